Background: an optimization exercise with open tools, aiming at small area, a short achievable clock period and few clock cycles per item. Do not read the settings as production practice.
RTL that was checked went through simulation tests only; none was proved equivalent to the original.
Order is by start time. A run may have started before the one above it ended, and the first run may already hold edits.
Some runs may be left out. An edit can pass the tests and still lose a function that they never use.
Function not checked in runs 2 and 3: the RTL went through the layout flow alone.
Power figures rest on the tool's default switching activity, not on a simulated workload.

## flow/design.v

```verilog
    localparam int unsigned XLEN  = 64;
    localparam int unsigned HALF  = XLEN / 2;
    localparam int unsigned ACC_W = 2 * XLEN;
    localparam int unsigned CNT_W = 7;
    localparam logic [3:0] MD_MUL    = 4'd0;
    localparam logic [3:0] MD_MULH   = 4'd1;
    localparam logic [3:0] MD_MULHSU = 4'd2;
    localparam logic [3:0] MD_MULHU  = 4'd3;
    localparam logic [3:0] MD_DIV    = 4'd4;
    localparam logic [3:0] MD_DIVU   = 4'd5;
    localparam logic [3:0] MD_REM    = 4'd6;
    localparam logic [3:0] MD_REMU   = 4'd7;
    localparam logic [3:0] MD_MULW   = 4'd8;
    localparam logic [3:0] MD_DIVW   = 4'd9;
    localparam logic [3:0] MD_DIVUW  = 4'd10;
    localparam logic [3:0] MD_REMW   = 4'd11;
    localparam logic [3:0] MD_REMUW  = 4'd12;
    localparam logic [1:0] MD_IDLE = 2'd0;
    localparam logic [1:0] MD_BUSY = 2'd1;
    localparam logic [1:0] MD_FIX  = 2'd2;
    localparam logic [1:0] MD_DONE = 2'd3;
    function automatic logic is_md_op(input logic [3:0] f_op);
        is_md_op = (f_op <= 4'd12);
    endfunction
    function automatic logic is_div(input logic [3:0] f_op);
        case (f_op)
            MD_DIV, MD_DIVU, MD_REM, MD_REMU,
            MD_DIVW, MD_DIVUW, MD_REMW, MD_REMUW: is_div = 1'b1;
            default:                              is_div = 1'b0;
        endcase
    endfunction
    function automatic logic is_rem(input logic [3:0] f_op);
        case (f_op)
            MD_REM, MD_REMU, MD_REMW, MD_REMUW: is_rem = 1'b1;
            default:                            is_rem = 1'b0;
        endcase
    endfunction
    function automatic logic is_signed_a(input logic [3:0] f_op);
        case (f_op)
            MD_MULH, MD_MULHSU, MD_DIV, MD_REM, MD_DIVW, MD_REMW: is_signed_a = 1'b1;
            default:                                              is_signed_a = 1'b0;
        endcase
    endfunction
    function automatic logic is_signed_b(input logic [3:0] f_op);
        case (f_op)
            MD_MULH, MD_DIV, MD_REM, MD_DIVW, MD_REMW: is_signed_b = 1'b1;
            default:                                   is_signed_b = 1'b0;
        endcase
    endfunction
    function automatic logic is_word(input logic [3:0] f_op);
        case (f_op)
            MD_MULW, MD_DIVW, MD_DIVUW, MD_REMW, MD_REMUW: is_word = 1'b1;
            default:                                       is_word = 1'b0;
        endcase
    endfunction
    function automatic logic is_high(input logic [3:0] f_op);
        case (f_op)
            MD_MULH, MD_MULHSU, MD_MULHU: is_high = 1'b1;
            default:                      is_high = 1'b0;
        endcase
    endfunction
module md_sign_fix
(
    input  logic [3:0]                 op,
    input  logic [127:0]               acc,
    input  logic               neg_a,
    input  logic               neg_b,
    output logic [63:0]                result
);
    localparam int unsigned XLEN  = 64;
    localparam int unsigned HALF  = XLEN / 2;
    localparam int unsigned ACC_W = 2 * XLEN;
    localparam int unsigned CNT_W = 7;
    localparam logic [3:0] MD_MUL    = 4'd0;
    localparam logic [3:0] MD_MULH   = 4'd1;
    localparam logic [3:0] MD_MULHSU = 4'd2;
    localparam logic [3:0] MD_MULHU  = 4'd3;
    localparam logic [3:0] MD_DIV    = 4'd4;
    localparam logic [3:0] MD_DIVU   = 4'd5;
    localparam logic [3:0] MD_REM    = 4'd6;
    localparam logic [3:0] MD_REMU   = 4'd7;
    localparam logic [3:0] MD_MULW   = 4'd8;
    localparam logic [3:0] MD_DIVW   = 4'd9;
    localparam logic [3:0] MD_DIVUW  = 4'd10;
    localparam logic [3:0] MD_REMW   = 4'd11;
    localparam logic [3:0] MD_REMUW  = 4'd12;
    localparam logic [1:0] MD_IDLE = 2'd0;
    localparam logic [1:0] MD_BUSY = 2'd1;
    localparam logic [1:0] MD_FIX  = 2'd2;
    localparam logic [1:0] MD_DONE = 2'd3;
    function automatic logic is_md_op(input logic [3:0] f_op);
        is_md_op = (f_op <= 4'd12);
    endfunction
    function automatic logic is_div(input logic [3:0] f_op);
        case (f_op)
            MD_DIV, MD_DIVU, MD_REM, MD_REMU,
            MD_DIVW, MD_DIVUW, MD_REMW, MD_REMUW: is_div = 1'b1;
            default:                              is_div = 1'b0;
        endcase
    endfunction
    function automatic logic is_rem(input logic [3:0] f_op);
        case (f_op)
            MD_REM, MD_REMU, MD_REMW, MD_REMUW: is_rem = 1'b1;
            default:                            is_rem = 1'b0;
        endcase
    endfunction
    function automatic logic is_signed_a(input logic [3:0] f_op);
        case (f_op)
            MD_MULH, MD_MULHSU, MD_DIV, MD_REM, MD_DIVW, MD_REMW: is_signed_a = 1'b1;
            default:                                              is_signed_a = 1'b0;
        endcase
    endfunction
    function automatic logic is_signed_b(input logic [3:0] f_op);
        case (f_op)
            MD_MULH, MD_DIV, MD_REM, MD_DIVW, MD_REMW: is_signed_b = 1'b1;
            default:                                   is_signed_b = 1'b0;
        endcase
    endfunction
    function automatic logic is_word(input logic [3:0] f_op);
        case (f_op)
            MD_MULW, MD_DIVW, MD_DIVUW, MD_REMW, MD_REMUW: is_word = 1'b1;
            default:                                       is_word = 1'b0;
        endcase
    endfunction
    function automatic logic is_high(input logic [3:0] f_op);
        case (f_op)
            MD_MULH, MD_MULHSU, MD_MULHU: is_high = 1'b1;
            default:                      is_high = 1'b0;
        endcase
    endfunction
    logic [ACC_W-1:0] prod_raw;
    logic [ACC_W-1:0] prod;
    logic [XLEN-1:0]  quo;
    logic [XLEN-1:0]  rem;
    logic [XLEN-1:0]  sel;
    always_comb begin
        prod_raw = is_word(op) ? ACC_W'(acc[XLEN+HALF-1:HALF]) : acc;
        prod     = (neg_a ^ neg_b) ? -prod_raw : prod_raw;
        quo = (neg_a ^ neg_b) ? -acc[XLEN-1:0] : acc[XLEN-1:0];
        rem = neg_a ? -acc[ACC_W-1:XLEN] : acc[ACC_W-1:XLEN];
        if (is_div(op)) begin
            sel = is_rem(op) ? rem : quo;
        end else begin
            sel = is_high(op) ? prod[ACC_W-1:XLEN] : prod[XLEN-1:0];
        end
        result = is_word(op) ? {{HALF{sel[HALF-1]}}, sel[HALF-1:0]} : sel;
    end
endmodule
module md_exec_unit
(
    input  logic               clk,
    input  logic               reset,
    input  logic               req_valid,
    input  logic [3:0]         op,
    input  logic [63:0]        srca,
    input  logic [63:0]        srcb,
    input  logic               hold,
    input  logic               flush,
    output logic               exe_is_waiting,
    output logic               result_valid,
    output logic [63:0]        result
);
    localparam int unsigned XLEN  = 64;
    localparam int unsigned HALF  = XLEN / 2;
    localparam int unsigned ACC_W = 2 * XLEN;
    localparam int unsigned CNT_W = 7;
    localparam logic [3:0] MD_MUL    = 4'd0;
    localparam logic [3:0] MD_MULH   = 4'd1;
    localparam logic [3:0] MD_MULHSU = 4'd2;
    localparam logic [3:0] MD_MULHU  = 4'd3;
    localparam logic [3:0] MD_DIV    = 4'd4;
    localparam logic [3:0] MD_DIVU   = 4'd5;
    localparam logic [3:0] MD_REM    = 4'd6;
    localparam logic [3:0] MD_REMU   = 4'd7;
    localparam logic [3:0] MD_MULW   = 4'd8;
    localparam logic [3:0] MD_DIVW   = 4'd9;
    localparam logic [3:0] MD_DIVUW  = 4'd10;
    localparam logic [3:0] MD_REMW   = 4'd11;
    localparam logic [3:0] MD_REMUW  = 4'd12;
    localparam logic [1:0] MD_IDLE = 2'd0;
    localparam logic [1:0] MD_BUSY = 2'd1;
    localparam logic [1:0] MD_FIX  = 2'd2;
    localparam logic [1:0] MD_DONE = 2'd3;
    function automatic logic is_md_op(input logic [3:0] f_op);
        is_md_op = (f_op <= 4'd12);
    endfunction
    function automatic logic is_div(input logic [3:0] f_op);
        case (f_op)
            MD_DIV, MD_DIVU, MD_REM, MD_REMU,
            MD_DIVW, MD_DIVUW, MD_REMW, MD_REMUW: is_div = 1'b1;
            default:                              is_div = 1'b0;
        endcase
    endfunction
    function automatic logic is_rem(input logic [3:0] f_op);
        case (f_op)
            MD_REM, MD_REMU, MD_REMW, MD_REMUW: is_rem = 1'b1;
            default:                            is_rem = 1'b0;
        endcase
    endfunction
    function automatic logic is_signed_a(input logic [3:0] f_op);
        case (f_op)
            MD_MULH, MD_MULHSU, MD_DIV, MD_REM, MD_DIVW, MD_REMW: is_signed_a = 1'b1;
            default:                                              is_signed_a = 1'b0;
        endcase
    endfunction
    function automatic logic is_signed_b(input logic [3:0] f_op);
        case (f_op)
            MD_MULH, MD_DIV, MD_REM, MD_DIVW, MD_REMW: is_signed_b = 1'b1;
            default:                                   is_signed_b = 1'b0;
        endcase
    endfunction
    function automatic logic is_word(input logic [3:0] f_op);
        case (f_op)
            MD_MULW, MD_DIVW, MD_DIVUW, MD_REMW, MD_REMUW: is_word = 1'b1;
            default:                                       is_word = 1'b0;
        endcase
    endfunction
    function automatic logic is_high(input logic [3:0] f_op);
        case (f_op)
            MD_MULH, MD_MULHSU, MD_MULHU: is_high = 1'b1;
            default:                      is_high = 1'b0;
        endcase
    endfunction
    logic [1:0]         state;
    logic [3:0]         op_q;
    logic [ACC_W-1:0]   acc;
    logic [XLEN-1:0]    mcand;
    logic               neg_a_q;
    logic               neg_b_q;
    logic [CNT_W-1:0]   cnt;
    logic [XLEN-1:0]    result_q;
    logic               word;
    logic               sa;
    logic               sb;
    logic               na;
    logic               nb;
    logic [XLEN-1:0]    a_ext;
    logic [XLEN-1:0]    b_ext;
    logic [XLEN-1:0]    mag_a;
    logic [XLEN-1:0]    mag_b;
    logic [XLEN-1:0]    min_val;
    logic [XLEN-1:0]    special_res;
    logic               div_zero;
    logic               div_ovf;
    logic               accept;
    logic [ACC_W-1:0]   acc_init;
    logic [XLEN:0]      mul_sum;
    logic [ACC_W-1:0]   mul_next;
    logic [XLEN:0]      div_diff;
    logic [ACC_W-1:0]   div_next;
    logic [XLEN-1:0]    fix_res;
    always_comb begin
        word = is_word(op);
        sa   = is_signed_a(op);
        sb   = is_signed_b(op);
        a_ext = srca;
        b_ext = srcb;
        if (word) begin
            a_ext = sa ? {{HALF{srca[HALF-1]}}, srca[HALF-1:0]} : {HALF'(0), srca[HALF-1:0]};
            b_ext = sb ? {{HALF{srcb[HALF-1]}}, srcb[HALF-1:0]} : {HALF'(0), srcb[HALF-1:0]};
        end
        na    = sa & a_ext[XLEN-1];
        nb    = sb & b_ext[XLEN-1];
        mag_a = na ? -a_ext : a_ext;
        mag_b = nb ? -b_ext : b_ext;
        min_val  = word ? {{(HALF+1){1'b1}}, (HALF-1)'(0)} : {1'b1, (XLEN-1)'(0)};
        div_zero = is_div(op) & (b_ext == '0);
        div_ovf  = is_div(op) & sa & (a_ext == min_val) & (b_ext == '1);
        special_res = '0;
        if (div_zero) begin
            special_res = is_rem(op) ? {{HALF{srca[HALF-1]}}, srca[HALF-1:0]} : '1;
            if (!word && is_rem(op)) special_res = srca;
        end else if (div_ovf) begin
            special_res = is_rem(op) ? '0 : (word ? min_val : srca);
        end
        acc_init = {XLEN'(0), (word & is_div(op)) ? {mag_a[HALF-1:0], HALF'(0)} : mag_a};
        accept = (state == MD_IDLE) & req_valid & ~flush & is_md_op(op);
    end
    always_comb begin
        mul_sum  = {1'b0, acc[ACC_W-1:XLEN]} + (acc[0] ? {1'b0, mcand} : (XLEN+1)'(0));
        mul_next = {mul_sum, acc[XLEN-1:1]};
        div_diff = acc[ACC_W-1:XLEN-1] - {1'b0, mcand};
        div_next = div_diff[XLEN] ? {acc[ACC_W-2:0], 1'b0}
                                  : {div_diff[XLEN-1:0], acc[XLEN-2:0], 1'b1};
    end
    md_sign_fix u_sign_fix (
        .op     (op_q),
        .acc    (acc),
        .neg_a  (neg_a_q),
        .neg_b  (neg_b_q),
        .result (fix_res)
    );
    always_ff @(posedge clk or negedge reset) begin
        if (!reset) begin
            state    <= MD_IDLE;
            op_q     <= MD_MUL;
            acc      <= '0;
            mcand    <= '0;
            neg_a_q  <= 1'b0;
            neg_b_q  <= 1'b0;
            cnt      <= '0;
            result_q <= '0;
        end else if (flush) begin
            state    <= MD_IDLE;
            acc      <= '0;
            cnt      <= '0;
            result_q <= '0;
        end else begin
            case (state)
                MD_IDLE: begin
                    if (accept) begin
                        op_q    <= op;
                        neg_a_q <= na;
                        neg_b_q <= nb;
                        mcand   <= mag_b;
                        acc     <= acc_init;
                        cnt     <= word ? CNT_W'(HALF) : CNT_W'(XLEN);
                        if (div_zero || div_ovf) begin
                            result_q <= special_res;
                            state    <= MD_DONE;
                        end else begin
                            state <= MD_BUSY;
                        end
                    end
                end
                MD_BUSY: begin
                    acc <= is_div(op_q) ? div_next : mul_next;
                    cnt <= cnt - CNT_W'(1);
                    if (cnt == CNT_W'(1)) state <= MD_FIX;
                end
                MD_FIX: begin
                    result_q <= fix_res;
                    state    <= MD_DONE;
                end
                MD_DONE: begin
                    if (!hold) begin
                        result_q <= '0;
                        state    <= MD_IDLE;
                    end
                end
                default: state <= MD_IDLE;
            endcase
        end
    end
    assign exe_is_waiting = reset & (accept | (state == MD_BUSY) | (state == MD_FIX));
    assign result_valid   = (state == MD_DONE);
    assign result         = result_q;
endmodule
```

## flow/run.sh

```bash
#!/bin/bash
# synth_recipe.tcl (not shown) runs the flow's synth.tcl, then flattens the netlist and writes it again
# the make line also repeats each setting of config.mk as NAME=value (left out here)
make -C /OpenROAD-flow-scripts/flow DESIGN_CONFIG=/design/flow/config.mk WORK_HOME=/design/flow/orfs CLKGATE_MAP_FILE= SYNTH_SCRIPT=/design/flow/synth_recipe.tcl finish
```

## flow/config.mk

```make
export PLATFORM = sky130hd
export DESIGN_NAME = md_exec_unit
export DESIGN_NICKNAME = md_exec_unit
export VERILOG_FILES = /design/flow/design.v
export SDC_FILE = /design/flow/constraint.sdc
export NUM_CORES = 4
export LEC_CHECK = 0
export CAP_MARGIN = 20
export CORE_MARGIN = 2
export CORE_UTILIZATION = 40
export SLEW_MARGIN = 20
```

## flow/constraint.sdc

```tcl
create_clock -name core_clock -period 5.5 [get_ports {clk}]
set_input_delay 1.1000 -clock core_clock [delete_from_list [all_inputs] [get_ports {clk}]]
set_output_delay 1.1000 -clock core_clock [all_outputs]
set_load 0.01 [all_outputs]
```

==> results by group, run 1 <==
Status
  – Status: no timing/DRC/antenna violations

Cells and area
  – Net count, final: 5593
  – Final Core Density: 46.4%
  – P&R area growth vs syn: 15.3%
  – Share of cells above drive strength 1: 8.91%
  – Diode count: 0

Synth
  – Area leader, netlist: dfrtp_1
  – Post-synth top area share: 18.8%
  – Syn Std Cell Area: 0.0361 mm²
  – Post-synthesis sequential area ratio: a little under a fifth
  – Syn Inst Count: 5237
  – Top cells by area, synth: dfrtp_1, nand2_1, a21oi_1
  – Main flop type after synthesis: dfrtp_1
  – Library cells used by synthesis: 108
  – Mapped Nets: about 5.5k
  – Avg Cell Area, Syn: 6.90 µm²
  – Number of synthesized flops with an enable pin: 0
  – Top cell types by occurrence after synthesis: nand2_1, nor2_1, a21oi_1
  – Synth async-reset ratio: 100%
  – YS warnings: 2
  – Most common cell in the netlist: nand2_1
  – Yosys reg bits: 271

Global route
  – First-pass GRT wire length: 308000 µm
  – Number of global-route vias before repair: 40.8k
  – Initial antenna violation count: 15
  – Largest net degree at the start of global routing: 121
  – Total GRT Usage: 45.5%
  – GRT overflow: 0

CTS
  – TritonCTS clock tree: done
  – PostCTS Resize Cnt: 0
  – Htree depth: 2
  – Clk latency of the worst-skew pair: 630 ps
  – Hold buffer count at CTS: 0
  – Post-CTS Setup Repair Bufs: 0
  – CTS sink count: roughly 270
  – Root Driver: clkbuf_16
  – Worst-path clk slew: 70 ps
  – TritonCTS Buffers: 39
  – Bufs on Longest Clock Path: 3

Placed design
  – Hpwl dp: between 150000 and 200000 µm
  – Routability cong.: 1.10
  – Port bufs: slightly above 200
  – Setup WS pre-CTS: 208 ps

Critical path
  – WP data arrival: 5670 ps
  – Worst Reg-to-Reg Cells: 17
  – Crit path kind: reg -> reg
  – Crit path max fanout: 8
  – CP Launch Type: register
  – Critical path required time: 5960 ps
  – CP Capture Type: register

Power and ir drop
  – Final Power: 27.1 mW
  – VDD IR max: approximately 380 µV
  – P per Cell Area: 650 mW/mm²
  – LEAKAGE: approximately 18 nW

Drt
  – Vias after detailed routing: between 40k and 50k
  – Wire per inst: 33.6 µm
  – DRC: 0
  – Vias/cell: 6.81
  – DRT iter0 DRCs: 7176
  – Final WL: 219000 µm
  – DR pass1 iterations: 6
  – Number of nets with antenna violations after routing: 0

STA
  – Least-Margin Pin Slew: 1070 ps
  – Maximum clock frequency: around 190 MHz
  – Final-report setup violation count: 0
  – Slew Limit Fails: 0
  – Final worst slack: 289 ps
  – Relative slew slack: 28.7%
  – Final period utilization: 94.7%
  – Final min period: 5210 ps
  – Setup Total Neg Slack: 0 ps
  – Unrepaired setup endpoints after global routing: no
  – Final Hold Viols: 0
  – Final Skew: ~31 ps

Floorplan
  – Die Y: just over 300 µm
  – Die ar.: 0.0927 mm²
  – Die span in x: 305 µm
  – Top-level I/O count: 203
  – Starting density of the core: 40.3%
  – Num rows: 110
  – Core footprint: approximately 0.09 mm²

Worst hold path
  – Worst hold path type: in -> async

Flow run
  – Number of max-cap violations: 0
## worst paths after layout
path / slack, ps / start / to
setup / recovery: 290 / op_q[0] / result_q[58]
hold / removal: 360 / reset / acc[70]
setup reg to reg: 290 / op_q[0] / result_q[58]
hold reg to reg: 480 / mcand[15] / mcand[15]
max in group asynchronous: 3710 / reset / result_q[58]
min in group core_clock: 480 / mcand[15] / mcand[15]
## sequential cells by signal (all words and copies together) (netlist names)
signal / count
neg_a_q: 1
acc: 128
mcand: 64
neg_b_q: 1
op_q: 4
cnt: 7
state: 2
result_q: 64
## per-layer routing
| layer | share of wire [%] | vias to the layer above | track usage, % |
|---|---|---|---|
| met2 | 41 | 3064 | 65.4 |
| met5 | 0.019 | - | 0 |
| met1 | 41 | 21600 | 61.8 |
| met4 | 6.7 | 6 | 25.5 |
| met3 | 12 | 526 | 11.3 |
| li1 | - | 19300 | - |
## layout make-up
cell class / instances / area, µm²
fillers: 9441 / 48100
multi-input cells: 4393 / 27300
flip-flops and latches: 271 / 6780
repair buffers: 481 / 4240
well taps: 1176 / 1470
clock buffers: 54 / 1110
inverters: 127 / 477
clock inverters: 18 / 263
## through the flow
| step | instance area (µm²) | hold slack (ps) | instances |
|---|---|---|---|
| 6_report | 41600 | 356 | 6520 |
| 5_1_grt | 41600 | 387 | 6520 |
| 4_1_cts | 41600 | 355 | 6520 |
| 3_5_place_dp | 40300 | 470 | 6448 |
| 3_3_place_gp | 40200 | 464 | 6448 |
| 2_1_floorplan | 36100 | 450 | 5237 |
## where the power goes
part | internal [mW] | total [mW] | switching, mW
Sequential | 2.52 | 3.40 | 0.876
Clock | 1.70 | 2.83 | 1.13
Combinational | 6.27 | 20.9 | 14.6
## layout by cell type (no fill, tap or decap), types with 54 or more instances in the layout
cell and count:
nand2_1 692, nor2_1 536, a21oi_1 488, o21ai_0 446, dfrtp_1 270, buf_4 269
xnor2_1 223, clkdlybuf4s50_1 200, xor2_1 197, nor3_1 147, ha_1 140, inv_1 124
mux2i_1 106, nand3_1 99, nand4_1 98, a21o_1 90, a31oi_1 77, nor4_1 72
o211ai_1 71, o31ai_1 63, a211oi_1 60, a22oi_1 55, or3_1 54
## kinds of logic after synthesis
family / share of synthesized area [%]
flops: 18.8
xor+xnor: 10.3
mux: 3.54
buf+inv: 6.14
simple gates: 25.8
compound gates: 30.5
fa+ha+maj: 4.99
## worst max-delay path: stages, from the launching register on
cell	delay, ps
dfrtp_1	510
o21a_1	350
nor2_4	340
mux2i_1	290
ha_1	210
nor4b_1	340
nand4_1	180
o32a_1	230
nor3_1	360
buf_4	210
and3_1	310
nand2_1	420
o21ai_1	290
xor2_1	190
nor2_1	60
o41ai_1	420
buf_4	260
a211oi_1	80
Testbench counts, summed over its fixed seeds: cycles 128,531, ops 2,400.
==> inputs of run 2 (changes only) <==
==> flow/design.v (replaced) <==
    localparam logic [3:0] MD_MUL    = 4'd0;
    localparam logic [3:0] MD_MULH   = 4'd1;
    localparam logic [3:0] MD_MULHSU = 4'd2;
    localparam logic [3:0] MD_MULHU  = 4'd3;
    localparam logic [3:0] MD_DIV    = 4'd4;
    localparam logic [3:0] MD_DIVU   = 4'd5;
    localparam logic [3:0] MD_REM    = 4'd6;
    localparam logic [3:0] MD_REMU   = 4'd7;
    localparam logic [3:0] MD_MULW   = 4'd8;
    localparam logic [3:0] MD_DIVW   = 4'd9;
    localparam logic [3:0] MD_DIVUW  = 4'd10;
    localparam logic [3:0] MD_REMW   = 4'd11;
    localparam logic [3:0] MD_REMUW  = 4'd12;
module md_sign_fix
(
    input  logic [63:0] hi,
    input  logic [63:0] lo,
    input  logic        sel_hi,
    input  logic        word,
    output logic [63:0] result
);
    logic [63:0] sel;
    always_comb begin
        sel    = sel_hi ? hi : lo;
        result = word ? {{32{sel[31]}}, sel[31:0]} : sel;
    end
endmodule
module md_exec_unit
(
    input  logic               clk,
    input  logic               reset,
    input  logic               req_valid,
    input  logic [3:0]         op,
    input  logic [63:0]        srca,
    input  logic [63:0]        srcb,
    input  logic               hold,
    input  logic               flush,
    output logic               exe_is_waiting,
    output logic               result_valid,
    output logic [63:0]        result
);
    localparam logic [3:0] MD_MUL    = 4'd0;
    localparam logic [3:0] MD_MULH   = 4'd1;
    localparam logic [3:0] MD_MULHSU = 4'd2;
    localparam logic [3:0] MD_MULHU  = 4'd3;
    localparam logic [3:0] MD_DIV    = 4'd4;
    localparam logic [3:0] MD_DIVU   = 4'd5;
    localparam logic [3:0] MD_REM    = 4'd6;
    localparam logic [3:0] MD_REMU   = 4'd7;
    localparam logic [3:0] MD_MULW   = 4'd8;
    localparam logic [3:0] MD_DIVW   = 4'd9;
    localparam logic [3:0] MD_DIVUW  = 4'd10;
    localparam logic [3:0] MD_REMW   = 4'd11;
    localparam logic [3:0] MD_REMUW  = 4'd12;
    logic s_aln, s_mul, s_div, s_res, s_fix, s_done;
    logic idle;
    logic [63:0] H;
    logic [64:0] L;
    logic [64:0] X;
    logic [5:0]  cnt;
    logic        cq;        
    logic        lastneg;   
    logic [6:0]  lza_q, lzb_q;
    logic [5:0]  shm_q;
    logic        f_mul, f_word, f_hi, f_neg, f_na, f_nb, f_swap, f_rem, f_bz;
    logic        f_negx;
    assign idle = ~(s_aln | s_mul | s_div | s_res | s_fix | s_done);
    logic        is_md, word, is_mul, is_rem, sa, sb, hi_sel;
    logic [63:0] ea, eb, ia, ib;
    logic        na, nb, accept, swap;
    logic [6:0]  lza, lzb, lzm;
    logic [5:0]  shm;
    md_lzc64 u_lza (.v(ia), .lz(lza));
    md_lzc64 u_lzb (.v(ib), .lz(lzb));
    always_comb begin
        is_md = ~(op[3] & op[2] & (op[1] | op[0]));
        word  = op[3];
        is_mul = 1'b0; is_rem = 1'b0; sa = 1'b0; sb = 1'b0; hi_sel = 1'b0;
        case (op)
            MD_MUL:    begin is_mul = 1'b1; sa = 1'b1; sb = 1'b1; end
            MD_MULH:   begin is_mul = 1'b1; sa = 1'b1; sb = 1'b1; hi_sel = 1'b1; end
            MD_MULHSU: begin is_mul = 1'b1; sa = 1'b1; hi_sel = 1'b1; end
            MD_MULHU:  begin is_mul = 1'b1; hi_sel = 1'b1; end
            MD_DIV:    begin sa = 1'b1; sb = 1'b1; hi_sel = 1'b1; end
            MD_DIVU:   begin hi_sel = 1'b1; end
            MD_REM:    begin sa = 1'b1; sb = 1'b1; is_rem = 1'b1; end
            MD_REMU:   begin is_rem = 1'b1; end
            MD_MULW:   begin is_mul = 1'b1; sa = 1'b1; sb = 1'b1; end
            MD_DIVW:   begin sa = 1'b1; sb = 1'b1; hi_sel = 1'b1; end
            MD_DIVUW:  begin hi_sel = 1'b1; end
            MD_REMW:   begin sa = 1'b1; sb = 1'b1; is_rem = 1'b1; end
            MD_REMUW:  begin is_rem = 1'b1; end
            default:   ;
        endcase
        ea = word ? {{32{sa & srca[31]}}, srca[31:0]} : srca;
        eb = word ? {{32{sb & srcb[31]}}, srcb[31:0]} : srcb;
        na = sa & ea[63];
        nb = sb & eb[63];
        ia = ea ^ {64{na}};
        ib = eb ^ {64{nb}};
        swap = lza < lzb;
        lzm  = swap ? lzb : lza;
        shm  = (lzm >= 7'd62) ? 6'd62 : {lzm[5:1], 1'b0};
        accept = idle & req_valid & is_md & ~flush;
    end
    logic        last, rneg, fixc, inv0, inv1, en1;
    logic [2:0]  dig;
    logic [66:0] r0, r1, r2, cs_s;
    logic [67:0] cs_c;
    logic [66:0] sum;
    logic        cin, cin2;
    logic [63:0] inc_in, inc_add, inc_out;
    logic        q;
    always_comb begin
        last = (cnt == 6'd0);
        rneg = L[64];
        fixc = s_fix & rneg;
        dig  = {H[63] & H[62] & lastneg, H[63] ^ (H[62] & lastneg), H[62] ^ lastneg};
        inv0 = s_fix ? (~rneg | f_na) : (~s_div & f_na);
        inv1 = s_div ? (~rneg ^ f_nb) : (f_nb ^ f_na);
        en1  = s_div | fixc;
        if (s_mul) begin
            r0 = {1'b0, L[63:0], (f_negx & ~dig[2]) ? dig[1:0] : {2{f_negx & dig[2]}}};
            r1 = dig[2] ? {1'b0, X[63:0], 2'b00}
               : (dig[1] ? {2'b00, X[63:0], 1'b0} : 67'd0);
            r2 = dig[0] ? {3'b000, X[63:0]} : 67'd0;
            cin  = f_negx & dig[2];
            cin2 = 1'b0;
        end else begin
            r0 = {{2{L[64]}}, L} ^ {67{inv0}};
            r1 = ({{2{X[64]}}, X} ^ {67{inv1}}) & {67{en1}};
            r2 = '0;
            cin  = s_div ? inv1 : (fixc ? (f_nb | f_na) : inv0);
            cin2 = fixc & f_na & ~f_nb;
        end
        cs_s = r0 ^ r1 ^ r2;
        cs_c = {(r0 & r1) | (r0 & r2) | (r1 & r2), cin2};
        sum  = cs_s + cs_c[66:0] + {66'd0, cin};
        q    = ~sum[64];
        inc_in  = s_fix ? ~H : H;
        inc_add = s_fix ? {63'd0, ~f_mul | (L[63:0] == 64'd0)} : {61'd0, cq, 2'b00};
        inc_out = inc_in + inc_add;
    end
    logic [5:0]  shd, sh;
    logic [7:0]  dd;
    logic [64:0] bin, bsh;
    logic        div_small;
    always_comb begin
        dd  = {1'b0, lzb_q} - {1'b0, lza_q} + {7'd0, f_na};
        div_small = dd[7];
        if (dd[6:0] > lzb_q)     shd = (lzb_q >= 7'd63) ? 6'd63 : lzb_q[5:0];
        else if (dd[6])          shd = 6'd63;
        else                     shd = dd[5:0];
        sh  = f_mul ? shm_q : shd;
        bin = (f_mul & ~f_swap) ? {1'b0, H} : X;
        bsh = bin << sh;
    end
    logic mul_end, div_end, fix_need;
    assign mul_end  = s_mul & last;
    assign div_end  = s_div & last;
    assign fix_need = f_rem ? (sum[64] | f_na) : f_neg;
    always_ff @(posedge clk or negedge reset) begin
        if (!reset) begin
            s_aln <= 1'b0; s_mul <= 1'b0; s_div <= 1'b0;
            s_res <= 1'b0; s_fix <= 1'b0; s_done <= 1'b0;
        end else if (flush) begin
            s_aln <= 1'b0; s_mul <= 1'b0; s_div <= 1'b0;
            s_res <= 1'b0; s_fix <= 1'b0; s_done <= 1'b0;
        end else begin
            s_aln  <= accept;
            s_mul  <= (s_aln & f_mul) | (s_mul & ~last);
            s_div  <= (s_aln & ~f_mul & ~f_bz & ~div_small) | (s_div & ~last);
            s_res  <= mul_end & f_hi & sum[66];
            s_fix  <= (mul_end & ~(f_hi & sum[66]) & f_neg)
                    | (s_res & f_neg)
                    | (div_end & fix_need);
            s_done <= (s_aln & ~f_mul & (f_bz | div_small))
                    | (mul_end & ~(f_hi & sum[66]) & ~f_neg)
                    | (s_res & ~f_neg)
                    | (div_end & ~fix_need)
                    | s_fix
                    | (s_done & hold);
        end
    end
    always_ff @(posedge clk) begin
        if (accept) begin
            H       <= ia;
            L       <= {1'b0, ea};
            X       <= {nb & ~is_mul, is_mul ? ib : eb};
            lza_q   <= lza;
            lzb_q   <= lzb;
            shm_q   <= shm;
            cnt     <= 6'd31 - {1'b0, shm[5:1]};
            lastneg <= (shm == 6'd62) & (swap ? nb : na);
            f_mul   <= is_mul;
            f_word  <= word;
            f_hi    <= hi_sel;
            f_rem   <= is_rem;
            f_na    <= na;
            f_nb    <= nb;
            f_bz    <= (eb == 64'd0);
            f_swap  <= swap;
            f_negx  <= swap ? na : nb;
            f_neg   <= is_rem ? na : (na ^ nb);
        end else if (s_aln) begin
            if (f_mul) begin
                H   <= bsh[63:0];
                if (f_swap) X <= {1'b0, H};
                L   <= '0;
                cq  <= 1'b0;
            end else if (f_bz) begin
                H   <= '1;
            end else if (div_small) begin
                H   <= '0;
            end else begin
                X   <= bsh;
                L   <= {1'b0, sum[63:0]};
                H   <= '0;
                cnt <= shd;
            end
        end else if (s_mul) begin
            H       <= {inc_out[61:0], sum[65:64]};
            L       <= {1'b0, sum[63:0]};
            cq      <= sum[66];
            lastneg <= (cnt == 6'd1) & (f_swap ? f_nb : f_na);
            cnt     <= cnt - 6'd1;
        end else if (s_div) begin
            L   <= sum[64:0];
            H   <= {H[62:0], q};
            if (!last) X <= {X[64], X[64:1]};
            cnt <= cnt - 6'd1;
        end else if (s_res) begin
            H   <= inc_out;
        end else if (s_fix) begin
            if (f_hi) H <= inc_out;
            else      L <= {1'b0, sum[63:0]};
        end
    end
    assign exe_is_waiting = (reset & req_valid & is_md & idle)
                          | s_aln | s_mul | s_div | s_res | s_fix;
    assign result_valid   = s_done;
    md_sign_fix u_out (
        .hi     (H),
        .lo     (L[63:0]),
        .sel_hi (f_hi),
        .word   (f_word),
        .result (result)
    );
endmodule
module md_lzc64
(
    input  logic [63:0] v,
    output logic [6:0]  lz
);
    logic [31:0] v1;  logic [31:0] p1;
    logic [15:0] v2;  logic [31:0] p2;
    logic [7:0]  v3;  logic [23:0] p3;
    logic [3:0]  v4;  logic [15:0] p4;
    logic [1:0]  v5;  logic [9:0]  p5;
    logic        v6;  logic [5:0]  p6;
    always_comb begin
        for (int i = 0; i < 32; i++) begin
            v1[i] = v[2*i+1] | v[2*i];
            p1[i] = ~v[2*i+1];
        end
        for (int i = 0; i < 16; i++) begin
            v2[i] = v1[2*i+1] | v1[2*i];
            p2[2*i +: 2] = v1[2*i+1] ? {1'b0, p1[2*i+1]} : {1'b1, p1[2*i]};
        end
        for (int i = 0; i < 8; i++) begin
            v3[i] = v2[2*i+1] | v2[2*i];
            p3[3*i +: 3] = v2[2*i+1] ? {1'b0, p2[2*(2*i+1) +: 2]} : {1'b1, p2[2*(2*i) +: 2]};
        end
        for (int i = 0; i < 4; i++) begin
            v4[i] = v3[2*i+1] | v3[2*i];
            p4[4*i +: 4] = v3[2*i+1] ? {1'b0, p3[3*(2*i+1) +: 3]} : {1'b1, p3[3*(2*i) +: 3]};
        end
        for (int i = 0; i < 2; i++) begin
            v5[i] = v4[2*i+1] | v4[2*i];
            p5[5*i +: 5] = v4[2*i+1] ? {1'b0, p4[4*(2*i+1) +: 4]} : {1'b1, p4[4*(2*i) +: 4]};
        end
        v6 = v5[1] | v5[0];
        p6 = v5[1] ? {1'b0, p5[9:5]} : {1'b1, p5[4:0]};
        lz = v6 ? {1'b0, p6} : 7'd64;
    end
endmodule
==> run 2 against run 1 <==
Net effect: the layout now fails its checks (setup timing); final cell count is 5.6% higher; clock power is 15% lower; sequential share of layout area is 2.5 points lower; final area is 23% higher; worst setup slack worse by 540 ps; synthesized cell count is 8.5% lower; maximum frequency is 9.4% lower; clock skew is 4.9 ps lower; utilization is 10 points higher; critical path depth is 5 higher; first-iteration DRC count is 0.60% lower; total power is 41% lower; critical endpoint is now H[56]; highest routed layer unchanged.
==> results by group, run 2 <==
Cells and area
  – Net count, final: 5992 (was 5593)
  – Diode count: 0 (unchanged)
  – Final Core Density: 56.9% (was 46.4%)
  – Leading cell type in the layout, fill and taps excluded: buf_4 (was nand2_1)
  – Post-route insts no fill: 6885 (was 6520)
  – Top flop regs: L: 65 flops, X: 65 flops, H: 64 flops (was acc: 128 flops, mcand: 64 flops, result_q: 64 flops)
  – Design Area, Final: 0.0514 mm² (was 0.0416 mm²)
  – Most frequent cells in the layout: buf_4, nand2_1, nor2_1, a21oi_1, o21ai_0 (was nand2_1, nor2_1, a21oi_1, o21ai_0, dfrtp_1)
  – P&R area growth vs syn: 40.4% (was 15.3%)
  – Share of cells above drive strength 1: 29.2% (was 8.91%)

Critical path
  – Reg2Reg Setup Slack: -250 ps (was 290 ps)
  – RR Endpoint: H[56] (was result_q[58])
  – CP Launch Type: register (unchanged)
  – CP Capture Type: register (unchanged)
  – Critical path required time: 5920 ps (was 5960 ps)
  – WP data arrival: 6180 ps (was 5670 ps)
  – Critical Path Source: lza_q[0] (was op_q[0])
  – FF-to-FF Start: lza_q[0] (was op_q[0])
  – Crit path kind: reg -> reg (unchanged)
  – Crit path max fanout: 5 (was 8)
  – Worst Reg-to-Reg Cells: 22 (was 17)

STA
  – Final Skew: 26.0 ps (was 30.9 ps)
  – Final Hold Viols: 0 (unchanged)
  – Least-Margin Pin Slew: 1230 ps (was 1070 ps)
  – Final worst slack: -254 ps (was 289 ps)
  – WHS: 660 ps (was 356 ps)
  – Maximum clock frequency: 174 MHz (was 192 MHz)
  – Final min period: 5750 ps (was 5210 ps)
  – Slew Limit Fails: 0 (unchanged)
  – Final period utilization: 105% (was 94.7%)
  – Setup Total Neg Slack: -4270 ps (was 0 ps)
  – Final-report setup violation count: 48 (was 0)
  – Relative slew slack: 17.1% (was 28.7%)
  – Unrepaired setup endpoints after global routing: yes (was no)

Floorplan
  – Starting density of the core: 40.5% (was 40.3%)
  – Top-level I/O count: 203 (unchanged)
  – Die ar.: 0.0940 mm² (was 0.0927 mm²)
  – Die span in x: 307 µm (was 305 µm)
  – Core footprint: 0.0904 mm² (was 0.0897 mm²)
  – Num rows: 110 (unchanged)
  – Die Y: 307 µm (was 305 µm)

Drt
  – DR pass1 iterations: 9 (was 6)
  – DRT iter0 DRCs: 7133 (was 7176)
  – DRC: 0 (unchanged)
  – Number of nets with antenna violations after routing: 0 (unchanged)
  – Wire per inst: 32.9 µm (was 33.6 µm)
  – Final WL: 226000 µm (was 219000 µm)
  – Vias/cell: 6.61 (was 6.81)
  – Vias after detailed routing: 45.5k (was 44.4k)

Synth
  – Yosys reg bits: 237 (was 271)
  – Syn Inst Count: 4790 (was 5237)
  – Area leader, netlist: edfxtp_1 (was dfrtp_1)
  – Main flop type after synthesis: edfxtp_1 (was dfrtp_1)
  – Avg Cell Area, Syn: 7.64 µm² (was 6.90 µm²)
  – Mapped Nets: 5098 (was 5517)
  – Syn Std Cell Area: 0.0366 mm² (was 0.0361 mm²)
  – Post-synthesis sequential area ratio: 19.3% (was 18.8%)
  – Post-synth top area share: 18.9% (was 18.8%)
  – Top cells by area, synth: edfxtp_1, xnor2_1, a21oi_1 (was dfrtp_1, nand2_1, a21oi_1)
  – Library cells used by synthesis: 107 (was 108)
  – Most common cell in the netlist: nand2_1 (unchanged)
  – Number of synthesized flops with an enable pin: 230 (was 0)
  – Top cell types by occurrence after synthesis: nand2_1, nor2_1, a21oi_1 (unchanged)
  – YS warnings: 3 (was 2)
  – Synth async-reset ratio: 2.53% (was 100%)

Global route
  – Number of global-route vias before repair: 42.2k (was 40.8k)
  – GRT overflow: 0 (unchanged)
  – Largest net degree at the start of global routing: 101 (was 121)
  – Initial antenna violation count: 6 (was 15)
  – First-pass GRT wire length: 312000 µm (was 308000 µm)
  – Total GRT Usage: 45.8% (was 45.5%)

CTS
  – TritonCTS clock tree: done (unchanged)
  – Htree depth: 2 (unchanged)
  – Bufs on Longest Clock Path: 3 (unchanged)
  – Clk latency of the worst-skew pair: 580 ps (was 630 ps)
  – CTS sink count: 237 (was 271)
  – TritonCTS Buffers: 35 (was 39)
  – Worst-path clk slew: 60 ps (was 70 ps)
  – Root Driver: clkbuf_16 (unchanged)

Worst hold path
  – Worst Hold End: s_fix
  – Worst hold path type: reg -> reg (was in -> async)
  – Hold depth: 2
  – Hold path start: f_neg

Placed design
  – Routability cong.: 1.07 (was 1.10)
  – Hpwl dp: 179000 µm (was 171000 µm)
  – Placed insts: 6716 (was 6448)
  – Setup WS pre-CTS: -662 ps (was 208 ps)
  – Port bufs: 202 (unchanged)
  – Placed instance area: 0.0465 mm² (was 0.0403 mm²)

Power and ir drop
  – Int Pwr: 8.32 mW (was 10.5 mW)
  – Power share of the combinational group: 64.8% (was 77.0%)
  – VDD IR max: 187 µV (was 382 µV)
  – P per Cell Area: 311 mW/mm² (was 650 mW/mm²)
  – Part of the power in registers: 20.1% (was 12.5%)
  – Switching power: 7.66 mW (was 16.6 mW)
  – Sw Share: 47.9% (was 61.3%)
  – LEAKAGE: 20.4 nW (was 17.6 nW)
  – Clock share of power: 15.1% (was 10.5%)
  – Final Power: 16.0 mW (was 27.1 mW)

Flow run
  – Number of max-cap violations: 0 (unchanged)

Status
  – SO Faults: setup timing
  – Status: finished with violations (was no timing/DRC/antenna violations)
-- run 2: changes by cell type after synthesis, sizes merged, moves of 65 or more --
cell | previous run | this run
edfxtp | 0 | 230
nor2 | 544 | 419
nand2 | 696 | 424
a21oi | 488 | 409
o22ai | 16 | 117
mux2i | 109 | 186
dfrtp | 271 | 6
o21ai | 463 | 348
nor3 | 156 | 75
fa | 2 | 67
-- run 2: repair_timing --
item,in CTS,in global routing
setup endpoints to repair,143,151
pin swaps,31,115
cloned,2,11
hold buffers,0,0
resized for setup,160,428
setup buffers,17,86
-- run 2: critical path, cell delays in order (launching register included) --
cell      delay (ps)
edfxtp_1         420
ha_4             290
inv_2             40
ha_4             160
fa_2             360
a211oi_2         270
buf_4            150
o21a_1           150
ha_1             280
a211oi_4         280
o21bai_4         140
o211a_4          320
a211o_4          420
buf_12           170
a211oi_2         350
a221oi_2         160
o311ai_1         370
buf_4            220
o31ai_1           80
buf_4            190
o221a_2          360
o221a_1          280
a21oi_1          120
-- run 2: worst max-delay path by stage --
| stage | to | slack, ps |
|---|---|---|
| 2_1_floorplan | L[48] | 20 |
| 3_3_place_gp | H[41] | -620 |
| 3_5_place_dp | H[41] | -660 |
| 4_1_cts | H[52] | -90 |
| 5_1_grt | H[58] | -340 |
| 6_report | H[56] | -250 |
-- run 2: logic make-up after synthesis --
kind of cell    Yosys count  synth area share (%)
flops                   237                  19.3
fa+ha+maj               171                  7.22
mux                     240                  6.83
buf+inv                 639                  7.00
simple gates           1417                  18.5
compound gates         1679                  31.3
xor+xnor                407                  9.77
-- run 2: layout make-up --
| class | instances | area [µm²] |
|---|---|---|
| Timing Repair Buffer | 1314 | 11400 |
| Multi-Input combinational cell | 3918 | 29600 |
| Clock inverter | 20 | 223 |
| Fill cell | 8556 | 39000 |
| Clock buffer | 42 | 923 |
| Inverter | 178 | 673 |
| Sequential cell | 237 | 7090 |
| Tap cell | 1176 | 1470 |
-- run 2: power groups by stage --
stage,clock (mW),sequential (mW),combinational [mW]
floorplan,0,2.67,4.40
global placement,0,3.21,8.60
detailed placement,0,3.20,8.60
CTS,2.39,3.17,8.94
global route,2.45,3.20,10.7
finish,2.41,3.21,10.4
-- run 2: metal layers --
layer	global-route usage (%)	vias up	routed length, µm
met2	67.9	3126	93100
met4	29.8	10	18500
li1	-	19700	-
met1	58.5	21900	87400
met5	0	-	72
met3	12.3	719	27300
==> inputs of run 3 (changes only) <==
--- a/flow/design.v
+++ b/flow/design.v
@@ -18,2 +18,4 @@
     input  logic        sel_hi,
+    input  logic        hi_zero,
+    input  logic        hi_ones,
     input  logic        word,
@@ -23,3 +25,3 @@
     always_comb begin
-        sel    = sel_hi ? hi : lo;
+        sel    = sel_hi ? ((hi & {64{~hi_zero}}) | {64{hi_ones}}) : lo;
         result = word ? {{32{sel[31]}}, sel[31:0]} : sel;
@@ -61,7 +63,7 @@
     logic        cq;        
-    logic        lastneg;   
     logic [6:0]  lza_q, lzb_q;
-    logic [5:0]  shm_q;
-    logic        f_mul, f_word, f_hi, f_neg, f_na, f_nb, f_swap, f_rem, f_bz;
-    logic        f_negx;
+    logic        f_mul, f_word, f_hi, f_neg, f_na, f_nb, f_swap, f_rem, f_qz, f_qo;
+    logic        f_negx, f_negm;
+    logic        c_mul, c_sel4, c_sel2, c_sel1, c_inv0, c_inv1, c_en1, c_cin, c_cin2;
+    logic [1:0]  c_lo;
     assign idle = ~(s_aln | s_mul | s_div | s_res | s_fix | s_done);
@@ -69,5 +71,4 @@
     logic [63:0] ea, eb, ia, ib;
-    logic        na, nb, accept, swap;
-    logic [6:0]  lza, lzb, lzm;
-    logic [5:0]  shm;
+    logic        na, nb, accept, swap, bz, dsmall, fast;
+    logic [6:0]  lza, lzb;
     md_lzc64 u_lza (.v(ia), .lz(lza));
@@ -101,8 +102,8 @@
         swap = lza < lzb;
-        lzm  = swap ? lzb : lza;
-        shm  = (lzm >= 7'd62) ? 6'd62 : {lzm[5:1], 1'b0};
+        bz    = (eb == 64'd0);
+        dsmall = ({1'b0, lzb} + {7'd0, na}) < {1'b0, lza};
+        fast  = ~is_mul & (bz | dsmall);
         accept = idle & req_valid & is_md & ~flush;
     end
-    logic        last, rneg, fixc, inv0, inv1, en1;
-    logic [2:0]  dig;
+    logic        last;
     logic [66:0] r0, r1, r2, cs_s;
@@ -110,3 +111,2 @@
     logic [66:0] sum;
-    logic        cin, cin2;
     logic [63:0] inc_in, inc_add, inc_out;
@@ -115,25 +115,10 @@
         last = (cnt == 6'd0);
-        rneg = L[64];
-        fixc = s_fix & rneg;
-        dig  = {H[63] & H[62] & lastneg, H[63] ^ (H[62] & lastneg), H[62] ^ lastneg};
-        inv0 = s_fix ? (~rneg | f_na) : (~s_div & f_na);
-        inv1 = s_div ? (~rneg ^ f_nb) : (f_nb ^ f_na);
-        en1  = s_div | fixc;
-        if (s_mul) begin
-            r0 = {1'b0, L[63:0], (f_negx & ~dig[2]) ? dig[1:0] : {2{f_negx & dig[2]}}};
-            r1 = dig[2] ? {1'b0, X[63:0], 2'b00}
-               : (dig[1] ? {2'b00, X[63:0], 1'b0} : 67'd0);
-            r2 = dig[0] ? {3'b000, X[63:0]} : 67'd0;
-            cin  = f_negx & dig[2];
-            cin2 = 1'b0;
-        end else begin
-            r0 = {{2{L[64]}}, L} ^ {67{inv0}};
-            r1 = ({{2{X[64]}}, X} ^ {67{inv1}}) & {67{en1}};
-            r2 = '0;
-            cin  = s_div ? inv1 : (fixc ? (f_nb | f_na) : inv0);
-            cin2 = fixc & f_na & ~f_nb;
-        end
+        r0 = c_mul ? {1'b0, L[63:0], c_lo} : ({{2{L[64]}}, L} ^ {67{c_inv0}});
+        r1 = ({1'b0, X[63:0], 2'b00} & {67{c_sel4}})
+           | ({2'b00, X[63:0], 1'b0} & {67{c_sel2}})
+           | (({{2{X[64]}}, X} ^ {67{c_inv1}}) & {67{c_en1}});
+        r2 = {3'b000, X[63:0]} & {67{c_sel1}};
         cs_s = r0 ^ r1 ^ r2;
-        cs_c = {(r0 & r1) | (r0 & r2) | (r1 & r2), cin2};
-        sum  = cs_s + cs_c[66:0] + {66'd0, cin};
+        cs_c = {(r0 & r1) | (r0 & r2) | (r1 & r2), c_cin2};
+        sum  = cs_s + cs_c[66:0] + {66'd0, c_cin};
         q    = ~sum[64];
@@ -143,9 +128,10 @@
     end
-    logic [5:0]  shd, sh;
+    logic [6:0]  lzm;
+    logic [5:0]  shm, shd, sh;
     logic [7:0]  dd;
     logic [64:0] bin, bsh;
-    logic        div_small;
-    always_comb begin
+    always_comb begin
+        lzm = f_swap ? lzb_q : lza_q;
+        shm = (lzm >= 7'd62) ? 6'd62 : {lzm[5:1], 1'b0};
         dd  = {1'b0, lzb_q} - {1'b0, lza_q} + {7'd0, f_na};
-        div_small = dd[7];
         if (dd[6:0] > lzb_q)     shd = (lzb_q >= 7'd63) ? 6'd63 : lzb_q[5:0];
@@ -153,3 +139,3 @@
         else                     shd = dd[5:0];
-        sh  = f_mul ? shm_q : shd;
+        sh  = f_mul ? shm : shd;
         bin = (f_mul & ~f_swap) ? {1'b0, H} : X;
@@ -157,6 +143,63 @@
     end
-    logic mul_end, div_end, fix_need;
-    assign mul_end  = s_mul & last;
-    assign div_end  = s_div & last;
-    assign fix_need = f_rem ? (sum[64] | f_na) : f_neg;
+    logic mul_end, div_end, fix_need, res_need;
+    logic n_aln, n_mul, n_div, n_res, n_fix, n_done;
+    always_comb begin
+        mul_end  = s_mul & last;
+        div_end  = s_div & last;
+        fix_need = f_rem ? (sum[64] | f_na) : f_neg;
+        res_need = f_hi & sum[66];
+        n_aln  = accept & ~fast;
+        n_mul  = (s_aln & f_mul) | (s_mul & ~last);
+        n_div  = (s_aln & ~f_mul) | (s_div & ~last);
+        n_res  = mul_end & res_need;
+        n_fix  = (mul_end & ~res_need & f_neg) | (s_res & f_neg) | (div_end & fix_need);
+        n_done = (accept & fast)
+               | (mul_end & ~res_need & ~f_neg)
+               | (s_res & ~f_neg)
+               | (div_end & ~fix_need)
+               | s_fix
+               | (s_done & hold);
+        if (flush) begin
+            n_aln = 1'b0; n_mul = 1'b0; n_div = 1'b0;
+            n_res = 1'b0; n_fix = 1'b0; n_done = 1'b0;
+        end
+    end
+    logic [2:0] dig_n;
+    logic       ln;
+    always_comb begin
+        if (s_aln) begin
+            ln    = (lzm >= 7'd62) & f_negm;
+            dig_n = {1'b0, bsh[63:62]} + {2'b00, ln};
+        end else begin
+            ln    = (cnt == 6'd1) & f_negm;
+            dig_n = {1'b0, H[61:60]} + {2'b00, ln};
+        end
+    end
+    always_ff @(posedge clk) begin
+        c_mul  <= n_mul;
+        c_sel4 <= n_mul & dig_n[2];
+        c_sel2 <= n_mul & dig_n[1];
+        c_sel1 <= n_mul & dig_n[0];
+        c_lo   <= (n_mul & f_negx) ? (dig_n[2] ? 2'b11 : dig_n[1:0]) : 2'b00;
+        c_inv0 <= 1'b0; c_inv1 <= 1'b0; c_en1 <= 1'b0; c_cin <= 1'b0; c_cin2 <= 1'b0;
+        if (n_aln) begin
+            c_inv0 <= na;
+            c_cin  <= na;
+        end else if (n_mul) begin
+            c_cin  <= f_negx & dig_n[2];
+        end else if (n_div) begin
+            c_en1  <= 1'b1;
+            c_inv1 <= (s_div ? ~sum[64] : 1'b1) ^ f_nb;
+            c_cin  <= (s_div ? ~sum[64] : 1'b1) ^ f_nb;
+        end else if (n_fix & div_end & sum[64]) begin
+            c_inv0 <= f_na;
+            c_inv1 <= f_nb ^ f_na;
+            c_en1  <= 1'b1;
+            c_cin  <= f_nb | f_na;
+            c_cin2 <= f_na & ~f_nb;
+        end else begin
+            c_inv0 <= 1'b1;
+            c_cin  <= 1'b1;
+        end
+    end
     always_ff @(posedge clk or negedge reset) begin
@@ -165,19 +208,5 @@
             s_res <= 1'b0; s_fix <= 1'b0; s_done <= 1'b0;
-        end else if (flush) begin
-            s_aln <= 1'b0; s_mul <= 1'b0; s_div <= 1'b0;
-            s_res <= 1'b0; s_fix <= 1'b0; s_done <= 1'b0;
         end else begin
-            s_aln  <= accept;
-            s_mul  <= (s_aln & f_mul) | (s_mul & ~last);
-            s_div  <= (s_aln & ~f_mul & ~f_bz & ~div_small) | (s_div & ~last);
-            s_res  <= mul_end & f_hi & sum[66];
-            s_fix  <= (mul_end & ~(f_hi & sum[66]) & f_neg)
-                    | (s_res & f_neg)
-                    | (div_end & fix_need);
-            s_done <= (s_aln & ~f_mul & (f_bz | div_small))
-                    | (mul_end & ~(f_hi & sum[66]) & ~f_neg)
-                    | (s_res & ~f_neg)
-                    | (div_end & ~fix_need)
-                    | s_fix
-                    | (s_done & hold);
+            s_aln <= n_aln; s_mul <= n_mul; s_div <= n_div;
+            s_res <= n_res; s_fix <= n_fix; s_done <= n_done;
         end
@@ -191,5 +220,2 @@
             lzb_q   <= lzb;
-            shm_q   <= shm;
-            cnt     <= 6'd31 - {1'b0, shm[5:1]};
-            lastneg <= (shm == 6'd62) & (swap ? nb : na);
             f_mul   <= is_mul;
@@ -200,4 +226,6 @@
             f_nb    <= nb;
-            f_bz    <= (eb == 64'd0);
+            f_qz    <= ~is_mul & dsmall & ~bz;
+            f_qo    <= ~is_mul & bz;
             f_swap  <= swap;
+            f_negm  <= swap ? nb : na;
             f_negx  <= swap ? na : nb;
@@ -210,6 +238,3 @@
                 cq  <= 1'b0;
-            end else if (f_bz) begin
-                H   <= '1;
-            end else if (div_small) begin
-                H   <= '0;
+                cnt <= 6'd31 - {1'b0, shm[5:1]};
             end else begin
@@ -224,3 +249,2 @@
             cq      <= sum[66];
-            lastneg <= (cnt == 6'd1) & (f_swap ? f_nb : f_na);
             cnt     <= cnt - 6'd1;
@@ -245,2 +269,4 @@
         .sel_hi (f_hi),
+        .hi_zero(f_qz),
+        .hi_ones(f_qo),
         .word   (f_word),
--- a/flow/config.mk
+++ b/flow/config.mk
@@ -10,2 +10,3 @@
 export CORE_UTILIZATION = 40
+export SETUP_SLACK_MARGIN = 1.0
 export SLEW_MARGIN = 20
==> run 3 against run 2 <==
Net effect: still fails the layout checks on setup timing; sequential power grew 15%; die area down 0.50%; final cell count is 2.3% higher; final area increased by 2.8%; largest power group unchanged.
==> results by group, run 3 <==
Floorplan
  – Starting density of the core: 40.4% (was 40.5%)
  – Top-level I/O count: 203 (unchanged)
  – Die span in x: 306 µm (was 307 µm)
  – Die ar.: 0.0935 mm² (was 0.0940 mm²)
  – Die Y: 306 µm (was 307 µm)
  – Num rows: 110 (unchanged)
  – Core footprint: 0.0901 mm² (was 0.0904 mm²)

Critical path
  – Crit path max fanout: 7 (was 5)
  – Reg2Reg Setup Slack: -430 ps (was -250 ps)
  – Most frequent CP cell: ha_4 (was buf_4)
  – Crit path kind: reg -> reg (unchanged)
  – Critical path required time: 5950 ps (was 5920 ps)
  – CP Launch Type: register (unchanged)
  – Delay of the slowest critical-path stage: 470 ps (was 420 ps)
  – CP Capture Type: register (unchanged)
  – WP data arrival: 6380 ps (was 6180 ps)
  – CP max-delay cell: or4_4 (was edfxtp_1)

CTS
  – Clk latency of the worst-skew pair: 590 ps (was 580 ps)
  – Worst-path clk slew: 70 ps (was 60 ps)
  – Root Driver: clkbuf_16 (unchanged)
  – Htree depth: 2 (unchanged)
  – TritonCTS Buffers: 35 (unchanged)
  – Bufs on Longest Clock Path: 3 (unchanged)
  – CTS sink count: 244 (was 237)
  – TritonCTS clock tree: done (unchanged)

Synth
  – Main flop type after synthesis: edfxtp_1 (unchanged)
  – Yosys reg bits: 244 (was 237)
  – Avg Cell Area, Syn: 7.46 µm² (was 7.64 µm²)
  – Syn Inst Count: 4882 (was 4790)
  – Mapped Nets: 5200 (was 5098)
  – Top cells by area, synth: edfxtp_1, a21oi_1, xnor2_1 (was edfxtp_1, xnor2_1, a21oi_1)
  – Library cells used by synthesis: 123 (was 107)
  – YS warnings: 3 (unchanged)
  – Area leader, netlist: edfxtp_1 (unchanged)
  – Most common cell in the netlist: nor2_1 (was nand2_1)
  – Synth async-reset ratio: 2.46% (was 2.53%)
  – Syn Std Cell Area: 0.0364 mm² (was 0.0366 mm²)
  – Top cell types by occurrence after synthesis: nor2_1, a21oi_1, nand2_1 (was nand2_1, nor2_1, a21oi_1)
  – Post-synthesis sequential area ratio: 19.7% (was 19.3%)
  – Number of synthesized flops with an enable pin: 226 (was 230)
  – Post-synth top area share: 18.6% (was 18.9%)

Cells and area
  – Top flop regs: L: 65 flops, X: 65 flops, H: 64 flops (unchanged)
  – Most frequent cells in the layout: buf_4, nor2_1, a21oi_1, nand2_1, xnor2_1 (was buf_4, nand2_1, nor2_1, a21oi_1, o21ai_0)
  – Post-route insts no fill: 7046 (was 6885)
  – P&R area growth vs syn: 45.1% (was 40.4%)
  – Share of cells above drive strength 1: 31.0% (was 29.2%)
  – Leading cell type in the layout, fill and taps excluded: buf_4 (unchanged)
  – Net count, final: 6159 (was 5992)
  – FILL cells: 8464 (was 8556)

Placed design
  – Routability cong.: 1.07 (about the same)
  – Port bufs: 202 (unchanged)
  – Hpwl dp: 176000 µm (was 179000 µm)
  – Placed insts: 6793 (was 6716)

STA
  – Final min period: 5930 ps (was 5750 ps)
  – Final period utilization: 108% (was 105%)
  – Maximum clock frequency: 169 MHz (was 174 MHz)
  – Relative slew slack: 13.1% (was 17.1%)
  – Final-report setup violation count: 118 (was 48)
  – Slew Limit Fails: 0 (unchanged)
  – Final worst slack: -431 ps (was -254 ps)
  – Final Hold Viols: 0 (unchanged)
  – Final Skew: 31.9 ps (was 26.0 ps)
  – Least-Margin Pin Slew: 1300 ps (was 1230 ps)
  – Unrepaired setup endpoints after global routing: yes (unchanged)

Global route
  – Number of global-route vias before repair: 43.0k (was 42.2k)
  – Initial antenna violation count: 13 (was 6)
  – Total GRT Usage: 45.0% (was 45.8%)
  – GRT overflow: 0 (unchanged)
  – First-pass GRT wire length: 307000 µm (was 312000 µm)
  – Largest net degree at the start of global routing: 68 (was 101)

Power and ir drop
  – Part of the power in registers: 16.9% (was 20.1%)
  – VDD IR max: 360 µV (was 187 µV)
  – Clock share of power: 11.9% (was 15.1%)
  – LEAKAGE: 21.6 nW (was 20.4 nW)
  – Int Pwr: 11.2 mW (was 8.32 mW)
  – Switching power: 10.6 mW (was 7.66 mW)
  – Final Power: 21.8 mW (was 16.0 mW)
  – Power share of the combinational group: 71.3% (was 64.8%)
  – Sw Share: 48.6% (was 47.9%)
  – P per Cell Area: 412 mW/mm² (was 311 mW/mm²)

Flow run
  – Number of max-cap violations: 0 (unchanged)

Drt
  – DRC: 0 (unchanged)
  – Number of nets with antenna violations after routing: 0 (unchanged)
  – DR pass1 iterations: 8 (was 9)
  – Final WL: 220000 µm (was 226000 µm)
  – Vias after detailed routing: 45.8k (was 45.5k)
  – DRT iter0 DRCs: 6403 (was 7133)
  – Wire per inst: 31.3 µm (was 32.9 µm)
  – Vias/cell: 6.50 (was 6.61)

Status
  – SO Faults: setup timing (unchanged)
  – Status: finished with violations (unchanged)

Worst hold path
  – Worst hold path type: reg -> reg (unchanged)
## run 3: cell types whose count changed in the layout (fill, tap and decap cells not counted), sizes merged, moves of 27 or more
cell,before,now
inv,179,221
nor2,419,530
a22o,49,13
clkdlybuf4s50,201,174
mux2i,186,136
a21oi,409,508
o21ai,348,308
and3,64,33
mux2,53,10
a2111oi,66,18
and2,22,56
buf,1106,1176
a222oi,38,75
## run 3: power groups by stage
stage	Combinational, mW	Sequential (mW)	Clock (mW)
after floorplan	6.87	3.13	0
after global placement	12.9	3.68	0
after detailed placement	12.9	3.67	0
after CTS	14.2	3.64	2.57
after global routing	16.1	3.68	2.62
final	15.5	3.68	2.58
## run 3: critical path: cells and delay by family, from the launching register on
| family | cells | cell delay [ps] |
|---|---|---|
| AO/OA/AOI/OAI | 8 | 1610 |
| XOR/XNOR | 1 | 200 |
| adder cells (fa/ha/maj) | 6 | 1420 |
| buffers and inverters | 5 | 680 |
| flip-flops | 1 | 410 |
| multiplexers | 4 | 650 |
| AND/OR/NAND/NOR | 4 | 820 |
## run 3: timing repair
| item | CTS | global route |
|---|---|---|
| gates resized for setup | 340 | 343 |
| endpoints found under the setup margin | 194 | 195 |
| setup buffers | 84 | 94 |
| cloned | 5 | 4 |
| pin swaps | 130 | 149 |
| hold buffers | 0 | 0 |
## run 3: worst paths after layout
| check | from | endpoint | cells past startpoint |
|---|---|---|---|
| worst max-delay path | lza_q[0] | c_cin | 28 |
| worst min-delay path | f_negx | c_lo[1] | 2 |
| worst max register to register | lza_q[0] | c_cin | 28 |
| worst min register to register | f_negx | c_lo[1] | 2 |
| max in group asynchronous | reset | s_fix | 1 |
| min in group asynchronous | reset | s_res | 1 |
## run 3: final cells by class
type | count | area, µm² | area share (%)
multi-input combinational | 3961 | 29900 | 56.6
timing repair buffer | 1378 | 12200 | 23.0
sequential | 244 | 7200 | 13.6
tap | 1176 | 1470 | 2.78
clock buffer | 43 | 958 | 1.81
inverter | 221 | 860 | 1.63
clock inverter | 19 | 284 | 0.537
antenna | 4 | 10.0 | 0.0189
## run 3: cells by family (layout without fill, tap and decap cells)
logic type      count (synthesis)  after routing  synth area share (%)
compound gates               1678           1678                  30.6
xor+xnor                      422            422                  10.1
fa+ha+maj                     181            181                  7.60
buf+inv                       680           1661                  7.45
flops                         244            244                  19.7
mux                           155            155                  4.69
other cells                     0              4                     0
simple gates                 1522           1525                  19.8
## run 3: stage by stage
stage | area (µm²) | worst slack [ps] | utilization, % | hold slack [ps] | setup TNS [ps]
6_report | 52900 | -431 | 58.6 | 558 | -24330
5_1_grt | 52800 | -575 | 58.6 | 587 | -42070
4_1_cts | 50500 | -274 | 56.0 | 558 | -9390
3_5_place_dp | 46800 | -831 | 51.9 | 543 | -51810
3_3_place_gp | 46800 | -812 | 51.9 | 522 | -47170
2_1_floorplan | 37300 | -161 | - | 485 | -469
## run 3: routing by layer
| metal | up-vias | global-route usage, % | share of wire (%) |
|---|---|---|---|
| li1 | 20000 | - | - |
| met1 | 22000 | 55.1 | 37 |
| met2 | 2944 | 69.2 | 43 |
| met3 | 819 | 11.4 | 11 |
| met4 | 10 | 31.7 | 8.9 |
| met5 | - | 0 | 0.031 |
==> inputs of run 4 (changes only) <==
--- a/flow/design.v
+++ b/flow/design.v
@@ -72,2 +72,3 @@
     logic        na, nb, accept, swap, bz, dsmall, fast;
+    logic [7:0]  nza, nzb;
     logic [6:0]  lza, lzb;
@@ -101,5 +102,13 @@
         ib = eb ^ {64{nb}};
-        swap = lza < lzb;
         bz    = (eb == 64'd0);
-        dsmall = ({1'b0, lzb} + {7'd0, na}) < {1'b0, lza};
+        for (int i = 0; i < 8; i++) begin
+            nza[i] = |ia[8*i +: 8];
+            nzb[i] = |ib[8*i +: 8];
+        end
+        swap = 1'b0;
+        for (int i = 0; i < 8; i++)
+            if (nza[i] && ((nzb >> i) == 8'd0)) swap = 1'b1;
+        dsmall = 1'b0;
+        for (int i = 1; i < 8; i++)
+            if (nzb[i] && ((nza >> (na ? i - 1 : i)) == 8'd0)) dsmall = 1'b1;
         fast  = ~is_mul & (bz | dsmall);
@@ -117,5 +126,5 @@
         r1 = ({1'b0, X[63:0], 2'b00} & {67{c_sel4}})
-           | ({2'b00, X[63:0], 1'b0} & {67{c_sel2}})
+           | ({2'b00, X[63:0], 1'b0} & {67{c_sel2}});
+        r2 = ({3'b000, X[63:0]} & {67{c_sel1}})
            | (({{2{X[64]}}, X} ^ {67{c_inv1}}) & {67{c_en1}});
-        r2 = {3'b000, X[63:0]} & {67{c_sel1}};
         cs_s = r0 ^ r1 ^ r2;
@@ -136,5 +145,3 @@
         dd  = {1'b0, lzb_q} - {1'b0, lza_q} + {7'd0, f_na};
-        if (dd[6:0] > lzb_q)     shd = (lzb_q >= 7'd63) ? 6'd63 : lzb_q[5:0];
-        else if (dd[6])          shd = 6'd63;
-        else                     shd = dd[5:0];
+        shd = dd[6] ? 6'd63 : dd[5:0];
         sh  = f_mul ? shm : shd;
@@ -152,3 +159,3 @@
         n_mul  = (s_aln & f_mul) | (s_mul & ~last);
-        n_div  = (s_aln & ~f_mul) | (s_div & ~last);
+        n_div  = (s_aln & ~f_mul & ~dd[7]) | (s_div & ~last);
         n_res  = mul_end & res_need;
@@ -156,2 +163,3 @@
         n_done = (accept & fast)
+               | (s_aln & ~f_mul & dd[7])
                | (mul_end & ~res_need & ~f_neg)
@@ -239,2 +247,4 @@
                 cnt <= 6'd31 - {1'b0, shm[5:1]};
+            end else if (dd[7]) begin
+                f_qz <= 1'b1;
             end else begin
--- a/flow/config.mk
+++ b/flow/config.mk
@@ -10,3 +10,4 @@
 export CORE_UTILIZATION = 40
-export SETUP_SLACK_MARGIN = 1.0
+export GPL_TIMING_DRIVEN = 0
+export SETUP_SLACK_MARGIN = 0.8
 export SLEW_MARGIN = 20
==> run 4 against run 3 <==
Net effect: the run now finishes clean; synthesized cell count is 3.2% lower; sequential power decreased by 12%; sequential share of layout area up 1.5 points; global-route usage up 8.2 points; via count increased by 2.9%; total power fell by 24%; clock power barely moved; highest routed layer unchanged; critical path depth decreased by 5; largest power group unchanged; count of clock-buffer cells in the layout down 1; wire length increased by 14%.
==> results by group, run 4 <==
Power and ir drop
  – Clock share of power: 15.5% (was 11.9%)
  – P per Cell Area: 351 mW/mm² (was 412 mW/mm²)
  – Switching power: 8.65 mW (was 10.6 mW)
  – VDD IR max: 205 µV (was 360 µV)
  – Int Pwr: 7.99 mW (was 11.2 mW)
  – LEAKAGE: 17.3 nW (was 21.6 nW)
  – Sw Share: 52.0% (was 48.6%)
  – Power share of the combinational group: 64.9% (was 71.3%)
  – Part of the power in registers: 19.5% (was 16.9%)

Critical path
  – CP max-delay cell: edfxtp_1 (was or4_4)
  – Cell family with most CP delay: compound AO/OA/AOI/OAI gates (unchanged)
  – CP Cell Sequence: ha_1, inv_1, ha_2, inv_2, fa_2, nand2b_4, a211o_1, o2111ai_4, buf_6, buf_6, buf_6, o22ai_4, or3_4, and2_4, a21oi_4, o22ai_1, a211o_2, mux2i_4, ha_4, ha_4, mux2i_4, o22a_1, o31ai_4
  – Delay of the slowest critical-path stage: 530 ps (was 470 ps)
  – Worst Reg-to-Reg Cells: 23 (was 28)
  – Most frequent CP cell: buf_6 (was ha_4)
  – RR Endpoint: c_cin (unchanged)
  – Reg2Reg Setup Slack: 370 ps (was -430 ps)
  – Critical path buffers and inverters: 5 (unchanged)
  – WP data arrival: 5640 ps (was 6380 ps)
  – Crit path kind: reg -> reg (unchanged)
  – FF-to-FF Start: lza_q[0] (unchanged)
  – Critical path required time: 6010 ps (was 5950 ps)
  – CP Capture Type: register (unchanged)
  – CP Launch Type: register (unchanged)
  – Crit path max fanout: 4 (was 7)

Synth
  – Avg Cell Area, Syn: 7.35 µm² (was 7.46 µm²)
  – YS warnings: 3 (unchanged)
  – Yosys reg bits: 244 (unchanged)
  – Library cells used by synthesis: 108 (was 123)
  – Main flop type after synthesis: edfxtp_1 (unchanged)
  – Syn Inst Count: 4726 (was 4882)
  – Most common cell in the netlist: a21oi_1 (was nor2_1)
  – Post-synthesis sequential area ratio: 20.7% (was 19.7%)
  – Number of synthesized flops with an enable pin: 226 (unchanged)
  – Post-synth top area share: 19.5% (was 18.6%)
  – Top cells by area, synth: edfxtp_1, a21oi_1, xnor2_1 (unchanged)
  – Area leader, netlist: edfxtp_1 (unchanged)
  – Top cell types by occurrence after synthesis: a21oi_1, nor2_1, nand2_1 (was nor2_1, a21oi_1, nand2_1)
  – Mapped Nets: 5026 (was 5200)
  – Synth async-reset ratio: 2.46% (unchanged)
  – Syn Std Cell Area: 0.0348 mm² (was 0.0364 mm²)

Global route
  – Total GRT Usage: 53.3% (was 45.0%)
  – Number of global-route vias before repair: 42.1k (was 43.0k)
  – Initial antenna violation count: 15 (was 13)
  – GRT overflow: 0 (unchanged)
  – Largest net degree at the start of global routing: 25 (was 68)
  – First-pass GRT wire length: 335000 µm (was 307000 µm)

STA
  – Final min period: 5130 ps (was 5930 ps)
  – Least-Margin Pin Slew: 1420 ps (was 1300 ps)
  – Final Skew: 47.3 ps (was 31.9 ps)
  – Setup Total Neg Slack: 0 ps (was -24330 ps)
  – Maximum clock frequency: 195 MHz (was 169 MHz)
  – Unrepaired setup endpoints after global routing: yes (unchanged)
  – Relative slew slack: 5.59% (was 13.1%)
  – Slew Limit Fails: 0 (unchanged)
  – Final period utilization: 93.3% (was 108%)
  – Final-report setup violation count: 0 (was 118)
  – Final Hold Viols: 0 (unchanged)

CTS
  – TritonCTS clock tree: done (unchanged)
  – TritonCTS Buffers: 36 (was 35)
  – CTS sink count: 244 (unchanged)
  – Worst-path clk slew: 60 ps (was 70 ps)
  – Htree depth: 2 (unchanged)
  – Clk latency of the worst-skew pair: 620 ps (was 590 ps)
  – Root Driver: clkbuf_16 (unchanged)
  – Bufs on Longest Clock Path: 3 (unchanged)
  – Hold buffer count at CTS: 0 (unchanged)

Cells and area
  – P&R area growth vs syn: 36.4% (was 45.1%)
  – Share of cells above drive strength 1: 23.9% (was 31.0%)
  – Most frequent cells in the layout: a21oi_1, nor2_1, nand2_1, xnor2_1, o21ai_0 (was buf_4, nor2_1, a21oi_1, nand2_1, xnor2_1)
  – Net count, final: 5515 (was 6159)
  – Top flop regs: L: 65 flops, X: 65 flops, H: 64 flops (unchanged)
  – Final Core Density: 54.8% (was 58.6%)
  – Design Area, Final: 0.0474 mm² (was 0.0529 mm²)
  – FILL cells: 8297 (was 8464)
  – Leading cell type in the layout, fill and taps excluded: a21oi_1 (was buf_4)

Worst hold path
  – Hold depth: 2 (unchanged)
  – Hold path start: L[64] (was f_negx)
  – Worst Hold End: L[64] (was c_lo[1])
  – Worst hold path type: reg -> reg (unchanged)

Floorplan
  – Die Y: 299 µm (was 306 µm)
  – Die span in x: 299 µm (was 306 µm)
  – Core footprint: 0.0865 mm² (was 0.0901 mm²)
  – Top-level I/O count: 203 (unchanged)
  – Starting density of the core: 40.2% (was 40.4%)
  – Num rows: 108 (was 110)
  – Die ar.: 0.0893 mm² (was 0.0935 mm²)

Drt
  – Vias/cell: 7.34 (was 6.50)
  – DRT iter0 DRCs: 9402 (was 6403)
  – Wire per inst: 39.2 µm (was 31.3 µm)
  – Vias after detailed routing: 47.1k (was 45.8k)
  – Final WL: 251000 µm (was 220000 µm)
  – DRC: 0 (unchanged)
  – DR pass1 iterations: 13 (was 8)
  – Number of nets with antenna violations after routing: 0 (unchanged)

Placed design
  – Placed instance area: 0.0384 mm² (was 0.0468 mm²)
  – Hpwl dp: 194000 µm (was 176000 µm)
  – Routability cong.: 1.14 (was 1.07)
  – Port bufs: 176 (was 202)

Flow run
  – Number of max-cap violations: 0 (unchanged)

Status
  – Status: no timing/DRC/antenna violations (was finished with violations)
run 4: worst max path at each step:
stage | depth (start not counted) | startpoint | slack (ps) | endpoint
after global routing | 23 | lza_q[0] | 370 | c_cin
final | 23 | lza_q[0] | 370 | c_cin
after global placement | 12 | op[3] | -4370 | H[12]
after CTS | 17 | L[48] | 530 | H[61]
after detailed placement | 21 | f_na | -1930 | c_cin
after floorplan | 12 | f_na | -150 | H[0]
run 4: routing by layer:
metal  global-route usage, %  up-vias  part of all wire, %  wire, µm
met5                       0        -                 0.18       461
met4                    39.6       14                   10     25700
met3                    25.9     1224                   17     42800
met2                    72.3     4750                   38     95200
met1                    64.6    22500                   35     87300
li1                        -    18700                    -         -
run 4: cell type report:
class                   count  area, µm²  share of cell area, %
diodes                     24       60.1                  0.127
plain buffers             431       2830                   5.96
clock buffers              42        966                   2.04
clock inverters            22        251                  0.530
inverters                 225        853                   1.80
multi-input cells        3827      29400                   62.1
flip-flops and latches    244       7190                   15.2
well taps                1155       1450                   3.05
repair buffers            450       4400                   9.28
run 4: stage by stage:
stage               hold WS [ps]  instances  setup slack (ps)  power [mW]
floorplan                    457       4726              -149        7.46
global placement             485       6057             -4370        10.9
detailed placement           473       6075             -1930        10.9
CTS                          509       6275               529        14.7
global route                 541       6399               373        16.7
finish                       511       6420               371        16.6
run 4: cells by family after synthesis:
family,Yosys count,synth area share (%)
AOI/OAI and AO/OA,1813,33.3
and+or+nand+nor,1370,18.6
buffers and inverters,656,7.33
xor gates and xnor gates,342,8.64
DFF,244,20.7
adders and majority gates,163,7.34
muxes,138,4.07
run 4: worst register-to-register path: stages (launching register included):
cell and delay (ps):
edfxtp_1 530, ha_1 340, inv_1 60, ha_2 170
inv_2 40, fa_2 360, nand2b_4 190, a211o_1 320
o2111ai_4 250, buf_6 180, buf_6 80, buf_6 90
o22ai_4 80, or3_4 370, and2_4 160, a21oi_4 160
o22ai_1 120, a211o_2 400, mux2i_4 280, ha_4 190
ha_4 150, mux2i_4 120, o22a_1 300, o31ai_4 90
run 4: what timing repair did:
action | 4_1_cts | 5_1_grt
setup endpoints to repair | 453 | 338
pin swaps | 114 | 188
gates resized for setup | 833 | 581
cloned | 3 | 1
setup buffers | 133 | 120
run 4: power groups by stage:
stage               logic, mW  clock network, mW  registers (mW)
finish                   10.8               2.59            3.25
global route             10.9               2.56            3.23
CTS                      9.03               2.50            3.17
detailed placement       7.75                  0            3.20
global placement         7.64                  0            3.23
floorplan                4.62                  0            2.85
Testbench counts for the RTL of run 4, summed over its fixed seeds: cycles 29,554, ops 2,400.
==> inputs of run 5 (changes only) <==
--- a/flow/design.v
+++ b/flow/design.v
@@ -63,3 +63,5 @@
     logic        cq;        
-    logic [6:0]  lza_q, lzb_q;
+    logic [7:0]  dd_q;
+    logic [5:0]  shm_q;
+    logic        k1_q;      
     logic        f_mul, f_word, f_hi, f_neg, f_na, f_nb, f_swap, f_rem, f_qz, f_qo;
@@ -74,2 +76,5 @@
     logic [6:0]  lza, lzb;
+    logic [7:0]  dd;
+    logic [6:0]  lzm;
+    logic [5:0]  shm;
     md_lzc64 u_lza (.v(ia), .lz(lza));
@@ -114,2 +119,5 @@
         fast  = ~is_mul & (bz | dsmall);
+        dd    = {1'b0, lzb} - {1'b0, lza} + {7'd0, na};
+        lzm   = swap ? lzb : lza;
+        shm   = (lzm >= 7'd62) ? 6'd62 : {lzm[5:1], 1'b0};
         accept = idle & req_valid & is_md & ~flush;
@@ -134,15 +142,10 @@
         inc_in  = s_fix ? ~H : H;
-        inc_add = s_fix ? {63'd0, ~f_mul | (L[63:0] == 64'd0)} : {61'd0, cq, 2'b00};
-        inc_out = inc_in + inc_add;
+        inc_add = s_fix ? 64'd1 : 64'd4;
+        inc_out = (s_fix ? (~f_mul | (L[63:0] == 64'd0)) : cq) ? (inc_in + inc_add) : inc_in;
     end
-    logic [6:0]  lzm;
-    logic [5:0]  shm, shd, sh;
-    logic [7:0]  dd;
+    logic [5:0]  shd, sh;
     logic [64:0] bin, bsh;
     always_comb begin
-        lzm = f_swap ? lzb_q : lza_q;
-        shm = (lzm >= 7'd62) ? 6'd62 : {lzm[5:1], 1'b0};
-        dd  = {1'b0, lzb_q} - {1'b0, lza_q} + {7'd0, f_na};
-        shd = dd[6] ? 6'd63 : dd[5:0];
-        sh  = f_mul ? shm : shd;
+        shd = dd_q[6] ? 6'd63 : dd_q[5:0];
+        sh  = f_mul ? shm_q : shd;
         bin = (f_mul & ~f_swap) ? {1'b0, H} : X;
@@ -159,3 +162,3 @@
         n_mul  = (s_aln & f_mul) | (s_mul & ~last);
-        n_div  = (s_aln & ~f_mul & ~dd[7]) | (s_div & ~last);
+        n_div  = (s_aln & ~f_mul & ~dd_q[7]) | (s_div & ~last);
         n_res  = mul_end & res_need;
@@ -163,3 +166,3 @@
         n_done = (accept & fast)
-               | (s_aln & ~f_mul & dd[7])
+               | (s_aln & ~f_mul & dd_q[7])
                | (mul_end & ~res_need & ~f_neg)
@@ -178,3 +181,3 @@
         if (s_aln) begin
-            ln    = (lzm >= 7'd62) & f_negm;
+            ln    = k1_q & f_negm;
             dig_n = {1'b0, bsh[63:62]} + {2'b00, ln};
@@ -226,4 +229,5 @@
             X       <= {nb & ~is_mul, is_mul ? ib : eb};
-            lza_q   <= lza;
-            lzb_q   <= lzb;
+            dd_q    <= dd;
+            shm_q   <= shm;
+            k1_q    <= (lzm >= 7'd62);
             f_mul   <= is_mul;
@@ -246,4 +250,4 @@
                 cq  <= 1'b0;
-                cnt <= 6'd31 - {1'b0, shm[5:1]};
-            end else if (dd[7]) begin
+                cnt <= 6'd31 - {1'b0, shm_q[5:1]};
+            end else if (dd_q[7]) begin
                 f_qz <= 1'b1;
--- a/flow/config.mk
+++ b/flow/config.mk
@@ -9,5 +9,5 @@
 export CORE_MARGIN = 2
-export CORE_UTILIZATION = 40
-export GPL_TIMING_DRIVEN = 0
-export SETUP_SLACK_MARGIN = 0.8
+export CORE_UTILIZATION = 48
+export SETUP_SLACK_MARGIN = 0.5
 export SLEW_MARGIN = 20
+export TNS_END_PERCENT = 5
==> run 5 against run 4 <==
Net effect: critical path depth down 6; global-route usage decreased by 3.5 points; combinational power is 37% lower; sequential share of layout area rose by 1.7 points; sequential cell count did not move; total power down 24%; wire length shrank 20%; final cell count decreased by 5.7%; via count down 8.7%; register-to-register slack barely moved; clock power shrank 7%.
==> results by group, run 5 <==
CTS
  – Htree depth: 2 (unchanged)
  – Bufs on Longest Clock Path: 3 (unchanged)
  – Clk latency of the worst-skew pair: 580 ps (was 620 ps)
  – Root Driver: clkbuf_16 (unchanged)
  – TritonCTS Buffers: 35 (was 36)
  – TritonCTS clock tree: done (unchanged)
  – Hold buffer count at CTS: 0 (unchanged)
  – Worst-path clk slew: 60 ps (about the same)
  – CTS sink count: 244 (unchanged)

Placed design
  – Placed insts: 5979 (was 6075)
  – Hpwl dp: 157000 µm (was 194000 µm)
  – Port bufs: 202 (was 176)
  – Routability cong.: 1.11 (was 1.14)

Cells and area
  – Share of cells above drive strength 1: 14.6% (was 23.9%)
  – FILL cells: 7082 (was 8297)
  – Net count, final: 5355 (was 5515)
  – Top flop regs: L: 65 flops, X: 65 flops, H: 64 flops (unchanged)
  – Most frequent cells in the layout: a21oi_1, buf_4, nor2_1, nand2_1, o21ai_0 (was a21oi_1, nor2_1, nand2_1, xnor2_1, o21ai_0)
  – P&R area growth vs syn: 19.6% (was 36.4%)
  – Leading cell type in the layout, fill and taps excluded: a21oi_1 (unchanged)
  – Post-route insts no fill: 6052 (was 6420)

Synth
  – Avg Cell Area, Syn: 7.51 µm² (was 7.35 µm²)
  – YS warnings: 3 (unchanged)
  – Main flop type after synthesis: edfxtp_1 (unchanged)
  – Post-synth top area share: 19.0% (was 19.5%)
  – Mapped Nets: 5062 (was 5026)
  – Top cell types by occurrence after synthesis: a21oi_1, nor2_1, nand2_1 (unchanged)
  – Library cells used by synthesis: 114 (was 108)
  – Yosys reg bits: 244 (unchanged)
  – Most common cell in the netlist: a21oi_1 (unchanged)
  – Synth async-reset ratio: 2.46% (unchanged)
  – Top cells by area, synth: edfxtp_1, a21oi_1, xnor2_1 (unchanged)
  – Number of synthesized flops with an enable pin: 226 (unchanged)
  – Syn Std Cell Area: 0.0357 mm² (was 0.0348 mm²)
  – Syn Inst Count: 4762 (was 4726)
  – Area leader, netlist: edfxtp_1 (unchanged)
  – Post-synthesis sequential area ratio: 20.1% (was 20.7%)

Power and ir drop
  – Clock share of power: 18.9% (was 15.5%)
  – LEAKAGE: 16.6 nW (was 17.3 nW)
  – Power share of the combinational group: 53.9% (was 64.9%)
  – P per Cell Area: 297 mW/mm² (was 351 mW/mm²)
  – Part of the power in registers: 27.1% (was 19.5%)
  – Sw Share: 48.2% (was 52.0%)
  – Int Pwr: 6.57 mW (was 7.99 mW)
  – Switching power: 6.12 mW (was 8.65 mW)
  – VDD IR max: 241 µV (was 205 µV)

Drt
  – Final WL: 200000 µm (was 251000 µm)
  – DR pass1 iterations: 12 (was 13)
  – Number of nets with antenna violations after routing: 0 (unchanged)
  – Wire per inst: 33.1 µm (was 39.2 µm)
  – Vias/cell: 7.11 (was 7.34)
  – DRT iter0 DRCs: 7267 (was 9402)
  – Vias after detailed routing: 43.0k (was 47.1k)
  – DRC: 0 (unchanged)

Status
  – Status: no timing/DRC/antenna violations (unchanged)

Worst hold path
  – Worst hold path type: reg -> reg (unchanged)
  – Hold depth: 2 (unchanged)
  – Hold path start: L[64] (unchanged)

Global route
  – Initial antenna violation count: 8 (was 15)
  – First-pass GRT wire length: 280000 µm (was 335000 µm)
  – Number of global-route vias before repair: 39.1k (was 42.1k)
  – Largest net degree at the start of global routing: 95 (was 25)
  – GRT overflow: 0 (unchanged)
  – Total GRT Usage: 49.8% (was 53.3%)

STA
  – Final Skew: 29.8 ps (was 47.3 ps)
  – Slew Limit Fails: 0 (unchanged)
  – WHS: 502 ps (was 511 ps)
  – Final Hold Viols: 0 (unchanged)
  – Maximum clock frequency: 195 MHz (about the same)
  – Final min period: 5130 ps (about the same)
  – Unrepaired setup endpoints after global routing: yes (unchanged)
  – Final period utilization: 93.3% (about the same)
  – Final-report setup violation count: 0 (unchanged)
  – Relative slew slack: 26.1% (was 5.59%)
  – Least-Margin Pin Slew: 1100 ps (was 1420 ps)

Floorplan
  – Die span in x: 277 µm (was 299 µm)
  – Starting density of the core: 48.3% (was 40.2%)
  – Num rows: 100 (was 108)
  – Core footprint: 0.0741 mm² (was 0.0865 mm²)
  – Top-level I/O count: 203 (unchanged)
  – Die Y: 277 µm (was 299 µm)
  – Die ar.: 0.0767 mm² (was 0.0893 mm²)

Critical path
  – Delay of the slowest critical-path stage: 550 ps (was 530 ps)
  – CP Capture Point: L[40] (was c_cin)
  – Crit path max fanout: 23 (was 4)
  – RR Endpoint: L[40] (was c_cin)
  – CP max-delay cell: fa_1 (was edfxtp_1)
  – Critical Path Source: c_inv1 (was lza_q[0])
  – Reg2Reg Setup Slack: 370 ps (about the same)
  – Cell family with most CP delay: compound AO/OA/AOI/OAI gates (unchanged)
  – Critical path buffers and inverters: 3 (was 5)
  – Critical path required time: 5790 ps (was 6010 ps)
  – Most frequent CP cell: a21oi_1 (was buf_6)
  – Critical path depth in cells: 17 (was 23)
  – CP Capture Type: register (unchanged)
  – Worst Reg-to-Reg Cells: 17 (was 23)
  – WP data arrival: 5420 ps (was 5640 ps)
  – CP Cell Sequence: inv_1, a21o_2, buf_4, a21oi_1, fa_1, inv_1, ha_1, nor2b_1, o31a_1, o41a_1, a21oi_1, or3b_4, and2_1, a21oi_1, o21ai_0, nor3b_1, o32ai_1 (was ha_1, inv_1, ha_2, inv_2, fa_2, nand2b_4, a211o_1, o2111ai_4, buf_6, buf_6, buf_6, o22ai_4, or3_4, and2_4, a21oi_4, o22ai_1, a211o_2, mux2i_4, ha_4, ha_4, mux2i_4, o22a_1, o31ai_4)
  – Crit path kind: reg -> reg (unchanged)
  – CP Launch Type: register (unchanged)
  – FF-to-FF Start: c_inv1 (was lza_q[0])

Flow run
  – Number of max-cap violations: 0 (unchanged)
run 5: cell count changes after synthesis, sizes merged, moves of 17 or more:
cell and change:
a21oi -74, o22ai -69, nand2 +59, o21ai +57, mux2i +50, nor3 -46, a21o +34, nor2 -31
nand4 +23, o211ai +23, inv -22, mux4 +22, xnor2 -18, mux2 +17
run 5: cell families (layout without fill, tap and decap cells):
kind of cell,after synthesis,in the layout,synth area share (%)
buf+inv,641,959,7.01
xor+xnor,328,328,8.04
flops,244,244,20.1
mux,227,227,7.29
compound gates,1805,1805,32.7
simple gates,1354,1354,17.8
fa+ha+maj,163,163,7.13
other cells,0,3,0
run 5: layout make-up:
class / count / area, µm² / share of cell area, %
multi-input combinational: 3877 / 26500 / 61.9
sequential: 244 / 7200 / 16.8
timing repair buffer: 690 / 5960 / 13.9
tap: 969 / 1210 / 2.83
clock buffer: 50 / 992 / 2.32
inverter: 207 / 790 / 1.85
clock inverter: 12 / 141 / 0.331
antenna: 3 / 7.51 / 0.0176
run 5: power groups by stage:
stage	registers, mW	clock network [mW]	logic [mW]
finish	3.44	2.40	6.85
global route	3.42	2.42	7.16
CTS	3.37	2.36	6.51
detailed placement	3.40	0	6.46
global placement	3.40	0	6.43
floorplan	2.84	0	4.14
run 5: worst min path at each step:
| stage | endpoint | slack (ps) |
|---|---|---|
| floorplan | L[64] | 460 |
| global placement | L[64] | 490 |
| detailed placement | L[64] | 490 |
| CTS | L[64] | 500 |
| global route | L[64] | 550 |
| finish | L[64] | 500 |
run 5: per-layer routing:
layer | vias to the layer above | routed length, µm | global-route usage, %
met5 | - | 82 | 0
met2 | 3526 | 81300 | 71.7
met1 | 20300 | 70700 | 60.9
met3 | 900 | 27700 | 16.1
li1 | 18300 | - | -
met4 | 12 | 20400 | 40.0
run 5: worst reg2reg max path, cell delays in order, from the launching register on:
cell and delay [ps]:
dfxtp_1 340, inv_1 60, a21o_2 220, buf_4 330
a21oi_1 170, fa_1 550, inv_1 50, ha_1 330
nor2b_1 160, o31a_1 280, o41a_1 440, a21oi_1 310
or3b_4 260, and2_1 370, a21oi_1 150, o21ai_0 300
nor3b_1 390, o32ai_1 140
run 5: what timing repair did:
action | in CTS | in global routing
setup buffers | 4 | 1
resized for setup | 21 | 35
pin swaps | 7 | 11
endpoints found under the setup margin | 12 | 33
run 5: metrics by stage:
| step | utilization [%] | worst slack, ps | instance area, µm² | total power, mW | setup TNS, ps |
|---|---|---|---|---|---|
| after floorplan | - | -28.1 | 35800 | 6.99 | -1800 |
| after global placement | 55.8 | -502 | 41300 | 9.84 | -2020 |
| after detailed placement | 55.8 | -464 | 41300 | 9.86 | -1790 |
| after CTS | 57.5 | 394 | 42600 | 12.2 | 0 |
| after global routing | 57.7 | 380 | 42800 | 13.0 | 0 |
| final | 57.7 | 369 | 42800 | 12.7 | 0 |
Testbench counts for the RTL of run 5, summed over its fixed seeds: cycles 29,554, ops 2,400.
==> inputs of run 6 (changes only) <==
--- a/flow/design.v
+++ b/flow/design.v
@@ -75,2 +75,3 @@
     logic [7:0]  nza, nzb;
+    logic [31:0] nz2a, nz2b;
     logic [6:0]  lza, lzb;
@@ -115,5 +116,9 @@
             if (nza[i] && ((nzb >> i) == 8'd0)) swap = 1'b1;
+        for (int i = 0; i < 32; i++) begin
+            nz2a[i] = |ia[2*i +: 2];
+            nz2b[i] = |ib[2*i +: 2];
+        end
         dsmall = 1'b0;
-        for (int i = 1; i < 8; i++)
-            if (nzb[i] && ((nza >> (na ? i - 1 : i)) == 8'd0)) dsmall = 1'b1;
+        for (int i = 1; i < 32; i++)
+            if (nz2b[i] && ((nz2a >> (na ? i - 1 : i)) == 32'd0)) dsmall = 1'b1;
         fast  = ~is_mul & (bz | dsmall);
--- a/flow/config.mk
+++ b/flow/config.mk
@@ -10,3 +10,3 @@
 export CORE_UTILIZATION = 48
-export SETUP_SLACK_MARGIN = 0.5
+export SETUP_SLACK_MARGIN = 0.9
 export SLEW_MARGIN = 20
==> run 6 against run 5 <==
Net effect: total power increased by 3.1%; sequential share of layout area decreased by 1.3 points; synthesized cell count increased by 6.3%; final area increased by 8.6%; largest cell class unchanged; wire length increased by 7.1%; via count increased by 6.2%; sequential cell count unchanged; sequential power about the same; global-route usage increased by 2.6 points.
==> results by group, run 6 <==
Status
  – Status: no timing/DRC/antenna violations (unchanged)

Power and ir drop
  – VDD IR max: 302 µV (was 241 µV)
  – Final Power: 13.1 mW (was 12.7 mW)
  – P per Cell Area: 282 mW/mm² (was 297 mW/mm²)
  – LEAKAGE: 18.5 nW (was 16.6 nW)

Synth
  – Library cells used by synthesis: 115 (was 114)
  – Adder-Cell Fraction of Synth Area: 6.87% (was 7.13%)
  – Yosys reg bits: 244 (unchanged)
  – Post-synth top area share: 18.4% (was 19.0%)
  – Number of synthesized flops with an enable pin: 226 (unchanged)
  – Synth async-reset ratio: 2.46% (unchanged)
  – Top cell types by occurrence after synthesis: a21oi_1, nor2_1, nand2_1 (unchanged)
  – Xor-xnor portion of the synthesized cell area: 7.80% (was 8.04%)
  – Post-synthesis mux area share: 7.95% (was 7.29%)
  – Most common cell in the netlist: a21oi_1 (unchanged)
  – Syn Inst Count: 5064 (was 4762)
  – Mapped Nets: 5363 (was 5062)
  – Syn Std Cell Area: 0.0369 mm² (was 0.0357 mm²)
  – Main combinational cell family by area after synthesis: compound AO/OA/AOI/OAI gates (unchanged)
  – Main flop type after synthesis: edfxtp_1 (unchanged)
  – Compound-Gate Fraction of Synth Area: 30.3% (was 32.7%)
  – Top cells by area, synth: edfxtp_1, a21oi_1, nor2_1 (was edfxtp_1, a21oi_1, xnor2_1)
  – Synthesized-area fraction occupied by and/or/nand/nor cells: 19.9% (was 17.8%)
  – Post-synthesis sequential area ratio: 19.4% (was 20.1%)
  – YS warnings: 3 (unchanged)
  – Area leader, netlist: edfxtp_1 (unchanged)
  – Avg Cell Area, Syn: 7.29 µm² (was 7.51 µm²)

Floorplan
  – Die ar.: 0.0792 mm² (was 0.0767 mm²)
  – Num rows: 101 (was 100)
  – Die span in x: 281 µm (was 277 µm)
  – Top-level I/O count: 203 (unchanged)
  – Starting density of the core: 48.5% (was 48.3%)
  – Die Y: 281 µm (was 277 µm)
  – Core footprint: 0.0761 mm² (was 0.0741 mm²)

CTS
  – Htree depth: 1 (was 2)
  – CTS sink count: 244 (unchanged)
  – TritonCTS clock tree: done (unchanged)
  – Clk latency of the worst-skew pair: 660 ps (was 580 ps)
  – TritonCTS Buffers: 31 (was 35)
  – Bufs on Longest Clock Path: 3 (unchanged)
  – Root Driver: clkbuf_16 (unchanged)
  – Worst-path clk slew: 70 ps (was 60 ps)

Cells and area
  – Share of cells above drive strength 1: 20.1% (was 14.6%)
  – Most frequent cells in the layout: buf_4, a21oi_1, nor2_1, nand2_1, o21ai_0 (was a21oi_1, buf_4, nor2_1, nand2_1, o21ai_0)
  – FILL cells: 6983 (was 7082)
  – Sequential Area: 0.00720 mm² (about the same)
  – P&R area growth vs syn: 25.8% (was 19.6%)
  – Final Core Density: 61.1% (was 57.7%)
  – Net count, final: 5854 (was 5355)
  – Top flop regs: L: 65 flops, X: 65 flops, H: 64 flops (unchanged)
  – Design Area, Final: 0.0464 mm² (was 0.0428 mm²)
  – Multi-input logic area: 0.0280 mm² (was 0.0265 mm²)
  – Leading cell type in the layout, fill and taps excluded: buf_4 (was a21oi_1)

Drt
  – Final WL: 214000 µm (was 200000 µm)
  – Wire per inst: 32.4 µm (was 33.1 µm)
  – Vias/cell: 6.90 (was 7.11)
  – Number of nets with antenna violations after routing: 0 (unchanged)
  – DRT iter0 DRCs: 7526 (was 7267)
  – DR pass1 iterations: 9 (was 12)
  – Vias after detailed routing: 45.7k (was 43.0k)
  – DRC: 0 (unchanged)

Critical path
  – Critical path required time: 4400 ps (was 5790 ps)
  – CP Capture Type: primary output (was register)
  – RR Endpoint: c_cin (was L[40])
  – Worst Reg-to-Reg Cells: 21 (was 17)
  – Reg2Reg Setup Slack: 530 ps (was 370 ps)
  – WP data arrival: 3950 ps (was 5420 ps)
  – Crit path max fanout: 32 (was 23)
  – Crit path kind: reg -> out (was reg -> reg)
  – FF-to-FF Start: c_inv0 (was c_inv1)
  – CP Launch Type: register (unchanged)

STA
  – Least-Margin Pin Slew: 1240 ps (was 1100 ps)
  – Final Hold Viols: 0 (unchanged)
  – Final Skew: 43.0 ps (was 29.8 ps)
  – Final worst slack: 449 ps (was 369 ps)
  – Final period utilization: 91.8% (was 93.3%)
  – Final min period: 5050 ps (was 5130 ps)
  – Unrepaired setup endpoints after global routing: yes (unchanged)
  – Final-report setup violation count: 0 (unchanged)
  – Relative slew slack: 17.2% (was 26.1%)
  – WHS: 479 ps (was 502 ps)
  – Maximum clock frequency: 198 MHz (was 195 MHz)
  – Slew Limit Fails: 0 (unchanged)

Placed design
  – Routability cong.: 1.10 (was 1.11)
  – Placed instance area: 0.0438 mm² (was 0.0413 mm²)
  – Setup WS pre-CTS: -961 ps (was -464 ps)
  – Hpwl dp: 166000 µm (was 157000 µm)
  – Port bufs: 202 (unchanged)

Global route
  – First-pass GRT wire length: 300000 µm (was 280000 µm)
  – Total GRT Usage: 52.4% (was 49.8%)
  – Number of global-route vias before repair: 42.4k (was 39.1k)
  – Initial antenna violation count: 17 (was 8)
  – GRT overflow: 0 (unchanged)
  – Largest net degree at the start of global routing: 68 (was 95)

Worst hold path
  – Worst Hold End: L[64] (unchanged)
  – Hold path start: L[64] (unchanged)
  – Hold depth: 2 (unchanged)
  – Worst hold path type: reg -> reg (unchanged)

Flow run
  – Number of max-cap violations: 0 (unchanged)
## run 6: cell count changes after synthesis, sizes merged, moves of 28 or more
cell    before  now
a221oi      75   47
nor2       436  645
o21ai      383  326
a211oi      54   82
mux2i      162  130
inv        201  258
a21oi      545  661
## run 6: report_power, final
part	switching [mW]	internal (mW)	total [mW]
Sequential	0.874	2.57	3.44
Combinational	4.55	3.03	7.57
Clock	0.982	1.09	2.08
Total	6.40	6.69	13.1
## run 6: kinds of logic after synthesis
| group | after synthesis |
|---|---|
| AO/OA/AOI/OAI | 1778 |
| AND/OR/NAND/NOR | 1598 |
| buffers and inverters | 724 |
| XOR/XNOR | 329 |
| flip-flops | 244 |
| multiplexers | 229 |
| adder cells (fa/ha/maj) | 162 |
## run 6: worst max path at each step
| stage | startpoint | endpoint | slack [ps] |
|---|---|---|---|
| 2_1_floorplan | op[0] | dd_q[6] | -130 |
| 3_3_place_gp | op[0] | dd_q[7] | -870 |
| 3_5_place_dp | op[0] | dd_q[7] | -960 |
| 4_1_cts | c_inv0 | c_cin2 | 530 |
| 5_1_grt | c_inv0 | c_cin | 360 |
| 6_report | f_qz | result[49] | 450 |
## run 6: cell type report
class | count | area share, %
clock inverters | 19 | 0.229
inverters | 262 | 2.16
clock buffers | 38 | 1.83
multi-input cells | 4097 | 60.3
diodes | 16 | 0.0862
repair buffers | 919 | 17.1
flip-flops and latches | 244 | 15.5
well taps | 1030 | 2.77
## run 6: per-layer routing
metal / track usage, % / share of wire (%) / vias to the layer above
met3: 21.1 / 15 / 1038
met2: 73.9 / 39 / 3782
met1: 61.6 / 35 / 21400
met5: 0.855 / 0.018 / -
li1: - / - / 19500
met4: 45.0 / 11 / 6
## run 6: what timing repair did
| action | CTS | global route |
|---|---|---|
| hold buffers | 0 | 0 |
| pin swaps | 47 | 26 |
| setup buffers | 28 | 17 |
| gates cloned | 6 | 2 |
| gates resized for setup | 185 | 82 |
| endpoints found under the setup margin | 94 | 132 |
## run 6: worst max-delay path, stage by stage (launching register included)
cell and delay, ps:
edfxtp_1 660, inv_2 150, a21oi_1 100, a21oi_1 440, nand2_1 730, o21ai_0 530
clkdlybuf4s50_1 670
## run 6: per-stage QoR
step / std cells / setup TNS, ps
2_1_floorplan: 5064 / -182
3_3_place_gp: 6499 / -5270
3_5_place_dp: 6499 / -5950
4_1_cts: 6590 / 0
5_1_grt: 6617 / 0
6_report: 6625 / 0
Testbench counts for the RTL of run 6, summed over its fixed seeds: cycles 29,394, ops 2,400.
==> inputs of run 7 (changes only) <==
--- a/flow/design.v
+++ b/flow/design.v
@@ -75,3 +75,2 @@
     logic [7:0]  nza, nzb;
-    logic [31:0] nz2a, nz2b;
     logic [6:0]  lza, lzb;
@@ -116,9 +115,5 @@
             if (nza[i] && ((nzb >> i) == 8'd0)) swap = 1'b1;
-        for (int i = 0; i < 32; i++) begin
-            nz2a[i] = |ia[2*i +: 2];
-            nz2b[i] = |ib[2*i +: 2];
-        end
         dsmall = 1'b0;
-        for (int i = 1; i < 32; i++)
-            if (nz2b[i] && ((nz2a >> (na ? i - 1 : i)) == 32'd0)) dsmall = 1'b1;
+        for (int i = 1; i < 8; i++)
+            if (nzb[i] && ((nza >> (na ? i - 1 : i)) == 8'd0)) dsmall = 1'b1;
         fast  = ~is_mul & (bz | dsmall);
==> run 7 against run 6 <==
Net effect: worst setup slack improved by 89 ps; global-route usage fell by 2.4 points; count of clock-buffer cells in the layout rose by 12; synthesized area fell by 3.2%; largest power group unchanged.
==> results by group, run 7 <==
CTS
  – Hold buffer count at CTS: 0 (unchanged)
  – Worst-path clk slew: 60 ps (was 70 ps)
  – Htree depth: 2 (was 1)
  – TritonCTS Buffers: 35 (was 31)
  – CTS sink count: 244 (unchanged)
  – Bufs on Longest Clock Path: 3 (unchanged)
  – Clk latency of the worst-skew pair: 570 ps (was 660 ps)
  – TritonCTS clock tree: done (unchanged)
  – Root Driver: clkbuf_16 (unchanged)

Floorplan
  – Top-level I/O count: 203 (unchanged)
  – Die span in x: 277 µm (was 281 µm)
  – Num rows: 100 (was 101)
  – Die ar.: 0.0767 mm² (was 0.0792 mm²)
  – Die Y: 277 µm (was 281 µm)
  – Starting density of the core: 48.3% (was 48.5%)
  – Core footprint: 0.0741 mm² (was 0.0761 mm²)

Cells and area
  – Sequential Area: 0.00720 mm² (about the same)
  – Leading cell type in the layout, fill and taps excluded: a21oi_1 (was buf_4)
  – Share of cells above drive strength 1: 15.7% (was 20.1%)
  – Top flop regs: L: 65 flops, X: 65 flops, H: 64 flops (unchanged)
  – Net count, final: 5370 (was 5854)
  – P&R area growth vs syn: 21.0% (was 25.8%)
  – Most frequent cells in the layout: a21oi_1, buf_4, nor2_1, nand2_1, o21ai_0 (was buf_4, a21oi_1, nor2_1, nand2_1, o21ai_0)
  – Multi-input logic area: 0.0267 mm² (was 0.0280 mm²)
  – FILL cells: 7025 (was 6983)
  – Final Core Density: 58.4% (was 61.1%)

Placed design
  – Routability cong.: 1.11 (was 1.10)
  – Hpwl dp: 157000 µm (was 166000 µm)
  – Port bufs: 202 (unchanged)

Synth
  – Top cell types by occurrence after synthesis: a21oi_1, nor2_1, nand2_1 (unchanged)
  – Library cells used by synthesis: 114 (was 115)
  – Post-synthesis mux area share: 7.29% (was 7.95%)
  – Synth async-reset ratio: 2.46% (unchanged)
  – Syn Std Cell Area: 0.0357 mm² (was 0.0369 mm²)
  – Avg Cell Area, Syn: 7.51 µm² (was 7.29 µm²)
  – Main combinational cell family by area after synthesis: compound AO/OA/AOI/OAI gates (unchanged)
  – Xor-xnor portion of the synthesized cell area: 8.04% (was 7.80%)
  – Synthesized-area fraction occupied by and/or/nand/nor cells: 17.8% (was 19.9%)
  – Yosys reg bits: 244 (unchanged)
  – Post-synthesis sequential area ratio: 20.1% (was 19.4%)
  – Top cells by area, synth: edfxtp_1, a21oi_1, xnor2_1 (was edfxtp_1, a21oi_1, nor2_1)
  – YS warnings: 3 (unchanged)
  – Adder-Cell Fraction of Synth Area: 7.13% (was 6.87%)
  – Most common cell in the netlist: a21oi_1 (unchanged)
  – Post-synth top area share: 19.0% (was 18.4%)
  – Compound-Gate Fraction of Synth Area: 32.7% (was 30.3%)
  – Syn Inst Count: 4762 (was 5064)
  – Area leader, netlist: edfxtp_1 (unchanged)
  – Number of synthesized flops with an enable pin: 226 (unchanged)
  – Mapped Nets: 5062 (was 5363)
  – Main flop type after synthesis: edfxtp_1 (unchanged)

Critical path
  – Delay of the slowest critical-path stage: 910 ps (was 730 ps)
  – CP Cell Sequence: clkdlybuf4s50_1, nor2_1, o31ai_1, a221oi_1, a31oi_1, a31oi_1, o221ai_2, a211oi_2, inv_1, ha_1, ha_1, a21o_1, a21oi_2, o21bai_1, a21oi_2, o21bai_1, a21oi_1, xor2_1 (was inv_2, a21oi_1, a21oi_1, nand2_1, o21ai_0, clkdlybuf4s50_1)
  – Crit path max fanout: 6 (was 32)
  – WP data arrival: 5260 ps (was 3950 ps)
  – Critical path required time: 5800 ps (was 4400 ps)
  – CP Launch Type: input pin (was register)
  – CP Capture Type: register (was primary output)
  – Crit path kind: in -> reg (was reg -> out)
  – CP max-delay cell: o31ai_1 (was nand2_1)

STA
  – Final Skew: 26.2 ps (was 43.0 ps)
  – Final Hold Viols: 0 (unchanged)
  – Relative slew slack: 24.4% (was 17.2%)
  – Maximum clock frequency: 202 MHz (was 198 MHz)
  – WHS: 508 ps (was 479 ps)
  – Final period utilization: 90.2% (was 91.8%)
  – Final-report setup violation count: 0 (unchanged)
  – Slew Limit Fails: 0 (unchanged)
  – Least-Margin Pin Slew: 1120 ps (was 1240 ps)
  – Final min period: 4960 ps (was 5050 ps)
  – Unrepaired setup endpoints after global routing: yes (unchanged)

Power and ir drop
  – LEAKAGE: 16.8 nW (was 18.5 nW)
  – Clock share of power: 18.7% (was 15.9%)
  – Power share of the combinational group: 54.3% (was 57.8%)
  – Switching power: 6.15 mW (was 6.40 mW)
  – P per Cell Area: 295 mW/mm² (was 282 mW/mm²)
  – VDD IR max: 242 µV (was 302 µV)
  – Part of the power in registers: 27.0% (was 26.3%)
  – Sw Share: 48.2% (was 48.9%)
  – Int Pwr: 6.61 mW (was 6.69 mW)

Drt
  – DRT iter0 DRCs: 7865 (was 7526)
  – Final WL: 202000 µm (was 214000 µm)
  – DRC: 0 (unchanged)
  – Vias/cell: 7.12 (was 6.90)
  – Wire per inst: 33.3 µm (was 32.4 µm)
  – Number of nets with antenna violations after routing: 0 (unchanged)
  – DR pass1 iterations: 12 (was 9)
  – Vias after detailed routing: 43.2k (was 45.7k)

Global route
  – GRT overflow: 0 (unchanged)
  – First-pass GRT wire length: 281000 µm (was 300000 µm)
  – Initial antenna violation count: 8 (was 17)
  – Number of global-route vias before repair: 39.2k (was 42.4k)
  – Total GRT Usage: 50.0% (was 52.4%)
  – Largest net degree at the start of global routing: 95 (was 68)

Status
  – Status: no timing/DRC/antenna violations (unchanged)

Worst hold path
  – Worst hold path type: reg -> reg (unchanged)

Flow run
  – Number of max-cap violations: 0 (unchanged)
run 7: changes by cell type in the layout (fill, tap and decap cells not counted), sizes merged, moves of 28 or more:
cell / previous run / this run
buf: 717 / 501
nor2: 645 / 436
a21oi: 662 / 545
inv: 266 / 204
o21ai: 326 / 383
mux2i: 130 / 162
a211oi: 82 / 54
a221oi: 47 / 75
run 7: timing repair:
item                                    in CTS  in global routing
gates cloned                                 0                  4
resized for setup                           99                 38
hold endpoints to repair                     0                  0
endpoints found under the setup margin      46                 47
pin swaps                                   36                 16
setup buffers                               10                  6
run 7: area by class of cell:
cell class / instances / area share [%]
Sequential cell: 244 / 16.6
Inverter: 207 / 1.83
Tap cell: 969 / 2.80
Timing Repair Buffer: 705 / 14.3
Clock inverter: 12 / 0.327
Multi-Input combinational cell: 3877 / 61.8
Clock buffer: 50 / 2.29
Antenna cell: 4 / 0.0231
run 7: worst max-delay path, delay by kind of cell:
family,cells,cell delay (ps)
adder cells (fa/ha/maj),2,520
buffers and inverters,2,750
AND/OR/NAND/NOR,1,130
XOR/XNOR,1,90
AO/OA/AOI/OAI,12,2700
run 7: path summary, 6_finish.rpt:
check	startpoint	endpoint	slack, ps	cells past startpoint
max	srca[3]	dd_q[7]	540	18
max reg2reg	f_mul	c_cin	690	15
min in group asynchronous	reset	s_fix	890	1
min	L[64]	L[64]	510	2
min reg2reg	L[64]	L[64]	510	2
max in group asynchronous	reset	s_fix	4210	1
run 7: power groups by stage:
stage	combinational, mW	clock [mW]	sequential [mW]
floorplan	4.14	0	2.84
global placement	6.43	0	3.40
detailed placement	6.46	0	3.40
CTS	6.54	2.36	3.37
global route	7.25	2.42	3.42
finish	6.93	2.39	3.44
run 7: metrics by stage:
step | setup slack (ps) | setup TNS [ps] | power (mW) | cells | area [µm²]
4_1_cts | 821 | 0 | 12.3 | 6051 | 42800
3_5_place_dp | -464 | -1790 | 9.86 | 5979 | 41300
3_3_place_gp | -502 | -2020 | 9.84 | 5979 | 41300
2_1_floorplan | -28.1 | -1800 | 6.99 | 4762 | 35800
5_1_grt | 548 | 0 | 13.1 | 6065 | 43200
6_report | 538 | 0 | 12.8 | 6068 | 43200
run 7: cell families (layout without fill, tap and decap cells):
group                      count (synthesis)  after routing
and+or+nand+nor                         1354           1354
adders and majority gates                163            163
DFF                                      244            244
other                                      0              4
xor gates and xnor gates                 328            328
buffers and inverters                    641            974
muxes                                    227            227
AOI/OAI and AO/OA                       1805           1805
run 7: layer usage:
metal	up-vias	GRT usage, %	share of wire, %
li1	18400	-	-
met1	20300	61.1	35
met2	3592	71.7	40
met3	959	16.2	14
met4	10	40.5	10
met5	-	0	0.037
Testbench counts for the RTL of run 7, summed over its fixed seeds: cycles 29,554, ops 2,400.
==> inputs of run 8 (changes only) <==
--- a/flow/config.mk
+++ b/flow/config.mk
@@ -9,3 +9,4 @@
 export CORE_MARGIN = 2
-export CORE_UTILIZATION = 48
+export CORE_UTILIZATION = 45
+export GPL_TIMING_DRIVEN = 0
 export SETUP_SLACK_MARGIN = 0.9
==> run 8 against run 7 <==
Net effect: synthesized cell count is the same; via count increased by 5.5%; die area grew 6.6%; worst setup slack got worse by 110 ps; first-iteration DRC count up 14%; clock skew increased by 6.7 ps; non-clock buffer count rose by 6; combinational power up about 10%; worst hold slack got worse by 19 ps; maximum frequency down 2.2%; critical path type is now reg -> reg; register-to-register slack lost 270 ps.
==> results by group, run 8 <==
Placed design
  – Port bufs: 171 (was 202)
  – Hpwl dp: 185000 µm (was 157000 µm)
  – Routability cong.: 1.18 (was 1.11)

Synth
  – Synth async-reset ratio: 2.46% (unchanged)
  – YS warnings: 3 (unchanged)
  – Xor-xnor portion of the synthesized cell area: 8.04% (unchanged)
  – Yosys reg bits: 244 (unchanged)
  – Syn Inst Count: 4762 (unchanged)
  – Mapped Nets: 5062 (unchanged)
  – Post-synthesis mux area share: 7.29% (unchanged)
  – Post-synth top area share: 19.0% (unchanged)
  – Most common cell in the netlist: a21oi_1 (unchanged)
  – Synthesized-area fraction occupied by and/or/nand/nor cells: 17.8% (unchanged)
  – Top cells by area, synth: edfxtp_1, a21oi_1, xnor2_1 (unchanged)
  – Number of synthesized flops with an enable pin: 226 (unchanged)
  – Main combinational cell family by area after synthesis: compound AO/OA/AOI/OAI gates (unchanged)
  – Post-synthesis sequential area ratio: 20.1% (unchanged)
  – Avg Cell Area, Syn: 7.51 µm² (unchanged)
  – Top cell types by occurrence after synthesis: a21oi_1, nor2_1, nand2_1 (unchanged)
  – Compound-Gate Fraction of Synth Area: 32.7% (unchanged)
  – Area leader, netlist: edfxtp_1 (unchanged)
  – Syn Std Cell Area: 0.0357 mm² (unchanged)
  – Library cells used by synthesis: 114 (unchanged)
  – Adder-Cell Fraction of Synth Area: 7.13% (unchanged)
  – Main flop type after synthesis: edfxtp_1 (unchanged)

Power and ir drop
  – Sw Share: 50.6% (was 48.2%)
  – Part of the power in registers: 24.3% (was 27.0%)
  – VDD IR max: 291 µV (was 242 µV)
  – Final Power: 13.4 mW (was 12.8 mW)
  – P per Cell Area: 308 mW/mm² (was 295 mW/mm²)
  – LEAKAGE: 16.2 nW (was 16.8 nW)
  – Clock share of power: 18.7% (about the same)
  – Power share of the combinational group: 57.0% (was 54.3%)
  – Int Pwr: 6.61 mW (about the same)
  – Switching power: 6.76 mW (was 6.15 mW)

STA
  – Least-Margin Pin Slew: 1310 ps (was 1120 ps)
  – Final-report setup violation count: 0 (unchanged)
  – Final min period: 5080 ps (was 4960 ps)
  – Final Skew: 32.9 ps (was 26.2 ps)
  – Final Hold Viols: 0 (unchanged)
  – WHS: 489 ps (was 508 ps)
  – Relative slew slack: 10.1% (was 24.4%)
  – Slew Limit Fails: 0 (unchanged)
  – Final period utilization: 92.3% (was 90.2%)
  – Unrepaired setup endpoints after global routing: yes (unchanged)
  – Setup Total Neg Slack: 0 ps (unchanged)
  – Maximum clock frequency: 197 MHz (was 202 MHz)

Floorplan
  – Top-level I/O count: 203 (unchanged)
  – Die ar.: 0.0817 mm² (was 0.0767 mm²)
  – Die span in x: 286 µm (was 277 µm)
  – Die Y: 286 µm (was 277 µm)
  – Core footprint: 0.0789 mm² (was 0.0741 mm²)
  – Starting density of the core: 45.3% (was 48.3%)
  – Num rows: 103 (was 100)

Cells and area
  – P&R area growth vs syn: 21.5% (was 21.0%)
  – Share of cells above drive strength 1: 13.7% (was 15.7%)
  – FILL cells: 7784 (was 7025)
  – Top flop regs: L: 65 flops, X: 65 flops, H: 64 flops (unchanged)
  – Most frequent cells in the layout: a21oi_1, nand2_1, nor2_1, o21ai_0, xnor2_1 (was a21oi_1, buf_4, nor2_1, nand2_1, o21ai_0)
  – Leading cell type in the layout, fill and taps excluded: a21oi_1 (unchanged)
  – Net count, final: 5376 (was 5370)

Flow run
  – Number of max-cap violations: 0 (unchanged)

Critical path
  – CP Capture Point: H[42] (was dd_q[7])
  – WP data arrival: 5370 ps (was 5260 ps)
  – Crit path max fanout: 10 (was 6)
  – CP Capture Type: register (unchanged)
  – RR Endpoint: H[42] (was c_cin)
  – Crit path kind: reg -> reg (was in -> reg)
  – Critical path required time: 5790 ps (was 5800 ps)
  – Critical Path Source: dd_q[6] (was srca[3])
  – Reg2Reg Setup Slack: 420 ps (was 690 ps)
  – FF-to-FF Start: dd_q[6] (was f_mul)
  – Worst Reg-to-Reg Cells: 14 (was 15)
  – CP Launch Type: register (was input pin)

Global route
  – Largest net degree at the start of global routing: 24 (was 95)
  – First-pass GRT wire length: 316000 µm (was 281000 µm)
  – Number of global-route vias before repair: 41.0k (was 39.2k)
  – GRT overflow: 0 (unchanged)
  – Initial antenna violation count: 20 (was 8)
  – Total GRT Usage: 54.6% (was 50.0%)

CTS
  – TritonCTS Buffers: 35 (unchanged)
  – Clk latency of the worst-skew pair: 580 ps (was 570 ps)
  – Root Driver: clkbuf_16 (unchanged)
  – Htree depth: 2 (unchanged)
  – TritonCTS clock tree: done (unchanged)
  – Hold buffer count at CTS: 0 (unchanged)
  – Worst-path clk slew: 60 ps (about the same)
  – CTS sink count: 244 (unchanged)
  – Bufs on Longest Clock Path: 3 (unchanged)

Drt
  – DR pass1 iterations: 9 (was 12)
  – Wire per inst: 37.9 µm (was 33.3 µm)
  – DRT iter0 DRCs: 8999 (was 7865)
  – DRC: 0 (unchanged)
  – Final WL: 233000 µm (was 202000 µm)
  – Number of nets with antenna violations after routing: 0 (unchanged)
  – Vias/cell: 7.40 (was 7.12)
  – Vias after detailed routing: 45.6k (was 43.2k)

Worst hold path
  – Hold depth: 2 (unchanged)
  – Worst hold path type: reg -> reg (unchanged)

Status
  – Status: no timing/DRC/antenna violations (unchanged)
==> run 8: cell families (layout without fill, tap and decap cells) <==
kind of cell,Yosys count,after routing
AOI/OAI and AO/OA,1805,1805
xor gates and xnor gates,328,328
adders and majority gates,163,163
buffers and inverters,641,979
DFF,244,244
muxes,227,227
other,0,6
and+or+nand+nor,1354,1354
==> run 8: critical path, stage by stage (launching register included) <==
cell      delay [ps]
edfxtp_1         340
buf_2            210
nor3_1           530
a21oi_4          150
buf_6            210
buf_4            210
clkbuf_4         250
buf_4            240
a21oi_1          230
mux2i_1          240
mux2_2           430
o21ai_0          760
o221ai_1         320
a221oi_1         580
a21oi_1           80
==> run 8: power groups by stage <==
stage	registers [mW]	logic, mW	clock network, mW
6_report	3.25	7.62	2.49
5_1_grt	3.23	7.80	2.50
4_1_cts	3.17	7.00	2.44
3_5_place_dp	3.20	6.67	0
3_3_place_gp	3.24	6.55	0
2_1_floorplan	2.84	4.14	0
==> run 8: final cells by class <==
| cell class | count | area, µm² | area share, % |
|---|---|---|---|
| antenna | 6 | 15.0 | 0.0346 |
| buffer | 434 | 2410 | 5.55 |
| clock buffer | 46 | 957 | 2.20 |
| clock inverter | 15 | 204 | 0.470 |
| inverter | 207 | 811 | 1.87 |
| multi-input combinational | 3877 | 27700 | 63.8 |
| sequential | 244 | 7190 | 16.6 |
| tap | 1050 | 1310 | 3.03 |
| timing repair buffer | 277 | 2810 | 6.48 |
==> run 8: what timing repair did <==
item                                    in CTS  in global routing
setup buffers                               67                 27
gates resized for setup                    528                191
endpoints found under the setup margin     486                184
pin swaps                                   83                 46
==> run 8: per-stage QoR <==
stage / area (µm²) / instances / setup slack, ps / utilization [%]
floorplan: 35800 / 4762 / -28.1 / -
global placement: 38800 / 5983 / -3850 / 49.2
detailed placement: 39200 / 5995 / -3100 / 49.6
CTS: 42600 / 6123 / 639 / 54.0
global route: 43400 / 6152 / 503 / 55.0
finish: 43400 / 6156 / 424 / 55.1
==> run 8: how the worst min path moves through the flow <==
stage	from	to
after floorplan	L[64]	L[64]
after global placement	L[64]	L[64]
after detailed placement	L[64]	L[64]
after CTS	L[64]	L[64]
after global routing	L[64]	L[64]
final	L[64]	L[64]
==> run 8: routing by layer <==
layer	vias up	share of wire (%)	GRT usage, %
li1	18400	-	-
met1	21600	36	68.4
met2	4428	38	74.0
met3	1066	17	23.2
met4	24	9.5	40.4
met5	-	0.18	0
==> inputs of run 9 (changes only) <==
--- a/flow/config.mk
+++ b/flow/config.mk
@@ -9,6 +9,5 @@
 export CORE_MARGIN = 2
-export CORE_UTILIZATION = 45
-export GPL_TIMING_DRIVEN = 0
-export SETUP_SLACK_MARGIN = 0.9
+export CORE_UTILIZATION = 50
+export SETUP_SLACK_MARGIN = 1.0
 export SLEW_MARGIN = 20
-export TNS_END_PERCENT = 5
+export TNS_END_PERCENT = 10
==> run 9 against run 8 <==
Net effect: global-route usage rose by 0.67 points; wire length fell by 8.4%; clock skew is 9.5 ps higher; register-to-register slack better by 210 ps; final cell count is 0.34% lower; clock power fell by 4%; synthesized area did not move; largest cell class unchanged; still clean on timing, DRC and antenna; utilization increased by 7.5 points; die area down 9.9%; maximum frequency grew 4.4%.
==> results by group, run 9 <==
Status
  – Status: no timing/DRC/antenna violations (unchanged)

Critical path
  – Critical path required time: 5820 ps (was 5790 ps)
  – CP max-delay cell: fa_1 (was o21ai_0)
  – Reg2Reg Setup Slack: 640 ps (was 420 ps)
  – Most frequent CP cell: a21o_1
  – WP data arrival: 5180 ps (was 5370 ps)
  – RR Endpoint: cq (was H[42])
  – Critical path buffers and inverters: 6 (was 5)
  – Cell family with most CP delay: compound AO/OA/AOI/OAI gates (unchanged)
  – FF-to-FF Start: c_inv1 (was dd_q[6])
  – Worst Reg-to-Reg Cells: 21 (was 14)
  – Crit path kind: reg -> reg (unchanged)
  – Delay of the slowest critical-path stage: 570 ps (was 760 ps)
  – CP Capture Type: register (unchanged)
  – Crit path max fanout: 14 (was 10)
  – CP Cell Sequence: inv_2, a21o_4, buf_12, buf_16, nand2_1, o21ai_0, fa_1, ha_1, buf_4, a21o_1, a21o_1, a21oi_1, nand3b_1, a21oi_1, a211oi_1, buf_4, o21a_4, a21o_1, a21o_1, a21oi_2, buf_4 (was buf_2, nor3_1, a21oi_4, buf_6, buf_4, clkbuf_4, buf_4, a21oi_1, mux2i_1, mux2_2, o21ai_0, o221ai_1, a221oi_1, a21oi_1)
  – CP Launch Type: register (unchanged)

Cells and area
  – Design Area, Final: 0.0445 mm² (was 0.0434 mm²)
  – P&R area growth vs syn: 24.5% (was 21.5%)
  – Share of cells above drive strength 1: 18.5% (was 13.7%)
  – Leading cell type in the layout, fill and taps excluded: buf_4 (was a21oi_1)
  – Net count, final: 5452 (was 5376)
  – Post-route insts no fill: 6135 (was 6156)
  – Top flop regs: L: 65 flops, X: 65 flops, H: 64 flops (unchanged)
  – Most frequent cells in the layout: buf_4, a21oi_1, nand2_1, nor2_1, o21ai_0 (was a21oi_1, nand2_1, nor2_1, o21ai_0, xnor2_1)

Global route
  – GRT overflow: 0 (unchanged)
  – Initial antenna violation count: 13 (was 20)
  – Largest net degree at the start of global routing: 103 (was 24)
  – Number of global-route vias before repair: 40.6k (was 41.0k)
  – Total GRT Usage: 55.3% (was 54.6%)
  – First-pass GRT wire length: 295000 µm (was 316000 µm)

Power and ir drop
  – P per Cell Area: 296 mW/mm² (was 308 mW/mm²)
  – Switching power: 6.44 mW (was 6.76 mW)
  – Sw Share: 48.9% (was 50.6%)
  – Int Pwr: 6.74 mW (was 6.61 mW)
  – Final Power: 13.2 mW (was 13.4 mW)
  – LEAKAGE: 17.3 nW (was 16.2 nW)
  – Power share of the combinational group: 55.8% (was 57.0%)
  – Part of the power in registers: 26.0% (was 24.3%)
  – VDD IR max: 346 µV (was 291 µV)
  – Clock share of power: 18.2% (was 18.7%)

STA
  – Final-report setup violation count: 0 (unchanged)
  – Final period utilization: 88.4% (was 92.3%)
  – Slew Limit Fails: 0 (unchanged)
  – Maximum clock frequency: 206 MHz (was 197 MHz)
  – Final worst slack: 638 ps (was 424 ps)
  – Least-Margin Pin Slew: 1280 ps (was 1310 ps)
  – Final Skew: 42.4 ps (was 32.9 ps)
  – Final Hold Viols: 0 (unchanged)
  – Final min period: 4860 ps (was 5080 ps)
  – Setup Total Neg Slack: 0 ps (unchanged)
  – Unrepaired setup endpoints after global routing: yes (unchanged)
  – Relative slew slack: 13.9% (was 10.1%)

Synth
  – Area leader, netlist: edfxtp_1 (unchanged)
  – Syn Std Cell Area: 0.0357 mm² (unchanged)
  – Top cells by area, synth: edfxtp_1, a21oi_1, xnor2_1 (unchanged)
  – Synth async-reset ratio: 2.46% (unchanged)
  – Post-synth top area share: 19.0% (unchanged)
  – Yosys reg bits: 244 (unchanged)
  – Mapped Nets: 5062 (unchanged)
  – Library cells used by synthesis: 114 (unchanged)
  – Syn Inst Count: 4762 (unchanged)
  – Avg Cell Area, Syn: 7.51 µm² (unchanged)
  – Post-synthesis sequential area ratio: 20.1% (unchanged)
  – Most common cell in the netlist: a21oi_1 (unchanged)
  – Main flop type after synthesis: edfxtp_1 (unchanged)
  – Top cell types by occurrence after synthesis: a21oi_1, nor2_1, nand2_1 (unchanged)
  – YS warnings: 3 (unchanged)
  – Number of synthesized flops with an enable pin: 226 (unchanged)

CTS
  – CTS sink count: 244 (unchanged)
  – TritonCTS Buffers: 34 (was 35)
  – Hold buffer count at CTS: 0 (unchanged)
  – Htree depth: 2 (unchanged)
  – Worst-path clk slew: 70 ps (was 60 ps)
  – TritonCTS clock tree: done (unchanged)
  – Bufs on Longest Clock Path: 3 (unchanged)
  – Clk latency of the worst-skew pair: 590 ps (was 580 ps)
  – Root Driver: clkbuf_16 (unchanged)

Placed design
  – Setup WS pre-CTS: -635 ps (was -3100 ps)
  – Hpwl dp: 168000 µm (was 185000 µm)
  – Placed instance area: 0.0417 mm² (was 0.0392 mm²)
  – Routability cong.: 1.12 (was 1.18)
  – Placed insts: 6007 (was 5995)
  – Port bufs: 202 (was 171)

Flow run
  – Number of max-cap violations: 0 (unchanged)

Drt
  – DR pass1 iterations: 22 (was 9)
  – DRT iter0 DRCs: 9172 (was 8999)
  – Vias/cell: 7.38 (was 7.40)
  – Number of nets with antenna violations after routing: 0 (unchanged)
  – Final WL: 214000 µm (was 233000 µm)
  – DRC: 0 (unchanged)
  – Vias after detailed routing: 45.3k (was 45.6k)
  – Wire per inst: 34.8 µm (was 37.9 µm)

Floorplan
  – Die Y: 271 µm (was 286 µm)
  – Num rows: 98 (was 103)
  – Top-level I/O count: 203 (unchanged)
  – Die ar.: 0.0736 mm² (was 0.0817 mm²)
  – Core footprint: 0.0711 mm² (was 0.0789 mm²)
  – Starting density of the core: 50.3% (was 45.3%)
  – Die span in x: 271 µm (was 286 µm)

Worst hold path
  – Hold path start: L[64] (unchanged)
  – Hold depth: 2 (unchanged)
  – Worst Hold End: L[64] (unchanged)
  – Worst hold path type: reg -> reg (unchanged)
==> run 9: timing repair <==
| item | 4_1_cts | 5_1_grt |
|---|---|---|
| setup buffers | 36 | 19 |
| gates resized for setup | 193 | 90 |
| gates cloned | 2 | 1 |
| setup endpoints to repair | 59 | 76 |
| pin swaps | 81 | 61 |
==> run 9: logic make-up (layout without fill, tap and decap cells) <==
| family | Yosys count | after routing | synth area share [%] |
|---|---|---|---|
| buffers and inverters | 641 | 1055 | 7.01 |
| AND/OR/NAND/NOR | 1354 | 1354 | 17.8 |
| adder cells (fa/ha/maj) | 163 | 163 | 7.13 |
| AO/OA/AOI/OAI | 1805 | 1805 | 32.7 |
| flip-flops | 244 | 244 | 20.1 |
| XOR/XNOR | 328 | 328 | 8.04 |
| other | 0 | 9 | 0 |
| multiplexers | 227 | 227 | 7.29 |
==> run 9: metal layers <==
layer / part of all wire, % / track usage (%)
met5: 0.12 / 1.93
met3: 18 / 26.5
met2: 38 / 76.5
met1: 34 / 67.0
met4: 9.5 / 37.9
==> run 9: final cells by class <==
| type | instances | area (µm²) |
|---|---|---|
| clock inverter | 23 | 245 |
| tap | 950 | 1190 |
| multi-input combinational | 3877 | 27300 |
| inverter | 207 | 795 |
| antenna | 9 | 22.5 |
| fill | 6364 | 26600 |
| timing repair buffer | 788 | 6920 |
| sequential | 244 | 7200 |
| clock buffer | 37 | 883 |
==> run 9: worst max path at each step <==
stage | from | slack [ps] | end | cells after the start
after floorplan | s_fix | -30 | H[0] | 9
after global placement | op[0] | -620 | dd_q[6] | 24
after detailed placement | op[0] | -640 | dd_q[7] | 21
after CTS | op[0] | 820 | dd_q[6] | 27
after global routing | c_inv1 | 650 | L[57] | 19
final | c_inv1 | 640 | cq | 21
==> run 9: stage by stage <==
step,hold WS [ps],util [%]
6_report,519,62.6
5_1_grt,524,62.6
4_1_cts,508,61.7
3_5_place_dp,503,58.7
3_3_place_gp,495,58.6
2_1_floorplan,457,-
==> run 9: worst reg2reg max path: cells and delay by family, from the launching register on <==
family          cells  cell delay, ps
flops               1             370
simple gates        2             230
buf+inv             6            1010
fa+ha+maj           2             920
compound gates     11            2090
==> run 9: power groups by stage <==
stage	clock network (mW)	registers, mW	logic [mW]
finish	2.40	3.43	7.35
floorplan	0	2.84	4.14
global placement	0	3.37	6.50
detailed placement	0	3.38	6.58
global route	2.40	3.41	7.59
CTS	2.34	3.33	6.81

==> static timing again, ports no longer ideal <==
How much do the figures lean on ideal ports? The routed layouts below were timed once more, with nothing changed but the port constraints.
Step 1 sets driving cells, clkbuf_16 on the clock port and buf_2 on the other inputs (assumed; they add their load-dependent delay and slew).
Step 2 times the ports against the registers' clock, not the clock port: input delays grow and output delays shrink by t, the midpoint of the rising clock arrivals with the driver on.
a / b / c = no drivers / after step 1 / after step 2; a / b = the first two.
run | t (ns) | setup WS [ns] | slew at the worst register clock pin (ns) | pins driven straight from the clock port
run 1 | 0.688 | 0.289 / 0.289 / 0.035 | 0.07 / 0.07 | 1
run 2 | 0.650 | -0.254 / -0.254 / -0.471 | 0.07 / 0.07 | 1
run 3 | 0.649 | -0.431 / -0.431 / -0.431 | 0.07 / 0.07 | 1
run 4 | 0.676 | 0.371 / 0.371 / 0.068 | 0.07 / 0.07 | 1
run 5 | 0.637 | 0.369 / 0.369 / 0.039 | 0.07 / 0.07 | 1
run 6 | 0.724 | 0.449 / 0.367 / 0.071 | 0.07 / 0.07 | 1
run 7 | 0.631 | 0.538 / 0.584 / -0.047 | 0.07 / 0.07 | 1
run 8 | 0.653 | 0.424 / 0.391 / -0.178 | 0.07 / 0.07 | 1
run 9 | 0.639 | 0.638 / 0.638 / 0.152 | 0.07 / 0.07 | 1
With both steps, setup timing fails in run 7 and run 8, where it was met with ideal ports. For run 8, which loses most, drivers alone change the setup slack by -0.033 ns; drivers and shift together by -0.602 ns.
